Source: an optimization exercise on an open RTL-to-GDS flow (aim: small area, a short achievable clock period and few clock cycles per item). Production flows keep margins and buffers that such runs may drop.
The RTL was checked by simulation tests, not by an equivalence proof against the original design.
The runs stand in the order in which they began. Some may have run side by side, so a run need not build on the results above it, and the first need not be the original design.
The series may have gaps, and a smaller design here may also do less where the tests do not look.

[flow/config.mk]
export PLATFORM = sky130hd
export DESIGN_NAME = fixed_point_q24_8_alu_unit
export DESIGN_NICKNAME = fixed_point_q24_8_alu_unit
export VERILOG_FILES = /design/flow/design.v
export SDC_FILE = /design/flow/constraint.sdc
export NUM_CORES = 4
export LEC_CHECK = 0
export CAP_MARGIN = 20
export CORE_MARGIN = 2
export CORE_UTILIZATION = 45
export PLACE_DENSITY = 0.6
export SLEW_MARGIN = 20
[flow/constraint.sdc]
create_clock -name core_clock -period 9.0 [get_ports {clk}]
set_input_delay 1.8000 -clock core_clock [delete_from_list [all_inputs] [get_ports {clk}]]
set_output_delay 1.8000 -clock core_clock [all_outputs]
set_load 0.01 [all_outputs]
[flow/design.v]
package fpalu_pkg;
	localparam int FIELD_BITS    = 32;
	localparam int OP_BITS       = 3;
	localparam int FRAC_BITS_DEF = 8;
	localparam int WORD_BITS_DEF = 32;
	typedef enum logic [OP_BITS-1:0] {
		OP_ADD = 3'd0,
		OP_SUB = 3'd1,
		OP_MUL = 3'd2,
		OP_DIV = 3'd3,
		OP_MIN = 3'd4,
		OP_MAX = 3'd5
	} op_t;
	typedef struct packed {
		logic [OP_BITS-1:0]           operation;
		logic signed [FIELD_BITS-1:0] operand_a;
		logic signed [FIELD_BITS-1:0] operand_b;
	} in_item_t;
	typedef struct packed {
		logic signed [FIELD_BITS-1:0] result;
		logic                         a_less;
		logic                         a_equal;
		logic                         a_greater;
		logic                         divide_by_zero;
	} out_item_t;
	typedef struct packed {
		logic               valid;
		logic [OP_BITS-1:0] op;
		logic               a_less;
		logic               a_equal;
		logic               a_greater;
		logic               div_zero;
		logic               neg;
	} ctrl_t;
endpackage
module fixed_point_q24_8_alu_unit #(
	parameter int WORD_BITS = fpalu_pkg::WORD_BITS_DEF,
	parameter int FRAC_BITS = fpalu_pkg::FRAC_BITS_DEF
) (
	input  logic      clk,
	input  logic      arst_n,
	input  logic      req_valid,
	output logic      req_ready,
	input  fpalu_pkg::in_item_t  req,
	output logic      rsp_valid,
	input  logic      rsp_ready,
	output fpalu_pkg::out_item_t rsp
);
	localparam logic [1:0] ST_FIRST = 2'd0;
	localparam logic [1:0] ST_SHIFT = 2'd1;
	localparam logic [1:0] ST_ITER  = 2'd2;
	localparam logic [1:0] ST_FIN   = 2'd3;
	logic        e_valid;
	logic [1:0]  e_st;
	logic [2:0]  e_op;
	logic [31:0] ea, eb;
	logic [30:0] xr;
	logic [39:0] xs;
	logic [5:0]  cnt;
	logic        m_prev;
	logic        f_lt, f_eq, f_gt, f_dz, f_neg;
	fpalu_pkg::out_item_t out_q, sk_q, item;
	logic        out_valid_q, sk_valid_q;
	logic        is_div, is_mul, first, done, push, adv;
	assign is_div = (e_op == fpalu_pkg::OP_DIV);
	assign is_mul = (e_op == fpalu_pkg::OP_MUL);
	assign first  = (e_st == ST_FIRST);
	assign done   = (first && !is_div && !is_mul) || (e_st == ST_FIN);
	assign adv    = ~sk_valid_q;
	assign push   = adv & e_valid & done;
	assign req_ready = adv & (~e_valid | done);
	logic lt, eq, gt;
	logic [31:0] simple;
	assign lt = (ea[31] ^ eb[31]) ? ea[31] : (ea[30:0] < eb[30:0]);
	assign eq = ea == eb;
	assign gt = ~lt & ~eq;
	always_comb begin
		case (e_op)
			fpalu_pkg::OP_ADD: simple = ea + eb;
			fpalu_pkg::OP_SUB: simple = ea - eb;
			fpalu_pkg::OP_MIN: simple = lt ? ea : eb;
			fpalu_pkg::OP_MAX: simple = gt ? ea : eb;
			default:           simple = '0;
		endcase
	end
	function automatic logic [5:0] lz32(input logic [31:0] v);
		lz32 = 6'd32;
		for (int i = 0; i < 32; i++) if (v[i]) lz32 = 6'(31 - i);
	endfunction
	logic [31:0] abs_a, abs_b;
	logic [5:0]  lza_raw, lzb_raw;
	logic [6:0]  lza_s, p0s;
	logic [5:0]  sh0;
	logic        qzero;
	assign abs_a   = ea[31] ? (~ea + 32'd1) : ea;
	assign abs_b   = eb[31] ? (~eb + 32'd1) : eb;
	assign lza_raw = lz32(ea ^ {32{ea[31]}});
	assign lzb_raw = lz32(eb ^ {32{eb[31]}});
	assign lza_s   = {1'b0, lza_raw} - {6'd0, (ea[31] && lza_raw != 6'd0)};
	assign p0s     = 7'd8 + {1'b0, lzb_raw} - lza_s;
	assign qzero   = p0s[6];
	assign sh0     = (p0s[5:0] >= 6'd39) ? 6'd0 : (6'd39 - p0s[5:0]);
	logic [70:0] dshift;
	assign dshift = {31'd0, ea, 8'd0} << cnt;
	logic [31:0] trial;
	logic [32:0] diff;
	logic        ge;
	assign trial = {xr, xs[39]};
	assign diff  = {1'b0, trial} - {1'b0, eb};
	assign ge    = ~diff[32];
	logic [39:0] ma, mp, pp0, pp1, mp_next;
	logic        bprev;
	logic        n0, o0, t0, n1, o1, t1;
	logic        mdone;
	assign ma    = first ? {{8{ea[31]}}, ea} : {xr[7:0], ea};
	assign mp    = first ? 40'd0 : xs;
	assign bprev = first ? 1'b0 : m_prev;
	assign n0 = eb[1] & ~(eb[0] & bprev);
	assign o0 = eb[0] ^ bprev;
	assign t0 = (eb[1] & ~eb[0] & ~bprev) | (~eb[1] & eb[0] & bprev);
	assign n1 = eb[3] & ~(eb[2] & eb[1]);
	assign o1 = eb[2] ^ eb[1];
	assign t1 = (eb[3] & ~eb[2] & ~eb[1]) | (~eb[3] & eb[2] & eb[1]);
	assign pp0 = ({40{o0}} & ma | {40{t0}} & {ma[38:0], 1'b0}) ^ {40{n0}};
	assign pp1 = ({40{o1}} & ma | {40{t1}} & {ma[38:0], 1'b0}) ^ {40{n1}};
	assign mp_next = mp + pp0 + {pp1[37:0], 2'b00} + {39'd0, n0} + {37'd0, n1, 2'b00};
	assign mdone = (eb[31:3] == '0) | (eb[31:3] == '1);
	logic [31:0] q_signed;
	assign q_signed = f_neg ? (~xs[31:0] + 32'd1) : xs[31:0];
	always_comb begin
		item = '0;
		if (first) begin
			item.result    = simple;
			item.a_less    = lt;
			item.a_equal   = eq;
			item.a_greater = gt;
		end else begin
			item.result         = is_div ? q_signed : xs[39:8];
			item.a_less         = f_lt;
			item.a_equal        = f_eq;
			item.a_greater      = f_gt;
			item.divide_by_zero = f_dz;
		end
	end
	always_ff @(posedge clk or negedge arst_n) begin
		if (!arst_n) begin
			e_valid <= 1'b0;
			e_st    <= ST_FIRST;
		end else if (adv) begin
			if (req_ready) begin
				e_valid <= req_valid;
				e_st    <= ST_FIRST;
			end else begin
				case (e_st)
					ST_FIRST: begin
						if (is_div) e_st <= (eb == '0 || qzero) ? ST_FIN : ST_SHIFT;
						else        e_st <= mdone ? ST_FIN : ST_ITER;
					end
					ST_SHIFT: e_st <= ST_ITER;
					ST_ITER: begin
						if (is_div) e_st <= (cnt == 6'd39) ? ST_FIN : ST_ITER;
						else        e_st <= mdone ? ST_FIN : ST_ITER;
					end
					default: e_st <= ST_FIRST;
				endcase
			end
		end
	end
	always_ff @(posedge clk) begin
		if (adv) begin
			if (req_ready) begin
				e_op <= req.operation;
				ea   <= req.operand_a;
				eb   <= req.operand_b;
			end else if (is_div) begin
				case (e_st)
					ST_FIRST: begin
						ea    <= abs_a;
						eb    <= abs_b;
						cnt   <= sh0;
						xs    <= '0;
						f_lt  <= lt;
						f_eq  <= eq;
						f_gt  <= gt;
						f_dz  <= (eb == '0);
						f_neg <= ea[31] ^ eb[31];
					end
					ST_SHIFT: begin
						xr <= dshift[70:40];
						xs <= dshift[39:0];
					end
					ST_ITER: begin
						xr  <= ge ? diff[30:0] : trial[30:0];
						xs  <= {xs[38:0], ge};
						cnt <= cnt + 6'd1;
					end
					default: ;
				endcase
			end else if (e_st != ST_FIN) begin
				if (first) begin
					f_lt  <= lt;
					f_eq  <= eq;
					f_gt  <= gt;
					f_dz  <= 1'b0;
				end
				{xr[7:0], ea} <= {ma[35:0], 4'd0};
				eb     <= {{4{eb[31]}}, eb[31:4]};
				m_prev <= eb[3];
				xs     <= mp_next;
			end
		end
	end
	logic take;
	assign take = out_valid_q & rsp_ready;
	always_ff @(posedge clk or negedge arst_n) begin
		if (!arst_n) begin
			out_valid_q <= 1'b0;
			sk_valid_q  <= 1'b0;
		end else if (take || !out_valid_q) begin
			if (sk_valid_q) begin
				out_valid_q <= 1'b1;
				sk_valid_q  <= 1'b0;
			end else begin
				out_valid_q <= push;
			end
		end else if (push) begin
			sk_valid_q <= 1'b1;
		end
	end
	always_ff @(posedge clk) begin
		if (take || !out_valid_q) out_q <= sk_valid_q ? sk_q : item;
		if (!sk_valid_q) sk_q <= item;
	end
	assign rsp_valid = out_valid_q;
	assign rsp       = out_q;
endmodule
[flow/run.sh]
#!/bin/bash
# synth_recipe.tcl (not shown) runs the flow's synth.tcl, then flattens the netlist and writes it again
# the make line also repeats each setting of config.mk as NAME=value (left out here)
make -C /OpenROAD-flow-scripts/flow DESIGN_CONFIG=/design/flow/config.mk WORK_HOME=/design/flow/orfs CLKGATE_MAP_FILE= SYNTH_SCRIPT=/design/flow/synth_recipe.tcl finish
==> summary.txt, run 1 <==
Async S/R FF share, synth: 2.203%
Max transition margin: 19.76%
Iter 0 DRT Violations: 3,368
Max frequency: 0.1395 GHz
First-pass GRT wire length: 168,200 µm
Chip width: 247.1 µm
Netlist cell types: 90
DP Worst Slack: 1.958 ns
Vias in the first global route: 25,390
Clk Latency, worst-skew pair: 0.61 ns
Die boundary height: 247.1 µm
Core box area: 58,690 µm²
Starting Density: 45.33%
Worst hold path type: reg2reg
# rows: 89
Buffer and inverter count on the worst path: 2
Filler cell count: 5,660
Cts-stage hold buffer count: 0
Mapped Area: 26,600 µm²
Total gr overflow: 0
TritonCTS buffer count: 30
Gr usage total: 37.01%
FF+latch count, synth: 227
Clk root buf: clkbuf_16
Initial antenna violation count: 6
Worst setup margin: 1.829 ns
Worst slew pin tran: 1.196 ns
DR WL/cell: 27.99 µm
Via count: 26,960
I/O Buffers: 108
Yosys warns: 1
Register Area: 6431 µm²
Slew Limit Fails: 0
Worst setup SP type: register
Slowest stage delay, CP: 0.70 ns
Die area: 61,070 µm²
Main synth FF type: edfxtp_1
CTS Buffer Depth: 3
Clock-pin slew on the worst setup and hold paths: 0.06 ns
Synth Instances: 3,323
Detail Route Antenna Nets: 0
CTS-repair resized insts: 0
Final Skew: 0.02713 ns
Dpl hpwl: 86,200 µm
CP cell instances: inv_1 -> ha_1 -> mux2_2 -> a22oi_1 -> xnor2_1 -> fa_1 -> fa_1 -> inv_1 -> ha_1 -> a21o_1 -> a21oi_1 -> o21ai_0 -> a21oi_1 -> o21ai_0 -> and2_1 -> a41oi_1 -> o211ai_1 -> a221oi_1 -> o31ai_1 -> a41oi_1 -> a21oi_1 -> o2111ai_1 -> nand3b_1
Critical path type: reg2reg
Slowest CP cell: mux2_2
Crit-path leading delay family: compound AO/OA/AOI/OAI gates
P&R area growth vs syn: 10.04%
TritonCTS clock tree: done
# IOs: 109
Final period util: 79.68%
Syn_nets: 3,634
Detailed Routing Iterations Pass 1: 6
Minimum clock period: 7.171 ns
Setup repair bufs after CTS: 0
Multi-input gate area: 18,380 µm²
H-tree levels: 1
Status: no timing/DRC/antenna violations
DRC Markers: 0
CP Max Fanout: 39
Largest net degree at the start of global routing: 80
Critical Path AT: 7.53 ns
Final core occ: 49.88%
Clk sinks: 227
Max_cap viols: 0
Setup tns final: 0 ns
Share of layout cells above drive strength 1: 6.921%
CP endpoint kind: register
Final hold violations: 0
Drt total wl: 114,300 µm
GPL Wtd Cong: 1.001
Setup violations, final: 0
EDFF count, synth: 186
Critical Path RT: 9.36 ns
Sequential fraction of the synthesis area: 24.18%
Final #Nets: 3,598
Mean Syn Cell Area: 8.005 µm²
Most used cell, CP: a21oi_1
Vias/cell: 6.603
RSZ-0062 raised after global routing: no
-- cell usage in the layout (no fill, tap or decap), types with 11 or more instances in the layout --
master / n
nor2_1: 324
nand2_1: 275
o21ai_0: 250
a21oi_1: 207
inv_1: 206
ha_1: 196
edfxtp_1: 186
xnor2_1: 177
a22oi_1: 116
clkdlybuf4s50_1: 108
mux2i_1: 91
buf_4: 87
nand3_1: 74
nor3_1: 72
xor2_1: 70
a221oi_1: 66
a21o_1: 62
o22ai_1: 49
fa_1: 43
a31oi_1: 40
a211oi_1: 36
dfxtp_1: 36
clkbuf_16: 31
o21bai_1: 30
o211ai_1: 28
nor2b_1: 27
o31ai_1: 27
mux2_2: 23
or3_1: 22
nand2b_1: 21
nor4_1: 21
mux4_2: 20
nand4_1: 19
o221ai_1: 18
and3_1: 17
o21a_1: 13
or2_2: 11
nand3b_1: 11
-- flip-flops by register name, indices dropped and copies added (netlist names) --
register	cells
f_lt	1
f_eq	1
sk_valid_q	1
f_dz	1
f_gt	1
cnt	6
m_prev	1
xs	40
out_q	36
e_st	2
sk_q	36
e_valid	1
f_neg	1
ea	32
e_op	3
xr	31
out_valid_q	1
eb	32
-- cells by family after synthesis --
logic type | Yosys count | synth area share (%)
buffers and inverters | 479 | 6.887
flip-flops | 227 | 24.18
XOR/XNOR | 247 | 8.133
AND/OR/NAND/NOR | 945 | 16.24
multiplexers | 134 | 6.092
adder cells (fa/ha/maj) | 240 | 12.50
AO/OA/AOI/OAI | 1051 | 25.97
-- final timing paths --
path / cells past startpoint / slack [ns] / endpoint / start
max: 23 / 1.83 / xs[39] / eb[1]
min: 1 / 0.48 / sk_q[3] / sk_q[3]
max reg2reg: 23 / 1.83 / xs[39] / eb[1]
min reg2reg: 1 / 0.48 / sk_q[3] / sk_q[3]
max in group asynchronous: 1 / 7.16 / out_valid_q / arst_n
min in group asynchronous: 1 / 1.52 / sk_valid_q / arst_n
-- through the flow --
| stage | hold WS (ns) | instance area [µm²] | instances |
|---|---|---|---|
| finish | 0.4771 | 29270 | 4083 |
| detailed placement | 0.4633 | 28320 | 4028 |
| CTS | 0.4782 | 29270 | 4082 |
| global route | 0.4967 | 29270 | 4082 |
| global placement | 0.4594 | 28320 | 4028 |
| floorplan | 0.4307 | 26600 | 3323 |
-- worst reg2reg max path, delay by kind of cell (launching register included) --
| kind | cells | cell delay (ns) |
|---|---|---|
| AND/OR/NAND/NOR | 2 | 0.31 |
| XOR/XNOR | 1 | 0.25 |
| AO/OA/AOI/OAI | 13 | 3.29 |
| buffers and inverters | 2 | 0.39 |
| adder cells (fa/ha/maj) | 4 | 1.39 |
| flip-flops | 1 | 0.60 |
| multiplexers | 1 | 0.70 |
-- final cells by class --
class / count / share of cell area [%]
Tap cell: 773 / 3.304
Clock inverter: 16 / 0.4232
Clock buffer: 38 / 2.809
Antenna cell: 1 / 0.008550
Sequential cell: 227 / 21.97
Timing Repair Buffer: 195 / 5.925
Multi-Input combinational cell: 2617 / 62.79
Inverter: 216 / 2.770
-- synth_stat cells (all sizes together) (13+ instances only) --
cell type    n  area share, %
o211ai      28           0.79
mux2i       91            3.4
a211oi      37            1.0
nor2b       27           0.64
a22oi      116            3.3
clkbuf     214            3.0
nor3        73            1.4
o21ai      255            4.8
a21oi      210            4.0
or2         13           0.31
a31oi       41           0.99
xor2        70            2.3
mux4        20            1.7
o21a        13           0.37
edfxtp     186             21
o31ai       27           0.76
nand3       75            1.4
a21o        62            1.7
o22ai       49            1.2
a221oi      67            2.2
mux2        23           0.97
nand4       19           0.45
nand2      275            3.9
xnor2      177            5.8
fa          43            3.2
and3        17           0.40
o21bai      30           0.85
buf         49           0.81
o221ai      18           0.59
ha         197            9.3
nor4        21           0.49
dfxtp       36            2.7
nor2       333            4.8
or3         26           0.69
inv        211            3.0
nand2b      23           0.54
-- layer usage --
layer	part of all wire, %	routed length (µm)	global-route usage (%)	vias to the layer above
li1	-	-	-	12080
met2	43	48860	56.17	1502
met3	9.6	10920	6.143	276
met1	42	48170	51.03	13100
met5	0.011	13	0	-
met4	5.5	6331	17.61	2
Testbench counts, summed over its fixed seeds: cycles 120,184, items 32,000.
Power of run 1 is not shown: default switching activity piles up to over one toggle a cycle in this logic, so the estimate is an artifact.
==> run 2: changes to the inputs <==
--- a/flow/config.mk
+++ b/flow/config.mk
@@ -10,3 +10,4 @@
 export CORE_UTILIZATION = 45
 export PLACE_DENSITY = 0.6
+export SETUP_SLACK_MARGIN = 5
 export SLEW_MARGIN = 20
==> run 2 against run 1 <==
Net effect:
- area after synthesis is the same
- synthesized cell count is the same
- cell count grew 5.9%
- global-route usage grew 4.9 points
- critical path depth grew 2
- worst setup slack gained 1.5 ns
- hold slack lost 0.0081 ns
==> summary.txt, run 2 <==
TritonCTS clock tree: done (unchanged)
Setup violations, final: 0 (unchanged)
Async S/R FF share, synth: 2.203% (unchanged)
Finished layout cell area: 33,980 µm² (was 29,270 µm²)
Final #Nets: 3,836 (was 3,598)
Final hold violations: 0 (unchanged)
Most frequent cells in the layout: 316 x nor2_1, 265 x nand2_1, 220 x buf_4 (was 324 x nor2_1, 275 x nand2_1, 250 x o21ai_0)
# IOs: 109 (unchanged)
Post-synth top area share: 21.00% (unchanged)
Starting Density: 45.33% (unchanged)
Status: no timing/DRC/antenna violations (unchanged)
Biggest register: xs (unchanged)
Sequential fraction of the synthesis area: 24.18% (unchanged)
Critical path type: reg2reg (unchanged)
Mean Syn Cell Area: 8.005 µm² (unchanged)
First-pass GRT wire length: 187,000 µm (was 168,200 µm)
Worst hold path type: reg2reg (unchanged)
Number of flip-flops under the largest register name: 40 (unchanged)
Mapped Area: 26,600 µm² (unchanged)
Final period util: 62.84% (was 79.68%)
Die boundary height: 247.1 µm (unchanged)
Vias/cell: 6.769 (was 6.603)
Critical Path AT: 6.03 ns (was 7.53 ns)
Largest family of logic cells by synthesized area: compound AO/OA/AOI/OAI gates (unchanged)
Clock-pin slew on the worst setup and hold paths: 0.07 ns (was 0.06 ns)
Critical Path RT: 9.37 ns (was 9.36 ns)
Multiplexer area fraction after synthesis: 6.092% (unchanged)
Worst slew pin tran: 1.188 ns (was 1.196 ns)
Drt total wl: 133,400 µm (was 114,300 µm)
Yosys warns: 1 (unchanged)
Largest net degree at the start of global routing: 80 (unchanged)
Clk Latency, worst-skew pair: 0.63 ns (was 0.61 ns)
Cts-stage hold buffer count: 0 (unchanged)
Largest registers: xs x40, out_q x36, sk_q x36 (unchanged)
Detailed Routing Iterations Pass 1: 6 (unchanged)
Gr usage total: 41.88% (was 37.01%)
Compound-Gate Fraction of Synth Area: 25.97% (unchanged)
Via count: 29,260 (was 26,960)
Die area: 61,070 µm² (unchanged)
Worst setup SP type: register (unchanged)
Setup tns final: 0 ns (unchanged)
Max transition margin: 20.54% (was 19.76%)
Detail Route Antenna Nets: 0 (unchanged)
Share of layout cells above drive strength 1: 21.81% (was 6.921%)
Max_cap viols: 0 (unchanged)
I/O Buffers: 108 (unchanged)
TritonCTS buffer count: 30 (unchanged)
CTS Buffer Depth: 3 (unchanged)
FF+latch count, synth: 227 (unchanged)
DRC Markers: 0 (unchanged)
Final Skew: 0.03634 ns (was 0.02713 ns)
Dpl hpwl: 92,030 µm (was 86,200 µm)
RSZ-0062 raised after global routing: yes (was no)
P&R area growth vs syn: 27.75% (was 10.04%)
Slew Limit Fails: 0 (unchanged)
Fin cells: 4,323 (was 4,083)
Synth cell count leaders: 329 x nor2_1, 275 x nand2_1, 250 x o21ai_0 (unchanged)
CP Max Fanout: 6 (was 39)
Max frequency: 0.1768 GHz (was 0.1395 GHz)
Netlist cell types: 90 (unchanged)
DR WL/cell: 30.85 µm (was 27.99 µm)
Adder-cell share of the synthesized area: 12.50% (unchanged)
Syn_nets: 3,634 (unchanged)
EDFF count, synth: 186 (unchanged)
Clk root buf: clkbuf_16 (unchanged)
Synth top area cells: edfxtp_1 21%, ha_1 9.3%, xnor2_1 5.8% (unchanged)
Largest area contributor in the netlist: edfxtp_1 (unchanged)
Main synth FF type: edfxtp_1 (unchanged)
Initial antenna violation count: 7 (was 6)
CP endpoint kind: register (unchanged)
Clk sinks: 227 (unchanged)
Most common cell after layout, fill and taps aside: nor2_1 (unchanged)
# rows: 89 (unchanged)
Simple-Gate Fraction of Synth Area: 16.24% (unchanged)
Xor and xnor area share after synthesis: 8.133% (unchanged)
Vias in the first global route: 27,340 (was 25,390)
GPL Wtd Cong: 1.036 (was 1.001)
Core box area: 58,690 µm² (unchanged)
Chip width: 247.1 µm (unchanged)
Minimum clock period: 5.656 ns (was 7.171 ns)
Iter 0 DRT Violations: 3,931 (was 3,368)
DP Cell Count: 4,027 (was 4,028)
Total gr overflow: 0 (unchanged)
Placed Area: 28,520 µm² (was 28,320 µm²)
Synth Instances: 3,323 (unchanged)
H-tree levels: 1 (unchanged)
Most frequent cell after synthesis: nor2_1 (unchanged)
-- run 2: cell counts after synthesis --
No cell type changed its count.
-- run 2: critical path, stage by stage, from the launching register on --
cell	delay [ns]
dfrtp_1	0.39
inv_2	0.07
ha_4	0.17
nor2b_4	0.17
buf_6	0.12
mux2_4	0.34
a22oi_2	0.22
xnor2_2	0.11
fa_1	0.51
fa_2	0.55
inv_2	0.04
ha_4	0.15
a21o_1	0.16
a21oi_2	0.19
o21ai_2	0.09
a21oi_2	0.19
o21ai_2	0.09
and2_4	0.18
a41oi_4	0.29
o211ai_1	0.21
a221oi_2	0.34
o31ai_2	0.13
a41oi_2	0.26
a21oi_2	0.13
o2111ai_2	0.18
nand3b_1	0.09
-- run 2: area by class of cell --
| type | count | area, µm² |
|---|---|---|
| tap | 773 | 967.2 |
| sequential | 227 | 6431 |
| multi-input combinational | 2622 | 20370 |
| clock buffer | 35 | 820.8 |
| timing repair inverter | 1 | 7.507 |
| timing repair buffer | 427 | 4273 |
| inverter | 216 | 883.3 |
| antenna | 1 | 2.502 |
| clock inverter | 21 | 230.2 |
| fill | 5276 | 24700 |
-- run 2: kinds of logic (layout without fill, tap and decap cells) --
group / after synthesis / in the layout
and+or+nand+nor: 945 / 946
other: 0 / 1
AOI/OAI and AO/OA: 1051 / 1053
adders and majority gates: 240 / 240
buffers and inverters: 479 / 700
xor gates and xnor gates: 247 / 247
DFF: 227 / 227
muxes: 134 / 136
-- run 2: final timing paths --
path,start,endpoint,slack (ns),cells past startpoint
worst max-delay path,e_st[0],xs[39],3.34,25
worst min-delay path,sk_q[29],sk_q[29],0.47,2
worst max register to register,e_st[0],xs[39],3.34,25
worst min register to register,sk_q[29],sk_q[29],0.47,2
max in group asynchronous,arst_n,out_valid_q,7.19,1
min in group asynchronous,arst_n,e_st[1],1.48,1
-- run 2: stage by stage --
stage | setup WS [ns] | hold slack (ns) | util [%]
6_report | 3.344 | 0.4690 | 57.90
5_1_grt | 3.158 | 0.4830 | 57.90
4_1_cts | 3.454 | 0.4758 | 54.71
3_5_place_dp | 2.762 | 0.4670 | 48.60
3_3_place_gp | 2.848 | 0.4485 | 48.60
2_1_floorplan | 3.663 | 0.4307 | -
-- run 2: repair_timing --
action,4_1_cts,5_1_grt
endpoints found under the hold margin,0,0
endpoints found under the setup margin,214,144
pin swaps,120,205
setup buffers,141,79
resized for setup,269,269
cloned,13,6
-- run 2: layer usage --
layer / global-route usage [%] / share of wire (%) / vias up
met5: 0 / 0.018 / -
met3: 10.52 / 12 / 514
met2: 62.32 / 42 / 1997
li1: - / - / 12580
met4: 25.67 / 8.3 / 4
met1: 54.34 / 38 / 14170
Power of run 2 is left out for the same reason.
==> run 3: changes to the inputs <==
--- a/flow/config.mk
+++ b/flow/config.mk
@@ -6,4 +6,5 @@
 export NUM_CORES = 4
 export LEC_CHECK = 0
+export ABC_AREA = 1
 export CAP_MARGIN = 20
 export CORE_MARGIN = 2
==> run 3 against run 2 <==
Net effect:
- sequential share of layout area fell by 0.62 points
- global-route usage fell by 3.5 points
- register-to-register slack improved by 0.52 ns
- cell count up 13%
- hold slack got worse by 0.0060 ns
- critical endpoint is now xs[31]
- die area is 1.2% higher
- count of clock-buffer cells in the layout grew 7
- via count increased by 4.4%
- core utilization increased by 1.5 points
- non-clock buffer count shrank 30
- first-iteration DRC count rose by 6.9%
- highest routed layer unchanged
- area after synthesis increased by 1.2%
==> summary.txt, run 3 <==
Status: no timing/DRC/antenna violations (unchanged)
Max frequency: 0.1948 GHz (was 0.1768 GHz)
Iter 0 DRT Violations: 4,203 (was 3,931)
Synth Instances: 3,859 (was 3,323)
Biggest register: xs (unchanged)
Critical path type: reg2reg (unchanged)
DRC Markers: 0 (unchanged)
Slew Limit Fails: 0 (unchanged)
Chip width: 248.6 µm (was 247.1 µm)
Cts-stage hold buffer count: 0 (unchanged)
Die area: 61,810 µm² (was 61,070 µm²)
EDFF count, synth: 186 (unchanged)
RSZ-0062 raised after global routing: yes (unchanged)
Worst hold path type: reg2reg (unchanged)
Final hold violations: 0 (unchanged)
Largest area contributor in the netlist: edfxtp_1 (unchanged)
Largest family of logic cells by synthesized area: compound AO/OA/AOI/OAI gates (unchanged)
Drt total wl: 126,800 µm (was 133,400 µm)
Antenna cells: 0 (was 1)
CTS Buffer Depth: 3 (unchanged)
Most frequent cells in the layout: 729 x nand2_1, 371 x inv_1, 295 x nor2_1 (was 316 x nor2_1, 265 x nand2_1, 220 x buf_4)
DR WL/cell: 25.86 µm (was 30.85 µm)
Most common cell after layout, fill and taps aside: nand2_1 (was nor2_1)
First-pass GRT wire length: 180,500 µm (was 187,000 µm)
Synth top area cells: edfxtp_1 21%, nand2_1 11%, ha_1 9.2% (was edfxtp_1 21%, ha_1 9.3%, xnor2_1 5.8%)
Adder-cell share of the synthesized area: 12.35% (was 12.50%)
Yosys warns: 1 (unchanged)
Total gr overflow: 0 (unchanged)
Compound-Gate Fraction of Synth Area: 23.75% (was 25.97%)
Vias in the first global route: 28,020 (was 27,340)
Clock-pin slew on the worst setup and hold paths: 0.06 ns (was 0.07 ns)
Clk sinks: 227 (unchanged)
Post-synth top area share: 20.74% (was 21.00%)
Starting Density: 45.54% (was 45.33%)
Final #Nets: 4,417 (was 3,836)
Detail Route Antenna Nets: 0 (unchanged)
# IOs: 109 (unchanged)
Detailed Routing Iterations Pass 1: 22 (was 6)
Sequential fraction of the synthesis area: 23.88% (was 24.18%)
Setup violations, final: 0 (unchanged)
Netlist cell types: 74 (was 90)
Worst setup SP type: register (unchanged)
TritonCTS buffer count: 30 (unchanged)
Max_cap viols: 0 (unchanged)
# rows: 89 (unchanged)
Largest registers: xs x40, out_q x36, sk_q x36 (unchanged)
Initial antenna violation count: 3 (was 7)
Die boundary height: 248.6 µm (was 247.1 µm)
Multi-input gate area: 21,030 µm² (was 20,370 µm²)
Via count: 30,550 (was 29,260)
Vias/cell: 6.230 (was 6.769)
Register Area: 6431 µm² (unchanged)
GPL Wtd Cong: 1.024 (was 1.036)
Largest net degree at the start of global routing: 75 (was 80)
P&R area growth vs syn: 30.49% (was 27.75%)
Final period util: 57.04% (was 62.84%)
Critical Path RT: 9.31 ns (was 9.37 ns)
Simple-Gate Fraction of Synth Area: 21.40% (was 16.24%)
Xor and xnor area share after synthesis: 7.871% (was 8.133%)
Clk Latency, worst-skew pair: 0.63 ns (about the same)
Clk root buf: clkbuf_16 (unchanged)
Syn_nets: 4,170 (was 3,634)
FF+latch count, synth: 227 (unchanged)
I/O Buffers: 108 (unchanged)
TritonCTS clock tree: done (unchanged)
CP endpoint kind: register (unchanged)
Max transition margin: 15.59% (was 20.54%)
Core box area: 59,130 µm² (was 58,690 µm²)
Gr usage total: 38.40% (was 41.88%)
Critical Path AT: 5.45 ns (was 6.03 ns)
Mapped Area: 26,930 µm² (was 26,600 µm²)
Setup tns final: 0 ns (unchanged)
Most frequent cell after synthesis: nand2_1 (was nor2_1)
Number of flip-flops under the largest register name: 40 (unchanged)
Main synth FF type: edfxtp_1 (unchanged)
Share of layout cells above drive strength 1: 20.97% (was 21.81%)
Dpl hpwl: 88,650 µm (was 92,030 µm)
Minimum clock period: 5.133 ns (was 5.656 ns)
Synth cell count leaders: 780 x nand2_1, 422 x inv_1, 344 x a21oi_1 (was 329 x nor2_1, 275 x nand2_1, 250 x o21ai_0)
Worst slew pin tran: 1.263 ns (was 1.188 ns)
CP Max Fanout: 10 (was 6)
Mean Syn Cell Area: 6.978 µm² (was 8.005 µm²)
Async S/R FF share, synth: 2.203% (unchanged)
H-tree levels: 1 (unchanged)
Multiplexer area fraction after synthesis: 1.269% (was 6.092%)
Filler cell count: 5,372 (was 5,276)
Final Skew: 0.03010 ns (was 0.03634 ns)
==> run 3: changes by cell type after synthesis, sizes merged, moves of 68 or more <==
cell    previous run  this run
xor2              70       161
clkbuf           214       126
xnor2            177        81
o22ai             49       117
nand2            275       786
inv              211       432
a21oi            210       346
o21ai            255       390
a22oi            116         2
==> run 3: final cells by class <==
type / instances / area share [%]
clock buffers: 42 / 2.525
multi-input cells: 2988 / 59.84
clock inverters: 14 / 0.3739
well taps: 773 / 2.753
inverters: 454 / 5.249
repair buffers: 397 / 10.71
flip-flops and latches: 227 / 18.30
repair inverters: 8 / 0.2528
==> run 3: routing by layer <==
metal / GRT usage (%) / vias to the layer above / part of all wire (%)
met5: 0 / - / 0.021
met4: 22.82 / 4 / 7.5
met3: 6.113 / 449 / 9.9
met2: 59.11 / 1827 / 43
met1: 50.91 / 14470 / 39
li1: - / 13800 / -
==> run 3: timing repair <==
| action | 4_1_cts | 5_1_grt |
|---|---|---|
| setup endpoints to repair | 239 | 174 |
| resized for setup | 413 | 245 |
| cloned | 15 | 3 |
| setup buffers | 126 | 102 |
| pin swaps | 122 | 169 |
==> run 3: worst max-delay path, stage by stage, from the launching register on <==
cell and delay (ns):
edfxtp_1 0.71, clkinv_1 0.58, o22ai_1 0.39, xor2_1 0.21
fa_1 0.46, inv_2 0.10, ha_4 0.21, ha_4 0.27
a21oi_4 0.17, o21ai_4 0.08, a21oi_4 0.19, o21ai_4 0.10
nand3_2 0.11, nand2_4 0.07, a21oi_4 0.20, inv_2 0.07
a21oi_2 0.18, inv_1 0.07, nand2_1 0.06, o211ai_1 0.11
a21boi_1 0.20, xnor2_1 0.10, nand2_1 0.08, o221ai_2 0.11
==> run 3: path summary, 6_finish.rpt <==
| check | from | end | slack, ns | cells past startpoint |
|---|---|---|---|---|
| worst max-delay path | ea[10] | xs[31] | 3.87 | 23 |
| worst max register to register | ea[10] | xs[31] | 3.87 | 23 |
| max in group asynchronous | arst_n | e_st[1] | 7.27 | 1 |
| min in group asynchronous | arst_n | out_valid_q | 1.46 | 1 |
| worst min-delay path | sk_q[2] | sk_q[2] | 0.46 | 2 |
| worst min register to register | sk_q[2] | sk_q[2] | 0.46 | 2 |
==> run 3: logic make-up after synthesis <==
kind of cell    Yosys count
simple gates           1371
flops                   227
fa+ha+maj               240
mux                      34
compound gates         1096
buf+inv                 649
xor+xnor                242
==> run 3: metrics by stage <==
stage / hold WS, ns / cell area, µm² / instances / worst slack, ns / utilization (%)
6_report: 0.4630 / 35140 / 4903 / 3.867 / 59.42
5_1_grt: 0.4897 / 35140 / 4903 / 3.610 / 59.42
4_1_cts: 0.4587 / 33120 / 4797 / 4.066 / 56.01
3_5_place_dp: 0.4370 / 28900 / 4600 / 3.059 / 48.87
3_3_place_gp: 0.4346 / 28900 / 4600 / 3.086 / 48.87
2_1_floorplan: 0.4184 / 27250 / 3859 / 4.287 / -
Power of run 3 is left out for the same reason.
==> run 4: changes to the inputs <==
--- a/flow/design.v
+++ b/flow/design.v
@@ -54,7 +54,9 @@
 	logic [1:0]  e_st;
 	logic [2:0]  e_op;
-	logic [31:0] ea, eb;
-	logic [30:0] xr;
-	logic [39:0] xs;
+	logic [31:0] ea, eb;      
+	logic [7:0]  sl, cl;      
+	logic [30:0] xr;          
+	logic        bx;          
+	logic [39:0] xs;          
 	logic [5:0]  cnt;
 	logic        m_prev;
@@ -70,18 +72,15 @@
 	assign push   = adv & e_valid & done;
 	assign req_ready = adv & (~e_valid | done);
+	logic [39:0] sum;
+	logic [31:0] trial, dx;
+	logic [32:0] dif;
+	assign sum   = {ea, sl} + {eb, cl};
+	assign trial = {xr, xs[39]};
+	assign dx    = first ? ea : trial;
+	assign dif   = {1'b0, dx} - {1'b0, eb};
 	logic lt, eq, gt;
-	logic [31:0] simple;
-	assign lt = (ea[31] ^ eb[31]) ? ea[31] : (ea[30:0] < eb[30:0]);
+	assign lt = (ea[31] ^ eb[31]) ? ea[31] : dif[32];
 	assign eq = ea == eb;
 	assign gt = ~lt & ~eq;
-	always_comb begin
-		case (e_op)
-			fpalu_pkg::OP_ADD: simple = ea + eb;
-			fpalu_pkg::OP_SUB: simple = ea - eb;
-			fpalu_pkg::OP_MIN: simple = lt ? ea : eb;
-			fpalu_pkg::OP_MAX: simple = gt ? ea : eb;
-			default:           simple = '0;
-		endcase
-	end
 	function automatic logic [5:0] lz32(input logic [31:0] v);
 		lz32 = 6'd32;
@@ -103,43 +102,55 @@
 	logic [70:0] dshift;
 	assign dshift = {31'd0, ea, 8'd0} << cnt;
-	logic [31:0] trial;
-	logic [32:0] diff;
-	logic        ge;
-	assign trial = {xr, xs[39]};
-	assign diff  = {1'b0, trial} - {1'b0, eb};
-	assign ge    = ~diff[32];
-	logic [39:0] ma, mp, pp0, pp1, mp_next;
+	logic ge;
+	assign ge = ~dif[32];
+	logic [39:0] ma, ms, mc, x0, x1, pp0, pp1s, s1, c1, c1s, s2, c2, c2s;
+	logic [31:0] mb;
 	logic        bprev;
 	logic        n0, o0, t0, n1, o1, t1;
 	logic        mdone;
-	assign ma    = first ? {{8{ea[31]}}, ea} : {xr[7:0], ea};
-	assign mp    = first ? 40'd0 : xs;
+	assign ma    = first ? {{8{ea[31]}}, ea} : xs;
+	assign mb    = first ? eb : {xr, bx};
+	assign ms    = first ? 40'd0 : {ea, sl};
+	assign mc    = first ? 40'd0 : {eb, cl};
 	assign bprev = first ? 1'b0 : m_prev;
-	assign n0 = eb[1] & ~(eb[0] & bprev);
-	assign o0 = eb[0] ^ bprev;
-	assign t0 = (eb[1] & ~eb[0] & ~bprev) | (~eb[1] & eb[0] & bprev);
-	assign n1 = eb[3] & ~(eb[2] & eb[1]);
-	assign o1 = eb[2] ^ eb[1];
-	assign t1 = (eb[3] & ~eb[2] & ~eb[1]) | (~eb[3] & eb[2] & eb[1]);
-	assign pp0 = ({40{o0}} & ma | {40{t0}} & {ma[38:0], 1'b0}) ^ {40{n0}};
-	assign pp1 = ({40{o1}} & ma | {40{t1}} & {ma[38:0], 1'b0}) ^ {40{n1}};
-	assign mp_next = mp + pp0 + {pp1[37:0], 2'b00} + {39'd0, n0} + {37'd0, n1, 2'b00};
-	assign mdone = (eb[31:3] == '0) | (eb[31:3] == '1);
+	assign n0 = mb[1] & ~(mb[0] & bprev);
+	assign o0 = mb[0] ^ bprev;
+	assign t0 = (mb[1] & ~mb[0] & ~bprev) | (~mb[1] & mb[0] & bprev);
+	assign n1 = mb[3] & ~(mb[2] & mb[1]);
+	assign o1 = mb[2] ^ mb[1];
+	assign t1 = (mb[3] & ~mb[2] & ~mb[1]) | (~mb[3] & mb[2] & mb[1]);
+	assign x0 = {40{o0}} & ma | {40{t0}} & {ma[38:0], 1'b0};
+	assign x1 = {40{o1}} & ma | {40{t1}} & {ma[38:0], 1'b0};
+	assign pp0  = x0 ^ {40{n0}};
+	assign pp1s = {x1[37:0] ^ {38{n1}}, n1, n1};
+	assign s1  = ms ^ mc ^ pp0;
+	assign c1  = (ms & mc) | (ms & pp0) | (mc & pp0);
+	assign c1s = {c1[38:0], n0};
+	assign s2  = s1 ^ c1s ^ pp1s;
+	assign c2  = (s1 & c1s) | (s1 & pp1s) | (c1s & pp1s);
+	assign c2s = {c2[38:0], n1};
+	assign mdone = (mb[31:3] == '0) | (mb[31:3] == '1);
 	logic [31:0] q_signed;
 	assign q_signed = f_neg ? (~xs[31:0] + 32'd1) : xs[31:0];
 	always_comb begin
 		item = '0;
+		case (e_op)
+			fpalu_pkg::OP_ADD, fpalu_pkg::OP_MUL: item.result = sum[39:8];
+			fpalu_pkg::OP_SUB: item.result = dif[31:0];
+			fpalu_pkg::OP_MIN: item.result = lt ? ea : eb;
+			fpalu_pkg::OP_MAX: item.result = gt ? ea : eb;
+			fpalu_pkg::OP_DIV: item.result = q_signed;
+			default:           item.result = '0;
+		endcase
 		if (first) begin
-			item.result    = simple;
 			item.a_less    = lt;
 			item.a_equal   = eq;
 			item.a_greater = gt;
 		end else begin
-			item.result         = is_div ? q_signed : xs[39:8];
-			item.a_less         = f_lt;
-			item.a_equal        = f_eq;
-			item.a_greater      = f_gt;
-			item.divide_by_zero = f_dz;
-		end
+			item.a_less    = f_lt;
+			item.a_equal   = f_eq;
+			item.a_greater = f_gt;
+		end
+		item.divide_by_zero = is_div & f_dz;
 	end
 	always_ff @(posedge clk or negedge arst_n) begin
@@ -173,4 +184,6 @@
 				ea   <= req.operand_a;
 				eb   <= req.operand_b;
+				sl   <= '0;
+				cl   <= '0;
 			end else if (is_div) begin
 				case (e_st)
@@ -191,5 +204,5 @@
 					end
 					ST_ITER: begin
-						xr  <= ge ? diff[30:0] : trial[30:0];
+						xr  <= ge ? dif[30:0] : trial[30:0];
 						xs  <= {xs[38:0], ge};
 						cnt <= cnt + 6'd1;
@@ -204,8 +217,9 @@
 					f_dz  <= 1'b0;
 				end
-				{xr[7:0], ea} <= {ma[35:0], 4'd0};
-				eb     <= {{4{eb[31]}}, eb[31:4]};
-				m_prev <= eb[3];
-				xs     <= mp_next;
+				xs          <= {ma[35:0], 4'd0};
+				{xr, bx}    <= {{4{mb[31]}}, mb[31:4]};
+				m_prev      <= mb[3];
+				{ea, sl}    <= s2;
+				{eb, cl}    <= c2s;
 			end
 		end
--- a/flow/config.mk
+++ b/flow/config.mk
@@ -6,5 +6,4 @@
 export NUM_CORES = 4
 export LEC_CHECK = 0
-export ABC_AREA = 1
 export CAP_MARGIN = 20
 export CORE_MARGIN = 2
==> run 4 against run 3 <==
Net effect:
- register-to-register slack worse by 0.07 ns
- non-clock buffer count up 20
- critical path type unchanged
- clock skew rose by 0.016 ns
- area after synthesis decreased by 5.0%
- still clean on timing, DRC and antenna
- global-route usage rose by 8.1 points
- core utilization decreased by 0.53 points
- count of clock-buffer cells in the layout rose by 2
- die area shrank 4.9%
- critical endpoint is now cnt[2]
- routed wire length increased by 15%
==> summary.txt, run 4 <==
GPL Wtd Cong: 1.141 (was 1.024)
Critical Path AT: 5.60 ns (was 5.45 ns)
Multiplexer area fraction after synthesis: 6.646% (was 1.269%)
Final Skew: 0.04614 ns (was 0.03010 ns)
Die area: 58,780 µm² (was 61,810 µm²)
First-pass GRT wire length: 197,400 µm (was 180,500 µm)
CP endpoint kind: register (unchanged)
Async S/R FF share, synth: 2.049% (was 2.203%)
Worst setup margin: 3.798 ns (was 3.867 ns)
Minimum clock period: 5.202 ns (was 5.133 ns)
Mapped Area: 25,590 µm² (was 26,930 µm²)
Vias in the first global route: 27,250 (was 28,020)
CP Max Fanout: 13 (was 10)
Mean Syn Cell Area: 8.288 µm² (was 6.978 µm²)
RSZ-0062 raised after global routing: yes (unchanged)
CTS Buffer Depth: 3 (unchanged)
Simple-Gate Fraction of Synth Area: 16.58% (was 21.40%)
I/O Buffers: 108 (unchanged)
Compound-Gate Fraction of Synth Area: 24.71% (was 23.75%)
DRC Markers: 0 (unchanged)
Vias/cell: 7.139 (was 6.230)
Status: no timing/DRC/antenna violations (unchanged)
Final #Nets: 3,529 (was 4,417)
Die boundary height: 242.4 µm (was 248.6 µm)
Adder-cell share of the synthesized area: 10.91% (was 12.35%)
Final hold violations: 0 (unchanged)
Worst reg2reg path depth: 25 (was 23)
Share of layout cells above drive strength 1: 22.13% (was 20.97%)
Worst slew pin tran: 1.288 ns (was 1.263 ns)
Iter 0 DRT Violations: 5,337 (was 4,203)
P&R area growth vs syn: 29.54% (was 30.49%)
EDFF count, synth: 203 (was 186)
Core box area: 56,280 µm² (was 59,130 µm²)
Slew Limit Fails: 0 (unchanged)
TritonCTS clock tree: done (unchanged)
Gr usage total: 46.53% (was 38.40%)
Main synth FF type: edfxtp_1 (unchanged)
DR WL/cell: 35.87 µm (was 25.86 µm)
Largest registers: xs x40, out_q x36, sk_q x36 (unchanged)
Largest area contributor in the netlist: edfxtp_1 (unchanged)
Max frequency: 0.1922 GHz (was 0.1948 GHz)
Largest net degree at the start of global routing: 72 (was 75)
Critical path type: reg2reg (unchanged)
Synth top area cells: edfxtp_1 24%, xnor2_1 6.7%, fa_1 6.3% (was edfxtp_1 21%, nand2_1 11%, ha_1 9.2%)
Dpl hpwl: 99,800 µm (was 88,650 µm)
Biggest register: xs (unchanged)
Hold path depth: 2 (unchanged)
H-tree levels: 1 (unchanged)
Synth Instances: 3,087 (was 3,859)
Setup violations, final: 0 (unchanged)
Syn_nets: 3,333 (was 4,170)
Initial antenna violation count: 8 (was 3)
Drt total wl: 145,800 µm (was 126,800 µm)
Detailed Routing Iterations Pass 1: 13 (was 22)
# IOs: 109 (unchanged)
Via count: 29,030 (was 30,550)
DP Worst Slack: 2.700 ns (was 3.059 ns)
Post-synth top area share: 23.83% (was 20.74%)
Clock-pin slew on the worst setup and hold paths: 0.07 ns (was 0.06 ns)
Final period util: 57.80% (was 57.04%)
Setup tns final: 0 ns (unchanged)
Yosys warns: 1 (unchanged)
FF+latch count, synth: 244 (was 227)
Sequential fraction of the synthesis area: 27.13% (was 23.88%)
Netlist cell types: 81 (was 74)
Worst hold path type: reg2reg (unchanged)
Clk Latency, worst-skew pair: 0.66 ns (was 0.63 ns)
Largest family of logic cells by synthesized area: compound AO/OA/AOI/OAI gates (unchanged)
Total gr overflow: 0 (unchanged)
Number of flip-flops under the largest register name: 40 (unchanged)
# rows: 87 (was 89)
Worst setup SP type: register (unchanged)
Clk sinks: 244 (was 227)
Most frequent cells in the layout: 277 x nand2_1, 272 x nor2_1, 203 x edfxtp_1 (was 729 x nand2_1, 371 x inv_1, 295 x nor2_1)
Max transition margin: 11.70% (was 15.59%)
Synth cell count leaders: 292 x nand2_1, 292 x nor2_1, 226 x o21ai_0 (was 780 x nand2_1, 422 x inv_1, 344 x a21oi_1)
Detail Route Antenna Nets: 0 (unchanged)
TritonCTS buffer count: 31 (was 30)
Xor and xnor area share after synthesis: 7.702% (was 7.871%)
Critical Path RT: 9.40 ns (was 9.31 ns)
Most common cell after layout, fill and taps aside: nand2_1 (unchanged)
Clk root buf: clkbuf_16 (unchanged)
Chip width: 242.4 µm (was 248.6 µm)
Starting Density: 45.46% (was 45.54%)
Max_cap viols: 0 (unchanged)
-- run 4: cell types whose count changed after synthesis, sizes merged, moves of 53 or more --
cell,previous run,this run
nand2,786,292
nand3,124,70
mux2i,33,108
xnor2,81,195
inv,432,167
o22ai,117,45
ha,197,95
a21oi,346,172
xor2,161,30
clkbuf,126,209
a22oi,2,112
o21ai,390,229
a221oi,8,61
-- run 4: logic make-up after synthesis --
kind of cell	after synthesis
xor gates and xnor gates	225
and+or+nand+nor	929
buffers and inverters	428
muxes	146
AOI/OAI and AO/OA	940
adders and majority gates	175
DFF	244
-- run 4: area by class of cell --
class                      instances  area [µm²]
timing repair buffer             417        4556
antenna                            2       5.005
clock inverter                    14       180.2
inverter                         173       695.7
multi-input combinational       2416       18860
clock buffer                      44       960.9
sequential                       244        6943
tap                              756       945.9
fill                            4914       23130
-- run 4: per-stage QoR --
stage                     utilization [%]  hold slack [ns]  area, µm²  std cells
after global routing                58.89           0.4849      33140       4064
after detailed placement            49.05           0.4558      27600       3802
after global placement              49.05           0.4492      27600       3802
final                               58.89           0.4693      33140       4066
after CTS                           55.27           0.4707      31110       3991
after floorplan                         -           0.4295      25780       3087
-- run 4: worst paths after layout --
path / startpoint / end / slack, ns
max: eb[7] / cnt[2] / 3.80
min: sk_q[25] / sk_q[25] / 0.47
max reg2reg: eb[7] / cnt[2] / 3.80
min reg2reg: sk_q[25] / sk_q[25] / 0.47
max in group asynchronous: arst_n / sk_valid_q / 7.18
min in group asynchronous: arst_n / e_st[0] / 1.49
-- run 4: repair_timing --
action,in CTS,in global routing
cloned,17,12
setup endpoints to repair,190,160
hold buffers,0,0
hold endpoints to repair,0,0
setup buffers,114,59
pin swaps,90,183
resized for setup,250,290
-- run 4: critical path, stage by stage, from the launching register on --
cell	delay (ns)
edfxtp_1	0.34
buf_6	0.20
clkinvlp_4	0.24
a2111oi_4	0.38
o31ai_2	0.13
a21oi_1	0.16
o2111ai_1	0.15
a31oi_1	0.27
o21ai_1	0.11
a2111oi_2	0.39
o31ai_1	0.11
a21oi_1	0.21
nor3_2	0.08
o31ai_4	0.44
ha_2	0.29
fa_2	0.22
a21oi_2	0.05
nor2_1	0.09
nor2_1	0.07
xnor2_1	0.13
inv_1	0.08
ha_2	0.18
nand4b_1	0.11
a31oi_1	0.15
nor2_1	0.09
a22o_1	0.25
-- run 4: layer usage --
layer	up-vias	routed length (µm)	global-route usage, %
li1	11720	-	-
met1	13990	51680	59.18
met2	2596	58430	65.21
met3	716	22080	17.34
met4	6	13550	31.81
met5	-	93	0
Testbench counts for the RTL of run 4, summed over its fixed seeds: cycles 120,184, items 32,000.
Power of run 4 is left out for the same reason.
==> run 5: changes to the inputs <==
--- a/flow/design.v
+++ b/flow/design.v
@@ -48,5 +48,4 @@
 );
 	localparam logic [1:0] ST_FIRST = 2'd0;
-	localparam logic [1:0] ST_SHIFT = 2'd1;
 	localparam logic [1:0] ST_ITER  = 2'd2;
 	localparam logic [1:0] ST_FIN   = 2'd3;
@@ -62,14 +61,15 @@
 	logic        m_prev;
 	logic        f_lt, f_eq, f_gt, f_dz, f_neg;
-	fpalu_pkg::out_item_t out_q, sk_q, item;
-	logic        out_valid_q, sk_valid_q;
-	logic        is_div, is_mul, first, done, push, adv;
+	fpalu_pkg::out_item_t out_q, item;
+	logic        out_valid_q;
+	logic        is_div, is_mul, first, done, push, adv, can_push;
 	assign is_div = (e_op == fpalu_pkg::OP_DIV);
 	assign is_mul = (e_op == fpalu_pkg::OP_MUL);
 	assign first  = (e_st == ST_FIRST);
 	assign done   = (first && !is_div && !is_mul) || (e_st == ST_FIN);
-	assign adv    = ~sk_valid_q;
-	assign push   = adv & e_valid & done;
-	assign req_ready = adv & (~e_valid | done);
+	assign can_push = ~out_valid_q | rsp_ready;
+	assign adv    = ~(e_valid & done) | can_push;
+	assign push   = e_valid & done & can_push;
+	assign req_ready = ~e_valid | (done & can_push);
 	logic [39:0] sum;
 	logic [31:0] trial, dx;
@@ -84,6 +84,31 @@
 	assign gt = ~lt & ~eq;
 	function automatic logic [5:0] lz32(input logic [31:0] v);
-		lz32 = 6'd32;
-		for (int i = 0; i < 32; i++) if (v[i]) lz32 = 6'(31 - i);
+		logic [15:0]      v1;
+		logic [15:0][0:0] c1;
+		logic [7:0]       v2;
+		logic [7:0][1:0]  c2;
+		logic [3:0]       v3;
+		logic [3:0][2:0]  c3;
+		logic [1:0]       v4;
+		logic [1:0][3:0]  c4;
+		logic [4:0]       c5;
+		for (int i = 0; i < 16; i++) begin
+			v1[i] = v[2*i+1] | v[2*i];
+			c1[i] = ~v[2*i+1];
+		end
+		for (int i = 0; i < 8; i++) begin
+			v2[i] = v1[2*i+1] | v1[2*i];
+			c2[i] = v1[2*i+1] ? {1'b0, c1[2*i+1]} : {1'b1, c1[2*i]};
+		end
+		for (int i = 0; i < 4; i++) begin
+			v3[i] = v2[2*i+1] | v2[2*i];
+			c3[i] = v2[2*i+1] ? {1'b0, c2[2*i+1]} : {1'b1, c2[2*i]};
+		end
+		for (int i = 0; i < 2; i++) begin
+			v4[i] = v3[2*i+1] | v3[2*i];
+			c4[i] = v3[2*i+1] ? {1'b0, c3[2*i+1]} : {1'b1, c3[2*i]};
+		end
+		c5 = v4[1] ? {1'b0, c4[1]} : {1'b1, c4[0]};
+		lz32 = (v4[1] | v4[0]) ? {1'b0, c5} : 6'd32;
 	endfunction
 	logic [31:0] abs_a, abs_b;
@@ -101,5 +126,5 @@
 	assign sh0     = (p0s[5:0] >= 6'd39) ? 6'd0 : (6'd39 - p0s[5:0]);
 	logic [70:0] dshift;
-	assign dshift = {31'd0, ea, 8'd0} << cnt;
+	assign dshift = {31'd0, abs_a, 8'd0} << sh0;
 	logic ge;
 	assign ge = ~dif[32];
@@ -165,8 +190,7 @@
 				case (e_st)
 					ST_FIRST: begin
-						if (is_div) e_st <= (eb == '0 || qzero) ? ST_FIN : ST_SHIFT;
+						if (is_div) e_st <= (eb == '0 || qzero) ? ST_FIN : ST_ITER;
 						else        e_st <= mdone ? ST_FIN : ST_ITER;
 					end
-					ST_SHIFT: e_st <= ST_ITER;
 					ST_ITER: begin
 						if (is_div) e_st <= (cnt == 6'd39) ? ST_FIN : ST_ITER;
@@ -189,8 +213,8 @@
 				case (e_st)
 					ST_FIRST: begin
-						ea    <= abs_a;
 						eb    <= abs_b;
 						cnt   <= sh0;
-						xs    <= '0;
+						xr    <= dshift[70:40];
+						xs    <= (eb == '0 || qzero) ? 40'd0 : dshift[39:0];
 						f_lt  <= lt;
 						f_eq  <= eq;
@@ -198,8 +222,4 @@
 						f_dz  <= (eb == '0);
 						f_neg <= ea[31] ^ eb[31];
-					end
-					ST_SHIFT: begin
-						xr <= dshift[70:40];
-						xs <= dshift[39:0];
 					end
 					ST_ITER: begin
@@ -225,24 +245,13 @@
 		end
 	end
-	logic take;
-	assign take = out_valid_q & rsp_ready;
 	always_ff @(posedge clk or negedge arst_n) begin
 		if (!arst_n) begin
 			out_valid_q <= 1'b0;
-			sk_valid_q  <= 1'b0;
-		end else if (take || !out_valid_q) begin
-			if (sk_valid_q) begin
-				out_valid_q <= 1'b1;
-				sk_valid_q  <= 1'b0;
-			end else begin
-				out_valid_q <= push;
-			end
-		end else if (push) begin
-			sk_valid_q <= 1'b1;
+		end else if (can_push) begin
+			out_valid_q <= push;
 		end
 	end
 	always_ff @(posedge clk) begin
-		if (take || !out_valid_q) out_q <= sk_valid_q ? sk_q : item;
-		if (!sk_valid_q) sk_q <= item;
+		if (push) out_q <= item;
 	end
 	assign rsp_valid = out_valid_q;
--- a/flow/config.mk
+++ b/flow/config.mk
@@ -6,4 +6,5 @@
 export NUM_CORES = 4
 export LEC_CHECK = 0
+export ABC_AREA = 1
 export CAP_MARGIN = 20
 export CORE_MARGIN = 2
==> run 5 against run 4 <==
Net effect:
- synthesized cell count up 33%
- largest cell class unchanged
- register-to-register slack got worse by 0.21 ns
- core utilization rose by 4.0 points
- non-clock buffer count is 38 higher
- highest routed layer unchanged
- hold slack improved by 0.088 ns
==> summary.txt, run 5 <==
Status: no timing/DRC/antenna violations (unchanged)
Synth cell count leaders: 977 x nand2_1, 498 x nor2_1, 480 x nand3_1 (was 292 x nand2_1, 292 x nor2_1, 226 x o21ai_0)
Sequential fraction of the synthesis area: 23.33% (was 27.13%)
Largest registers: xs x40, out_q x36 (was xs x40, out_q x36, sk_q x36)
Die boundary height: 246.9 µm (was 242.4 µm)
Cts-stage hold buffer count: 0 (unchanged)
Core box area: 58,690 µm² (was 56,280 µm²)
CP Max Fanout: 23 (was 13)
Worst hold path type: reg2reg (unchanged)
Dpl hpwl: 109,000 µm (was 99,800 µm)
Clk root buf: clkbuf_16 (unchanged)
Final hold violations: 0 (unchanged)
H-tree levels: 1 (unchanged)
Synth Instances: 4,097 (was 3,087)
Clk sinks: 207 (was 244)
Setup violations, final: 0 (unchanged)
TritonCTS buffer count: 26 (was 31)
CP endpoint kind: register (unchanged)
Most frequent cells in the layout: 840 x nand2_1, 433 x nor2_1, 382 x inv_1 (was 277 x nand2_1, 272 x nor2_1, 203 x edfxtp_1)
Yosys warns: 1 (unchanged)
Netlist cell types: 60 (was 81)
Worst reg2reg path depth: 35 (was 25)
Slowest stage delay, CP: 0.46 ns (was 0.44 ns)
Syn_nets: 4,339 (was 3,333)
Total gr overflow: 0 (unchanged)
Most used cell, CP: nand2_2 (was nor2_1)
Vias in the first global route: 29,400 (was 27,250)
Number of flip-flops under the largest register name: 40 (unchanged)
Largest net degree at the start of global routing: 65 (was 72)
Final period util: 60.09% (was 57.80%)
Clock-pin slew on the worst setup and hold paths: 0.07 ns (about the same)
TritonCTS clock tree: done (unchanged)
Vias/cell: 6.575 (was 7.139)
Share of layout cells above drive strength 1: 24.67% (was 22.13%)
# IOs: 109 (unchanged)
Critical Path AT: 5.73 ns (was 5.60 ns)
Biggest register: xs (unchanged)
Async S/R FF share, synth: 1.932% (was 2.049%)
Worst setup SP type: register (unchanged)
CTS Buffer Depth: 3 (unchanged)
Max_cap viols: 0 (unchanged)
Slowest CP cell: edfxtp_1 (was o31ai_4)
Largest area contributor in the netlist: edfxtp_1 (unchanged)
Initial antenna violation count: 6 (was 8)
Main synth FF type: edfxtp_1 (unchanged)
Clk Latency, worst-skew pair: 0.62 ns (was 0.66 ns)
Synth top area cells: edfxtp_1 23%, nand2_1 14%, nand3_1 9.0% (was edfxtp_1 24%, xnor2_1 6.7%, fa_1 6.3%)
Setup tns final: 0 ns (unchanged)
Via count: 34,090 (was 29,030)
DR WL/cell: 30.19 µm (was 35.87 µm)
Most frequent cell after synthesis: nand2_1
Mean Syn Cell Area: 6.483 µm² (was 8.288 µm²)
I/O Buffers: 108 (unchanged)
# rows: 89 (was 87)
Detail Route Antenna Nets: 0 (unchanged)
P&R area growth vs syn: 39.04% (was 29.54%)
Hold path depth: 2 (unchanged)
Gr usage total: 47.11% (was 46.53%)
Mapped Area: 26,560 µm² (was 25,590 µm²)
Max transition margin: 26.42% (was 11.70%)
Most common cell after layout, fill and taps aside: nand2_1 (unchanged)
Minimum clock period: 5.408 ns (was 5.202 ns)
Final #Nets: 4,633 (was 3,529)
EDFF count, synth: 203 (unchanged)
Die area: 60,980 µm² (was 58,780 µm²)
Chip width: 246.9 µm (was 242.4 µm)
First-pass GRT wire length: 206,900 µm (was 197,400 µm)
Post-synth top area share: 22.95% (was 23.83%)
Iter 0 DRT Violations: 5,713 (was 5,337)
Worst slew pin tran: 1.092 ns (was 1.288 ns)
Critical path type: reg2reg (unchanged)
DRC Markers: 0 (unchanged)
Slew Limit Fails: 0 (unchanged)
GPL Wtd Cong: 1.059 (was 1.141)
Critical Path RT: 9.32 ns (was 9.40 ns)
Final Skew: 0.04023 ns (was 0.04614 ns)
Drt total wl: 156,600 µm (was 145,800 µm)
RSZ-0062 raised after global routing: yes (unchanged)
Starting Density: 45.26% (was 45.46%)
Detailed Routing Iterations Pass 1: 8 (was 13)
FF+latch count, synth: 207 (was 244)
Max frequency: 0.1849 GHz (was 0.1922 GHz)
run 5: cell types whose count changed after synthesis, sizes merged, moves of 50 or more:
cell / change
nand2: +691
xor2: +113
inv: +250
o211ai: +68
clkbuf: -80
nor2b: -50
a221oi: -60
xnor2: -174
a22oi: -112
nor2: +216
nand3: +411
a21oi: +83
mux2i: -108
run 5: path summary, 6_finish.rpt:
check / from / end / slack [ns]
min in group asynchronous: arst_n / e_valid / 1.40
hold reg to reg: f_dz / out_q[0] / 0.56
setup / recovery: ea[31] / xr[9] / 3.59
max in group asynchronous: arst_n / e_st[0] / 7.39
hold / removal: f_dz / out_q[0] / 0.56
setup reg to reg: ea[31] / xr[9] / 3.59
run 5: final cells by class:
type / count / area, µm²
Multi-Input combinational cell: 3263 / 22070
Fill cell: 5261 / 21760
Sequential cell: 207 / 6197
Timing Repair Buffer: 455 / 4947
Inverter: 429 / 1749
Tap cell: 773 / 967.2
Clock buffer: 29 / 661.9
Clock inverter: 18 / 201.4
Timing Repair inverter: 9 / 126.4
Antenna cell: 2 / 5.005
run 5: repair_timing:
item / 4_1_cts / 5_1_grt
gates cloned: 32 / 29
setup buffers: 98 / 129
pin swaps: 53 / 181
endpoints found under the setup margin: 186 / 135
gates resized for setup: 244 / 580
run 5: stage by stage:
step,instances,hold slack (ns),utilization [%],worst slack [ns],instance area [µm²]
after global routing,5183,0.6182,62.92,3.403,36920
final,5185,0.5570,62.93,3.592,36930
after floorplan,4097,0.5192,-,4.324,27720
after CTS,5025,0.5482,55.68,3.812,32680
after detailed placement,4848,0.5319,50.06,1.993,29380
after global placement,4847,0.5367,50.05,2.041,29370
run 5: worst max-delay path: cells and delay by family (launching register included):
family | cells | cell delay, ns
DFF | 1 | 0.46
adders and majority gates | 3 | 0.67
AOI/OAI and AO/OA | 2 | 0.22
and+or+nand+nor | 23 | 2.75
buffers and inverters | 7 | 1.00
run 5: kinds of logic (layout without fill, tap and decap cells):
| group | after synthesis | after routing | synth area share (%) |
|---|---|---|---|
| AO/OA/AOI/OAI | 765 | 766 | 16.96 |
| XOR/XNOR | 164 | 164 | 5.436 |
| adder cells (fa/ha/maj) | 171 | 171 | 10.32 |
| buffers and inverters | 647 | 940 | 9.592 |
| flip-flops | 207 | 207 | 23.33 |
| other | 0 | 2 | 0 |
| AND/OR/NAND/NOR | 2143 | 2162 | 34.37 |
run 5: per-layer routing:
layer / routed length [µm] / track usage, % / share of wire [%] / up-vias
li1: - / - / - / 14530
met1: 55110 / 59.92 / 35 / 15730
met2: 62740 / 68.52 / 40 / 2937
met3: 21610 / 11.81 / 14 / 896
met4: 17060 / 35.52 / 11 / 6
met5: 42 / 0 / 0.027 / -
Testbench counts for the RTL of run 5, summed over its fixed seeds: cycles 116,668, items 32,000.
Power of run 5 is left out for the same reason.
==> run 6: changes to the inputs <==
--- a/flow/design.v
+++ b/flow/design.v
@@ -59,5 +59,8 @@
 	logic [39:0] xs;          
 	logic [5:0]  cnt;
+	logic [5:0]  sh_q;        
+	logic        qz_q;        
 	logic        m_prev;
+	logic        m_swap;      
 	logic        f_lt, f_eq, f_gt, f_dz, f_neg;
 	fpalu_pkg::out_item_t out_q, item;
@@ -67,5 +70,5 @@
 	assign is_mul = (e_op == fpalu_pkg::OP_MUL);
 	assign first  = (e_st == ST_FIRST);
-	assign done   = (first && !is_div && !is_mul) || (e_st == ST_FIN);
+	assign done   = (first && !is_div && !is_mul) || (e_st == ST_FIN) || (is_div && e_st == ST_ITER && cnt == 6'd38);
 	assign can_push = ~out_valid_q | rsp_ready;
 	assign adv    = ~(e_valid & done) | can_push;
@@ -73,14 +76,17 @@
 	assign req_ready = ~e_valid | (done & can_push);
 	logic [39:0] sum;
-	logic [31:0] trial, dx;
-	logic [32:0] dif;
 	assign sum   = {ea, sl} + {eb, cl};
-	assign trial = {xr, xs[39]};
-	assign dx    = first ? ea : trial;
-	assign dif   = {1'b0, dx} - {1'b0, eb};
+	logic [32:0] trial, dx;
+	logic [33:0] dif;
+	assign trial = {xr, xs[39:38]};
+	assign dx    = first ? {1'b0, ea} : trial;
+	assign dif   = {1'b0, dx} - {2'b0, eb};
 	logic lt, eq, gt;
-	assign lt = (ea[31] ^ eb[31]) ? ea[31] : dif[32];
+	assign lt = (ea[31] ^ eb[31]) ? ea[31] : dif[33];
 	assign eq = ea == eb;
 	assign gt = ~lt & ~eq;
+	logic flt, fgt;
+	assign flt = m_swap ? gt : lt;
+	assign fgt = m_swap ? lt : gt;
 	function automatic logic [5:0] lz32(input logic [31:0] v);
 		logic [15:0]      v1;
@@ -113,20 +119,36 @@
 	endfunction
 	logic [31:0] abs_a, abs_b;
-	logic [5:0]  lza_raw, lzb_raw;
-	logic [6:0]  lza_s, p0s;
-	logic [5:0]  sh0;
 	logic        qzero;
+	logic [5:0]  lza_req, lzb_req;
+	logic [6:0]  sht;
+	logic        qz_req;
+	logic [5:0]  sh_req;
+	assign lza_req = lz32(req.operand_a[31] ? {~req.operand_a[30:0], 1'b1} : req.operand_a);
+	assign lzb_req = lz32(req.operand_b ^ {32{req.operand_b[31]}});
+	assign sht     = {1'b0, lza_req} + {1'b0, ~lzb_req};    
+	assign qz_req  = sht > 7'd71;                            
+	assign sh_req  = (sht < 7'd32) ? 6'd0 : {sht[5:1] - 5'd16, 1'b0};
+	assign qzero   = qz_q;
 	assign abs_a   = ea[31] ? (~ea + 32'd1) : ea;
 	assign abs_b   = eb[31] ? (~eb + 32'd1) : eb;
-	assign lza_raw = lz32(ea ^ {32{ea[31]}});
-	assign lzb_raw = lz32(eb ^ {32{eb[31]}});
-	assign lza_s   = {1'b0, lza_raw} - {6'd0, (ea[31] && lza_raw != 6'd0)};
-	assign p0s     = 7'd8 + {1'b0, lzb_raw} - lza_s;
-	assign qzero   = p0s[6];
-	assign sh0     = (p0s[5:0] >= 6'd39) ? 6'd0 : (6'd39 - p0s[5:0]);
 	logic [70:0] dshift;
-	assign dshift = {31'd0, abs_a, 8'd0} << sh0;
-	logic ge;
-	assign ge = ~dif[32];
+	assign dshift = {31'd0, abs_a, 8'd0} << sh_q;
+	logic [32:0] b3;
+	logic [33:0] dif2, dif3;
+	logic [1:0]  qd;
+	logic [30:0] rem4;
+	assign dif2 = {1'b0, trial} - {1'b0, eb, 1'b0};
+	assign dif3 = {1'b0, trial} - {1'b0, b3};
+	assign qd   = !dif3[33] ? 2'd3 : !dif2[33] ? 2'd2 : !dif[33] ? 2'd1 : 2'd0;
+	always_comb begin
+		case (qd)
+			2'd3:    rem4 = dif3[30:0];
+			2'd2:    rem4 = dif2[30:0];
+			2'd1:    rem4 = dif[30:0];
+			default: rem4 = trial[30:0];
+		endcase
+	end
+	logic       swap_req;
+	assign swap_req = (req.operation == fpalu_pkg::OP_MUL) && (lza_req > lzb_req);
 	logic [39:0] ma, ms, mc, x0, x1, pp0, pp1s, s1, c1, c1s, s2, c2, c2s;
 	logic [31:0] mb;
@@ -156,6 +178,10 @@
 	assign c2s = {c2[38:0], n1};
 	assign mdone = (mb[31:3] == '0) | (mb[31:3] == '1);
+	logic [29:0] xs_neg;
 	logic [31:0] q_signed;
-	assign q_signed = f_neg ? (~xs[31:0] + 32'd1) : xs[31:0];
+	assign xs_neg   = ~xs[29:0] + 30'd1;
+	assign q_signed = (e_st == ST_FIN) ? 32'd0 :
+	                  !f_neg ? {xs[29:0], qd} :
+	                  (qd != 2'd0) ? {~xs[29:0], 2'd0 - qd} : {xs_neg, 2'b00};
 	always_comb begin
 		item = '0;
@@ -169,7 +195,7 @@
 		endcase
 		if (first) begin
-			item.a_less    = lt;
+			item.a_less    = flt;
 			item.a_equal   = eq;
-			item.a_greater = gt;
+			item.a_greater = fgt;
 		end else begin
 			item.a_less    = f_lt;
@@ -194,5 +220,5 @@
 					end
 					ST_ITER: begin
-						if (is_div) e_st <= (cnt == 6'd39) ? ST_FIN : ST_ITER;
+						if (is_div) e_st <= ST_ITER;
 						else        e_st <= mdone ? ST_FIN : ST_ITER;
 					end
@@ -206,13 +232,17 @@
 			if (req_ready) begin
 				e_op <= req.operation;
-				ea   <= req.operand_a;
-				eb   <= req.operand_b;
-				sl   <= '0;
-				cl   <= '0;
+				ea     <= swap_req ? req.operand_b : req.operand_a;
+				eb     <= swap_req ? req.operand_a : req.operand_b;
+				sh_q   <= sh_req;
+				qz_q   <= qz_req;
+				m_swap <= swap_req;
+				sl     <= '0;
+				cl     <= '0;
 			end else if (is_div) begin
 				case (e_st)
 					ST_FIRST: begin
 						eb    <= abs_b;
-						cnt   <= sh0;
+						b3    <= {1'b0, abs_b} + {abs_b, 1'b0};
+						cnt   <= sh_q;
 						xr    <= dshift[70:40];
 						xs    <= (eb == '0 || qzero) ? 40'd0 : dshift[39:0];
@@ -224,7 +254,7 @@
 					end
 					ST_ITER: begin
-						xr  <= ge ? dif[30:0] : trial[30:0];
-						xs  <= {xs[38:0], ge};
-						cnt <= cnt + 6'd1;
+						xr  <= rem4;
+						xs  <= {xs[37:0], qd};
+						cnt <= cnt + 6'd2;
 					end
 					default: ;
@@ -232,7 +262,7 @@
 			end else if (e_st != ST_FIN) begin
 				if (first) begin
-					f_lt  <= lt;
+					f_lt  <= flt;
 					f_eq  <= eq;
-					f_gt  <= gt;
+					f_gt  <= fgt;
 					f_dz  <= 1'b0;
 				end
--- a/flow/config.mk
+++ b/flow/config.mk
@@ -6,9 +6,8 @@
 export NUM_CORES = 4
 export LEC_CHECK = 0
-export ABC_AREA = 1
 export CAP_MARGIN = 20
 export CORE_MARGIN = 2
 export CORE_UTILIZATION = 45
 export PLACE_DENSITY = 0.6
-export SETUP_SLACK_MARGIN = 5
+export SETUP_SLACK_MARGIN = 2.5
 export SLEW_MARGIN = 20
==> run 6 against run 5 <==
Net effect:
- critical path type unchanged
- register-to-register slack got worse by 1.1 ns
- highest routed layer unchanged
- core utilization down 13 points
- flip-flop and latch count rose by 39
- first-iteration DRC count is 2.1% higher
- largest cell class unchanged
- maximum frequency is 16% lower
- critical endpoint is now xr[16]
- critical path depth shrank 21
- area after synthesis rose by 24%
- count of clock-buffer cells in the layout is 13 higher
- clock skew grew 0.0075 ns
- routed wire length grew 19%
- worst setup slack lost 1.1 ns
==> summary.txt, run 6 <==
H-tree levels: 2 (was 1)
Syn_nets: 4,528 (was 4,339)
Minimum clock period: 6.472 ns (was 5.408 ns)
TritonCTS clock tree: done (unchanged)
Setup violations, final: 0 (unchanged)
TritonCTS buffer count: 35 (was 26)
DR WL/cell: 35.97 µm (was 30.19 µm)
Synth top area cells: edfxtp_1 22%, ha_1 6.9%, xnor2_1 5.7% (was edfxtp_1 23%, nand2_1 14%, nand3_1 9.0%)
Final hold violations: 0 (unchanged)
Met3 Wirelength: 26,820 µm (was 21,610 µm)
Total gr overflow: 0 (unchanged)
Drt total wl: 186,300 µm (was 156,600 µm)
Max_cap viols: 0 (unchanged)
Core box area: 72,830 µm² (was 58,690 µm²)
Most common cell after layout, fill and taps aside: nand2_1 (unchanged)
Async S/R FF share, synth: 1.626% (was 1.932%)
Simple-Gate Fraction of Synth Area: 21.03% (was 34.37%)
Final period util: 71.91% (was 60.09%)
CP Max Fanout: 13 (was 23)
Critical Path AT: 6.77 ns (was 5.73 ns)
Gr usage total: 47.98% (was 47.11%)
Iter 0 DRT Violations: 5,832 (was 5,713)
First-pass GRT wire length: 257,500 µm (was 206,900 µm)
Chip width: 275.0 µm (was 246.9 µm)
Main synth FF type: edfxtp_1 (unchanged)
Number of flip-flops under the largest register name: 40 (unchanged)
Synth Instances: 4,192 (was 4,097)
RSZ-0062 raised after global routing: no (was yes)
Dpl hpwl: 143,500 µm (was 109,000 µm)
Largest family of logic cells by synthesized area: compound AO/OA/AOI/OAI gates (was simple AND/OR/NAND/NOR gates)
Register Area: 7368 µm² (was 6197 µm²)
Worst slew pin tran: 1.241 ns (was 1.092 ns)
Via count: 37,250 (was 34,090)
Top Layer Used: met5 (unchanged)
Largest net degree at the start of global routing: 81 (was 65)
Yosys warns: 1 (unchanged)
WL met2: 74,040 µm (was 62,740 µm)
Status: no timing/DRC/antenna violations (unchanged)
Critical Path RT: 9.30 ns (was 9.32 ns)
Worst hold path type: reg2reg (unchanged)
P&R area growth vs syn: 11.02% (was 39.04%)
Synth cell count leaders: 486 x nand2_1, 302 x nor2_1, 290 x a21oi_1 (was 977 x nand2_1, 498 x nor2_1, 480 x nand3_1)
Post-synth top area share: 21.99% (was 22.95%)
# IOs: 109 (unchanged)
Multiplexer area fraction after synthesis: 4.228% (was 0%)
Detail Route Antenna Nets: 0 (unchanged)
Initial antenna violation count: 15 (was 6)
DRC Markers: 0 (unchanged)
Share of layout cells above drive strength 1: 6.956% (was 24.67%)
Critical path type: reg2reg (unchanged)
Max frequency: 0.1545 GHz (was 0.1849 GHz)
CP endpoint kind: register (unchanged)
I/O Buffers: 108 (unchanged)
Clk root buf: clkbuf_16 (unchanged)
Final #Nets: 4,522 (was 4,633)
CTS Buffer Depth: 3 (unchanged)
Vias in the first global route: 33,960 (was 29,400)
R2R setup slack: 2.53 ns (was 3.59 ns)
Most frequent cells in the layout: 485 x nand2_1, 297 x nor2_1, 289 x a21oi_1 (was 840 x nand2_1, 433 x nor2_1, 382 x inv_1)
# rows: 99 (was 89)
Largest area contributor in the netlist: edfxtp_1 (unchanged)
FF+latch count, synth: 246 (was 207)
Die area: 75,640 µm² (was 60,980 µm²)
Starting Density: 45.38% (was 45.26%)
Adder-cell share of the synthesized area: 11.92% (was 10.32%)
Multi-input gate area: 24,120 µm² (was 22,070 µm²)
Finished layout cell area: 36,700 µm² (was 36,930 µm²)
M1 WL: 69,360 µm (was 55,110 µm)
Most frequent cell after synthesis: nand2_1 (unchanged)
Largest registers: xs x40, out_q x36, b3 x33 (was xs x40, out_q x36)
Biggest register: xs (unchanged)
Detailed Routing Iterations Pass 1: 6 (was 8)
Clk sinks: 246 (was 207)
Mapped Area: 33,050 µm² (was 26,560 µm²)
Max transition margin: 16.66% (was 26.42%)
Sequential fraction of the synthesis area: 22.29% (was 23.33%)
Compound-Gate Fraction of Synth Area: 28.19% (was 16.96%)
Filler cell count: 7,210 (was 5,261)
Placed Area: 35,340 µm² (was 29,380 µm²)
Clk Latency, worst-skew pair: 0.60 ns (was 0.62 ns)
GPL Wtd Cong: 1.129 (was 1.059)
Slew Limit Fails: 0 (unchanged)
EDFF count, synth: 242 (was 203)
Die boundary height: 275.0 µm (was 246.9 µm)
Worst setup SP type: register (unchanged)
Setup tns final: 0 ns (unchanged)
Final Skew: 0.04772 ns (was 0.04023 ns)
Vias/cell: 7.190 (was 6.575)
Xor and xnor area share after synthesis: 6.889% (was 5.436%)
Netlist cell types: 101 (was 60)
Clock-pin slew on the worst setup and hold paths: 0.06 ns (was 0.07 ns)
Mean Syn Cell Area: 7.885 µm² (was 6.483 µm²)
-- run 6: changes by cell type after synthesis, moves of 91 or more --
cell	delta
inv_1	-231
nor2_1	-196
xor2_1	-99
nand2_1	-491
xnor2_1	+196
ha_1	+91
clkbuf_1	+107
nand3_1	-376
mux2i_1	+107
-- run 6: cells by family (layout without fill, tap and decap cells) --
kind of cell / Yosys count / count (layout)
simple gates: 1432 / 1434
compound gates: 1384 / 1389
buf+inv: 472 / 485
fa+ha+maj: 265 / 265
xor+xnor: 260 / 260
flops: 246 / 246
mux: 133 / 133
other cells: 0 / 9
-- run 6: area by class of cell --
type | instances | share of cell area, %
clock buffers | 42 | 2.516
flip-flops and latches | 246 | 20.08
diodes | 9 | 0.06137
inverters | 186 | 1.902
well taps | 959 | 3.270
repair buffers | 236 | 5.690
multi-input cells | 3481 | 65.73
clock inverters | 21 | 0.7501
-- run 6: worst paths after layout --
kind                       startpoint       end  cells after the start
setup / recovery                eb[1]    xr[16]                     14
hold / removal                   f_dz  out_q[0]                      1
setup reg to reg                eb[1]    xr[16]                     14
hold reg to reg                  f_dz  out_q[0]                      1
max in group asynchronous      arst_n   e_st[0]                      1
min in group asynchronous      arst_n   e_st[1]                      1
-- run 6: critical path, cell delays in order, from the launching register on --
cell,delay (ns)
edfxtp_1,0.71
inv_1,0.46
fa_1,0.59
a211oi_1,0.35
o211ai_1,0.24
a41oi_2,0.41
a211oi_1,0.26
a2111o_1,0.56
a21oi_4,0.50
inv_2,0.37
ha_1,0.47
buf_4,0.23
a221o_1,0.40
a21oi_1,0.45
o21ai_0,0.16
-- run 6: routing by layer --
| metal | GRT usage (%) | vias to the layer above |
|---|---|---|
| met5 | 0 | - |
| met4 | 33.54 | 10 |
| met3 | 17.73 | 732 |
| met2 | 67.28 | 2850 |
| met1 | 60.68 | 17880 |
| li1 | - | 15770 |
-- run 6: timing repair --
action	4_1_cts	5_1_grt
pin swaps	3	1
hold buffers	0	0
resized for setup	6	5
setup buffers	2	0
cloned	5	2
endpoints found under the setup margin	64	80
-- run 6: per-stage QoR --
stage          setup slack [ns]  hold WS (ns)  util, %  cells
4_1_cts                   2.579        0.5268    50.30   5169
5_1_grt                   2.504        0.5474    50.35   5171
6_report                  2.528        0.5325    50.38   5180
2_1_floorplan             2.595        0.4967        -   4192
3_5_place_dp              1.639        0.5239    48.51   5099
3_3_place_gp              1.761        0.5172    48.48   5097
Testbench counts for the RTL of run 6, summed over its fixed seeds: cycles 83,188, items 32,000.
Power of run 6 is left out for the same reason.
==> run 7: changes to the inputs <==
--- a/flow/design.v
+++ b/flow/design.v
@@ -69,5 +69,6 @@
 	assign is_div = (e_op == fpalu_pkg::OP_DIV);
 	assign is_mul = (e_op == fpalu_pkg::OP_MUL);
-	assign first  = (e_st == ST_FIRST);
+	logic        e_first;
+	assign first  = e_first;
 	assign done   = (first && !is_div && !is_mul) || (e_st == ST_FIN) || (is_div && e_st == ST_ITER && cnt == 6'd38);
 	assign can_push = ~out_valid_q | rsp_ready;
@@ -209,9 +210,12 @@
 			e_valid <= 1'b0;
 			e_st    <= ST_FIRST;
+			e_first <= 1'b1;
 		end else if (adv) begin
 			if (req_ready) begin
 				e_valid <= req_valid;
 				e_st    <= ST_FIRST;
+				e_first <= 1'b1;
 			end else begin
+				e_first <= 1'b0;
 				case (e_st)
 					ST_FIRST: begin
--- a/flow/config.mk
+++ b/flow/config.mk
@@ -10,4 +10,4 @@
 export CORE_UTILIZATION = 45
 export PLACE_DENSITY = 0.6
-export SETUP_SLACK_MARGIN = 2.5
+export SETUP_SLACK_MARGIN = 4
 export SLEW_MARGIN = 20
==> run 7 against run 6 <==
Net effect:
- first-iteration DRC count fell by 10%
- clock skew fell by 0.0040 ns
- global-route usage fell by 1.2 points
- count of clock-buffer cells in the layout rose by 1
- sequential share of layout area fell by 0.28 points
- largest cell class unchanged
==> summary.txt, run 7 <==
Async S/R FF share, synth: 2.024% (was 1.626%)
Synth cell count leaders: 421 x nand2_1, 354 x nor2_1, 314 x o21ai_0 (was 486 x nand2_1, 302 x nor2_1, 290 x a21oi_1)
Largest family of logic cells by synthesized area: compound AO/OA/AOI/OAI gates (unchanged)
Critical Path RT: 9.32 ns (was 9.30 ns)
Setup tns final: 0 ns (unchanged)
Final Skew: 0.04369 ns (was 0.04772 ns)
Via count: 35,830 (was 37,250)
R2R setup slack: 3.96 ns (was 2.53 ns)
Xor and xnor area share after synthesis: 7.129% (was 6.889%)
First-pass GRT wire length: 247,100 µm (was 257,500 µm)
H-tree levels: 2 (unchanged)
Biggest register: xs (unchanged)
CTS Buffer Depth: 3 (unchanged)
Crit Reg-Reg Endpoint: xr[30] (was xr[16])
Cts-stage hold buffer count: 0 (unchanged)
TritonCTS clock tree: done (unchanged)
Most common cell after layout, fill and taps aside: nand2_1 (unchanged)
RSZ-0062 raised after global routing: yes (was no)
Detail Route Antenna Nets: 0 (unchanged)
# IOs: 109 (unchanged)
Mapped Area: 32,190 µm² (was 33,050 µm²)
R2r startpoint: ea[0] (was eb[1])
Die area: 73,680 µm² (was 75,640 µm²)
Critical path type: reg2reg (unchanged)
Netlist cell types: 109 (was 101)
Simple-Gate Fraction of Synth Area: 20.01% (was 21.03%)
Share of layout cells above drive strength 1: 11.06% (was 6.956%)
Crit path to: xr[30] (was xr[16])
Synth top area cells: edfxtp_1 23%, ha_1 7.1%, xnor2_1 5.7% (was edfxtp_1 22%, ha_1 6.9%, xnor2_1 5.7%)
Compound-Gate Fraction of Synth Area: 27.45% (was 28.19%)
Critical Path AT: 5.36 ns (was 6.77 ns)
Setup violations, final: 0 (unchanged)
Die boundary height: 271.4 µm (was 275.0 µm)
Starting Density: 45.26% (was 45.38%)
Largest net degree at the start of global routing: 70 (was 81)
GPL Wtd Cong: 1.102 (was 1.129)
Iter 0 DRT Violations: 5,247 (was 5,832)
Most frequent cell after synthesis: nand2_1 (unchanged)
Final #Nets: 4,496 (was 4,522)
# rows: 98 (was 99)
Mean Syn Cell Area: 7.904 µm² (was 7.885 µm²)
Clock-pin slew on the worst setup and hold paths: 0.06 ns (about the same)
Sequential fraction of the synthesis area: 22.97% (was 22.29%)
DRC Markers: 0 (unchanged)
Clk Latency, worst-skew pair: 0.60 ns (about the same)
Critical Path Start: ea[0] (was eb[1])
Vias/cell: 6.962 (was 7.190)
CP endpoint kind: register (unchanged)
DR WL/cell: 34.50 µm (was 35.97 µm)
Max_cap viols: 0 (unchanged)
Gr usage total: 46.81% (was 47.98%)
Clk sinks: 247 (was 246)
Largest area contributor in the netlist: edfxtp_1 (unchanged)
Main synth FF type: edfxtp_1 (unchanged)
FF+latch count, synth: 247 (was 246)
Total gr overflow: 0 (unchanged)
Dpl hpwl: 135,900 µm (was 143,500 µm)
CP Max Fanout: 9 (was 13)
Synth Instances: 4,072 (was 4,192)
Max transition margin: 19.27% (was 16.66%)
Largest registers: xs x40, out_q x36, b3 x33 (unchanged)
Worst setup SP type: register (unchanged)
Yosys warns: 1 (unchanged)
P&R area growth vs syn: 16.10% (was 11.02%)
Worst reg2reg path depth: 12 (was 14)
Status: no timing/DRC/antenna violations (unchanged)
Final hold violations: 0 (unchanged)
EDFF count, synth: 242 (unchanged)
Initial antenna violation count: 16 (was 15)
Worst hold path type: reg2reg (unchanged)
Most frequent cells in the layout: 420 x nand2_1, 346 x nor2_1, 295 x o21ai_0 (was 485 x nand2_1, 297 x nor2_1, 289 x a21oi_1)
Minimum clock period: 5.036 ns (was 6.472 ns)
Post-synth top area share: 22.58% (was 21.99%)
Adder-cell share of the synthesized area: 12.27% (was 11.92%)
Core box area: 71,120 µm² (was 72,830 µm²)
Multiplexer area fraction after synthesis: 4.614% (was 4.228%)
Slew Limit Fails: 0 (unchanged)
I/O Buffers: 108 (unchanged)
Clk root buf: clkbuf_16 (unchanged)
Detailed Routing Iterations Pass 1: 8 (was 6)
Number of flip-flops under the largest register name: 40 (unchanged)
Max frequency: 0.1986 GHz (was 0.1545 GHz)
Vias in the first global route: 32,900 (was 33,960)
Syn_nets: 4,408 (was 4,528)
TritonCTS buffer count: 36 (was 35)
Chip width: 271.4 µm (was 275.0 µm)
Final period util: 55.95% (was 71.91%)
Drt total wl: 177,600 µm (was 186,300 µm)
Worst slew pin tran: 1.207 ns (was 1.241 ns)
[run 7: changes by cell type in the layout (fill, tap and decap cells not counted), moves of 39 or more]
| cell | delta |
|---|---|
| clkdlybuf4s50_1 | -50 |
| nor2_1 | +49 |
| o21ai_0 | +61 |
| buf_4 | +51 |
| nor2b_1 | +39 |
| nand2_1 | -65 |
[run 7: logic make-up (layout without fill, tap and decap cells)]
logic type,after synthesis,in the layout
AOI/OAI and AO/OA,1342,1343
muxes,145,145
DFF,247,247
and+or+nand+nor,1344,1344
adders and majority gates,266,266
xor gates and xnor gates,262,262
buffers and inverters,466,581
other,0,8
[run 7: layout make-up]
class	count	area (µm²)
inverters	211	827.0
flip-flops and latches	247	7397
multi-input cells	3360	23780
diodes	8	20.02
fillers	6930	33750
repair buffers	303	2893
clock inverters	23	314.1
well taps	950	1189
repair inverters	1	5.005
clock buffers	43	948.4
[run 7: worst min-delay path by stage]
stage	from	endpoint	slack [ns]	cells past startpoint
6_report	f_dz	out_q[0]	0.57	1
5_1_grt	f_dz	out_q[0]	0.60	1
4_1_cts	f_dz	out_q[0]	0.58	1
3_5_place_dp	f_dz	out_q[0]	0.56	1
3_3_place_gp	f_dz	out_q[0]	0.55	1
2_1_floorplan	qz_q	e_st[0]	0.49	2
[run 7: worst max-delay path, cell delays in order, from the launching register on]
cell	delay (ns)
edfxtp_1	0.56
inv_1	0.26
ha_1	0.27
or3b_2	0.60
nor4_4	0.31
a41oi_1	0.17
o31a_1	0.27
mux2i_1	0.72
mux2i_1	0.24
mux2i_1	0.60
o21ai_1	0.30
a2111oi_2	0.36
a21oi_1	0.12
[run 7: repair_timing]
item	4_1_cts	5_1_grt
pin swaps	13	16
gates resized for setup	93	129
gates cloned	7	0
setup buffers	33	21
endpoints found under the setup margin	154	127
[run 7: metrics by stage]
stage / hold slack (ns) / utilization (%) / setup slack [ns] / std cells / instance area, µm²
detailed placement: 0.5645 / 48.77 / 2.497 / 5011 / 34680
global placement: 0.5546 / 48.73 / 2.503 / 5010 / 34650
CTS: 0.5777 / 51.61 / 4.006 / 5117 / 36700
finish: 0.5747 / 52.54 / 3.964 / 5146 / 37370
floorplan: 0.4860 / - / 4.020 / 4072 / 32220
global route: 0.5996 / 52.52 / 3.932 / 5138 / 37350
[run 7: routing by layer]
| layer | share of wire, % | global-route usage (%) | vias up |
|---|---|---|---|
| met2 | 40 | 65.41 | 2696 |
| met1 | 38 | 59.32 | 17120 |
| met3 | 13 | 16.93 | 670 |
| met4 | 8.9 | 33.34 | 4 |
| li1 | - | - | 15340 |
| met5 | 0.064 | 1.155 | - |
Testbench counts for the RTL of run 7, summed over its fixed seeds: cycles 83,188, items 32,000.
Power of run 7 is left out for the same reason.
==> run 8: changes to the inputs <==
--- a/flow/config.mk
+++ b/flow/config.mk
@@ -10,4 +10,4 @@
 export CORE_UTILIZATION = 45
 export PLACE_DENSITY = 0.6
-export SETUP_SLACK_MARGIN = 4
+export SETUP_SLACK_MARGIN = 4.5
 export SLEW_MARGIN = 20
==> run 8 against run 7 <==
Net effect:
- still clean
- register-to-register slack improved by 0.42 ns
- design area increased by 6.5%
- first-iteration DRC count increased by 17%
- die area unchanged
- cell count increased by 1.7%
- maximum frequency increased by 5.9%
==> summary.txt, run 8 <==
R2r startpoint: eb[1] (was ea[0])
CTS Buffer Depth: 3 (unchanged)
First-pass GRT wire length: 243,600 µm (was 247,100 µm)
Worst reg2reg path depth: 21 (was 12)
Max transition margin: 17.70% (was 19.27%)
DRC Markers: 0 (unchanged)
Setup violations, final: 0 (unchanged)
Netlist cell types: 109 (unchanged)
Synth Instances: 4,072 (unchanged)
Share of layout cells above drive strength 1: 18.22% (was 11.06%)
Final Skew: 0.03183 ns (was 0.04369 ns)
Detailed Routing Iterations Pass 1: 9 (was 8)
FF+latch count, synth: 247 (unchanged)
Final #Nets: 4,590 (was 4,496)
Chip width: 271.4 µm (unchanged)
Gr usage total: 45.74% (was 46.81%)
Critical Path AT: 5.03 ns (was 5.36 ns)
Final hold violations: 0 (unchanged)
Worst setup margin: 4.245 ns (was 3.964 ns)
Filler cell count: 6,617 (was 6,930)
Largest area contributor in the netlist: edfxtp_1 (unchanged)
CP endpoint kind: register (unchanged)
Worst slew pin tran: 1.230 ns (was 1.207 ns)
I/O Buffers: 108 (unchanged)
Crit path to: eb[20] (was xr[30])
Worst setup SP type: primary input (was register)
Largest net degree at the start of global routing: 95 (was 70)
# IOs: 109 (unchanged)
Clk Latency, worst-skew pair: 0.59 ns (was 0.60 ns)
EDFF count, synth: 242 (unchanged)
# rows: 98 (unchanged)
CP Max Fanout: 7 (was 9)
Status: no timing/DRC/antenna violations (unchanged)
Initial antenna violation count: 9 (was 16)
Vias in the first global route: 33,410 (was 32,900)
Dpl hpwl: 127,700 µm (was 135,900 µm)
Sequential fraction of the synthesis area: 22.97% (unchanged)
Critical path type: in2reg (was reg2reg)
Critical Path RT: 9.27 ns (was 9.32 ns)
Async S/R FF share, synth: 2.024% (unchanged)
Clock-pin slew on the worst setup and hold paths: 0.06 ns (about the same)
Mean Syn Cell Area: 7.904 µm² (unchanged)
Total gr overflow: 0 (unchanged)
Post-synth top area share: 22.58% (unchanged)
Yosys warns: 1 (unchanged)
Max_cap viols: 0 (unchanged)
H-tree levels: 2 (unchanged)
Minimum clock period: 4.755 ns (was 5.036 ns)
Worst hold path type: reg2reg (unchanged)
Clk root buf: clkbuf_16 (unchanged)
DR WL/cell: 33.54 µm (was 34.50 µm)
Biggest register: xs (unchanged)
Finished layout cell area: 39,800 µm² (was 37,370 µm²)
Via count: 36,540 (was 35,830)
TritonCTS buffer count: 35 (was 36)
Number of flip-flops under the largest register name: 40 (unchanged)
Syn_nets: 4,408 (unchanged)
Die boundary height: 271.4 µm (unchanged)
Max frequency: 0.2103 GHz (was 0.1986 GHz)
Die area: 73,680 µm² (unchanged)
R2R setup slack: 4.38 ns (was 3.96 ns)
Multi-input gate area: 25,130 µm² (was 23,780 µm²)
Clk sinks: 247 (unchanged)
Crit Reg-Reg Endpoint: b3[30] (was xr[30])
Iter 0 DRT Violations: 6,135 (was 5,247)
Slew Limit Fails: 0 (unchanged)
Starting Density: 45.26% (unchanged)
Main synth FF type: edfxtp_1 (unchanged)
Core box area: 71,120 µm² (unchanged)
Final period util: 52.84% (was 55.95%)
TritonCTS clock tree: done (unchanged)
Synth top area cells: edfxtp_1 23%, ha_1 7.1%, xnor2_1 5.7% (unchanged)
Final hold slack: 0.5269 ns (was 0.5747 ns)
Critical Path Start: req[31] (was ea[0])
Register Area: 7397 µm² (unchanged)
Placed Area: 34,650 µm² (was 34,680 µm²)
Setup tns final: 0 ns (unchanged)
Detail Route Antenna Nets: 0 (unchanged)
Drt total wl: 175,600 µm (was 177,600 µm)
Most common cell after layout, fill and taps aside: nand2_1 (unchanged)
Most frequent cell after synthesis: nand2_1 (unchanged)
Largest registers: xs x40, out_q x36, b3 x33 (unchanged)
Vias/cell: 6.980 (was 6.962)
GPL Wtd Cong: 1.143 (was 1.102)
Mapped Area: 32,190 µm² (unchanged)
Most frequent cells in the layout: 407 x nand2_1, 319 x nor2_1, 260 x a21oi_1 (was 420 x nand2_1, 346 x nor2_1, 295 x o21ai_0)
Synth cell count leaders: 421 x nand2_1, 354 x nor2_1, 314 x o21ai_0 (unchanged)
P&R area growth vs syn: 23.65% (was 16.10%)
RSZ-0062 raised after global routing: yes (unchanged)
DP Worst Slack: 2.885 ns (was 2.497 ns)
[run 8: cell counts after synthesis]
No cell type changed its count.
[run 8: layout make-up]
class | count | share of cell area, %
timing repair buffer | 396 | 9.909
multi-input combinational | 3362 | 63.13
timing repair inverter | 1 | 0.01886
sequential | 247 | 18.59
clock buffer | 39 | 2.238
clock inverter | 24 | 0.9965
inverter | 211 | 2.100
antenna | 5 | 0.03144
tap | 950 | 2.986
[run 8: worst min-delay path by stage]
stage / startpoint / endpoint / slack (ns) / cells past startpoint
6_report: f_dz / out_q[0] / 0.53 / 1
5_1_grt: f_dz / out_q[0] / 0.57 / 1
4_1_cts: f_dz / out_q[0] / 0.53 / 1
3_5_place_dp: f_dz / out_q[0] / 0.52 / 1
3_3_place_gp: f_dz / out_q[0] / 0.51 / 1
2_1_floorplan: qz_q / e_st[0] / 0.49 / 2
[run 8: timing repair]
action                                  CTS  global route
setup buffers                            90            48
cloned                                   18             6
endpoints found under the setup margin  172           145
hold buffers                              0             0
gates resized for setup                 391           229
pin swaps                                88            84
[run 8: worst max-delay path, cell delays in order]
cell,delay [ns]
buf_8,0.10
buf_12,0.13
or4_4,0.55
nor2_4,0.13
a31oi_4,0.06
buf_6,0.15
a311oi_2,0.17
nor2_1,0.09
o221ai_2,0.29
and2_4,0.20
ha_4,0.19
nand3_2,0.06
nand3_2,0.09
a21oi_4,0.16
buf_12,0.15
buf_12,0.13
buf_12,0.12
buf_16,0.13
nor2b_4,0.04
a211oi_2,0.20
a31oi_1,0.06
[run 8: metal layers]
metal / wire length, µm / vias up / GRT usage [%] / part of all wire (%)
li1: - / 15540 / - / -
met4: 15180 / 6 / 31.71 / 8.6
met1: 64340 / 17560 / 57.85 / 37
met5: 37 / - / 0 / 0.021
met3: 25100 / 649 / 16.84 / 14
met2: 70920 / 2789 / 64.35 / 40
[run 8: logic make-up after synthesis]
kind of cell | after synthesis | share of synthesized area [%]
AND/OR/NAND/NOR | 1344 | 20.01
adder cells (fa/ha/maj) | 266 | 12.27
buffers and inverters | 466 | 5.563
XOR/XNOR | 262 | 7.129
multiplexers | 145 | 4.614
AO/OA/AOI/OAI | 1342 | 27.45
flip-flops | 247 | 22.97
[run 8: stage by stage]
stage                     instances  util, %
after global placement         5004    48.72
after global routing           5230    55.95
final                          5235    55.96
after CTS                      5175    53.88
after floorplan                4072        -
after detailed placement       5004    48.72
Power of run 8 is left out for the same reason.
==> run 9: changes to the inputs <==
--- a/flow/design.v
+++ b/flow/design.v
@@ -87,7 +87,4 @@
 	assign eq = ea == eb;
 	assign gt = ~lt & ~eq;
-	logic flt, fgt;
-	assign flt = m_swap ? gt : lt;
-	assign fgt = m_swap ? lt : gt;
 	function automatic logic [5:0] lz32(input logic [31:0] v);
 		logic [15:0]      v1;
@@ -131,8 +128,8 @@
 	assign sh_req  = (sht < 7'd32) ? 6'd0 : {sht[5:1] - 5'd16, 1'b0};
 	assign qzero   = qz_q;
-	assign abs_a   = ea[31] ? (~ea + 32'd1) : ea;
-	assign abs_b   = eb[31] ? (~eb + 32'd1) : eb;
+	assign abs_a   = req.operand_a[31] ? (~req.operand_a + 32'd1) : req.operand_a;
+	assign abs_b   = req.operand_b[31] ? (~req.operand_b + 32'd1) : req.operand_b;
 	logic [70:0] dshift;
-	assign dshift = {31'd0, abs_a, 8'd0} << sh_q;
+	assign dshift = {31'd0, xs[31:0], 8'd0} << sh_q;
 	logic [32:0] b3;
 	logic [33:0] dif2, dif3;
@@ -157,6 +154,9 @@
 	logic        n0, o0, t0, n1, o1, t1;
 	logic        mdone;
-	assign ma    = first ? {{8{ea[31]}}, ea} : xs;
-	assign mb    = first ? eb : {xr, bx};
+	logic [31:0] m0a, m0b;
+	assign m0a   = m_swap ? eb : ea;
+	assign m0b   = m_swap ? ea : eb;
+	assign ma    = first ? {{8{m0a[31]}}, m0a} : xs;
+	assign mb    = first ? m0b : {xr, bx};
 	assign ms    = first ? 40'd0 : {ea, sl};
 	assign mc    = first ? 40'd0 : {eb, cl};
@@ -196,7 +196,7 @@
 		endcase
 		if (first) begin
-			item.a_less    = flt;
+			item.a_less    = lt;
 			item.a_equal   = eq;
-			item.a_greater = fgt;
+			item.a_greater = gt;
 		end else begin
 			item.a_less    = f_lt;
@@ -210,5 +210,5 @@
 			e_valid <= 1'b0;
 			e_st    <= ST_FIRST;
-			e_first <= 1'b1;
+			e_first <= 1'b0;
 		end else if (adv) begin
 			if (req_ready) begin
@@ -236,6 +236,8 @@
 			if (req_ready) begin
 				e_op <= req.operation;
-				ea     <= swap_req ? req.operand_b : req.operand_a;
-				eb     <= swap_req ? req.operand_a : req.operand_b;
+				ea     <= req.operand_a;
+				eb     <= req.operand_b;
+				xs     <= {8'd0, abs_a};
+				{xr, bx} <= abs_b;
 				sh_q   <= sh_req;
 				qz_q   <= qz_req;
@@ -246,6 +248,6 @@
 				case (e_st)
 					ST_FIRST: begin
-						eb    <= abs_b;
-						b3    <= {1'b0, abs_b} + {abs_b, 1'b0};
+						eb    <= {xr, bx};
+						b3    <= {1'b0, xr, bx} + {xr, bx, 1'b0};
 						cnt   <= sh_q;
 						xr    <= dshift[70:40];
@@ -266,7 +268,7 @@
 			end else if (e_st != ST_FIN) begin
 				if (first) begin
-					f_lt  <= flt;
+					f_lt  <= lt;
 					f_eq  <= eq;
-					f_gt  <= fgt;
+					f_gt  <= gt;
 					f_dz  <= 1'b0;
 				end
--- a/flow/config.mk
+++ b/flow/config.mk
@@ -10,4 +10,4 @@
 export CORE_UTILIZATION = 45
 export PLACE_DENSITY = 0.6
-export SETUP_SLACK_MARGIN = 4.5
+export SETUP_SLACK_MARGIN = 4
 export SLEW_MARGIN = 20
==> run 9 against run 8 <==
Net effect:
- still clean
- synthesized cell count is 2.5% lower
- sequential share of layout area grew 1.5 points
- count of clock-buffer cells in the layout increased by 8
- hold slack lost 0.0044 ns
- critical path type is now reg2reg
- critical endpoint is now out_q[31]
==> summary.txt, run 9 <==
Status: no timing/DRC/antenna violations (unchanged)
Most common cell after layout, fill and taps aside: nand2_1 (unchanged)
Die area: 72,370 µm² (was 73,680 µm²)
Synth cell count leaders: 426 x nand2_1, 324 x nor2_1, 318 x a21oi_1 (was 421 x nand2_1, 354 x nor2_1, 314 x o21ai_0)
CTS Buffer Depth: 3 (unchanged)
Clk root buf: clkbuf_16 (unchanged)
Critical Path RT: 9.31 ns (was 9.27 ns)
Most frequent cells in the layout: 418 x nand2_1, 312 x nor2_1, 308 x a21oi_1 (was 407 x nand2_1, 319 x nor2_1, 260 x a21oi_1)
GRT busiest layer: met2 (unchanged)
Yosys warns: 1 (unchanged)
Vias in the first global route: 30,230 (was 33,410)
Final #Nets: 4,364 (was 4,590)
Setup tns final: 0 ns (unchanged)
Critical path type: reg2reg (was in2reg)
# IOs: 109 (unchanged)
R2R setup slack: 3.19 ns (was 4.38 ns)
Vias/cell: 6.773 (was 6.980)
Core box area: 69,790 µm² (was 71,120 µm²)
Met1 usage: 58.49% (was 57.85%)
RSZ-0062 raised after global routing: yes (unchanged)
Hold path startpoint: f_dz (unchanged)
Syn_nets: 4,308 (was 4,408)
Hold endpoint: out_q[0] (unchanged)
Post-synth top area share: 22.99% (was 22.58%)
Most frequent cell after synthesis: nand2_1 (unchanged)
Synth top area cells: edfxtp_1 23%, ha_1 7.3%, xnor2_1 5.9% (was edfxtp_1 23%, ha_1 7.1%, xnor2_1 5.7%)
Largest net degree at the start of global routing: 178 (was 95)
Number of flip-flops under the largest register name: 40 (unchanged)
Setup violations, final: 0 (unchanged)
Main synth FF type: edfxtp_1 (unchanged)
CP endpoint kind: register (unchanged)
Die boundary height: 269.0 µm (was 271.4 µm)
Largest registers: xs x40, out_q x36, b3 x33 (unchanged)
Total gr overflow: 0 (unchanged)
Async S/R FF share, synth: 2.024% (unchanged)
GPL Wtd Cong: 1.084 (was 1.143)
Worst setup SP type: register (was primary input)
Final Skew: 0.02918 ns (was 0.03183 ns)
Netlist cell types: 97 (was 109)
Max frequency: 0.1721 GHz (was 0.2103 GHz)
Biggest register: xs (unchanged)
Cts-stage hold buffer count: 0 (unchanged)
Share of layout cells above drive strength 1: 12.45% (was 18.22%)
# rows: 97 (was 98)
Met2 track demand over resource: 60.92% (was 64.35%)
Starting Density: 45.29% (was 45.26%)
Chip width: 269.0 µm (was 271.4 µm)
Mean Syn Cell Area: 7.963 µm² (was 7.904 µm²)
Critical Path AT: 6.12 ns (was 5.03 ns)
Max transition margin: 27.55% (was 17.70%)
I/O Buffers: 108 (unchanged)
Final hold violations: 0 (unchanged)
TritonCTS buffer count: 36 (was 35)
Clk sinks: 247 (unchanged)
P&R area growth vs syn: 16.58% (was 23.65%)
Clock-pin slew on the worst setup and hold paths: 0.06 ns (about the same)
Worst slew pin tran: 1.083 ns (was 1.230 ns)
Worst hold path type: reg2reg (unchanged)
Initial antenna violation count: 7 (was 9)
Via count: 33,810 (was 36,540)
Crit Reg-Reg Endpoint: out_q[31] (was b3[30])
Sequential fraction of the synthesis area: 23.39% (was 22.97%)
Met3 Resource Use GR: 12.51% (was 16.84%)
Clk Latency, worst-skew pair: 0.59 ns (about the same)
Drt total wl: 160,700 µm (was 175,600 µm)
Mapped Area: 31,610 µm² (was 32,190 µm²)
EDFF count, synth: 242 (unchanged)
H-tree levels: 2 (unchanged)
DRC Markers: 0 (unchanged)
Placed Area: 33,800 µm² (was 34,650 µm²)
Iter 0 DRT Violations: 5,074 (was 6,135)
Minimum clock period: 5.811 ns (was 4.755 ns)
Hold path depth: 1 (unchanged)
First-pass GRT wire length: 223,400 µm (was 243,600 µm)
Dpl hpwl: 120,800 µm (was 127,700 µm)
Largest area contributor in the netlist: edfxtp_1 (unchanged)
DR WL/cell: 32.19 µm (was 33.54 µm)
Slew Limit Fails: 0 (unchanged)
Worst reg2reg path depth: 22 (was 21)
Synth Instances: 3,969 (was 4,072)
TritonCTS clock tree: done (unchanged)
Detail Route Antenna Nets: 0 (unchanged)
FF+latch count, synth: 247 (unchanged)
CP Max Fanout: 6 (was 7)
Gr usage total: 43.45% (was 45.74%)
Final period util: 64.56% (was 52.84%)
Max_cap viols: 0 (unchanged)
Finished layout cell area: 36,850 µm² (was 39,800 µm²)
R2r startpoint: xs[39] (was eb[1])
Detailed Routing Iterations Pass 1: 6 (was 9)
## run 9: cells by family after synthesis
kind of cell	Yosys count	synth area share [%]
compound gates	1287	26.25
simple gates	1243	18.38
buf+inv	457	5.519
xor+xnor	295	8.175
fa+ha+maj	269	12.61
flops	247	23.39
mux	171	5.669
## run 9: metrics by stage
step           setup WS [ns]  std cells  hold slack [ns]  util, %
6_report               3.189       4991           0.5226    52.80
5_1_grt                3.060       4988           0.5580    52.79
4_1_cts                3.112       4949           0.5286    51.47
3_5_place_dp           1.783       4837           0.5162    48.44
3_3_place_gp           1.933       4837           0.5006    48.44
2_1_floorplan          2.896       3969           0.4804        -
## run 9: metal layers
| layer | part of all wire [%] | vias up | routed length [µm] |
|---|---|---|---|
| met3 | 13 | 450 | 20680 |
| met1 | 40 | 16200 | 63720 |
| li1 | - | 14760 | - |
| met5 | 0.014 | - | 23 |
| met2 | 40 | 2391 | 64110 |
| met4 | 7.5 | 4 | 12120 |
## run 9: worst max path at each step
stage	from	end	slack, ns	cells past startpoint
6_report	xs[39]	out_q[31]	3.19	22
3_5_place_dp	eb[0]	out_q[31]	1.78	24
4_1_cts	eb[0]	out_q[31]	3.11	25
3_3_place_gp	eb[0]	out_q[31]	1.93	24
2_1_floorplan	e_first	out_q[31]	2.90	31
5_1_grt	eb[0]	out_q[29]	3.06	25
## run 9: layout make-up
class,count,area [µm²]
well taps,940,1176
flip-flops and latches,247,7396
inverters,175,690.7
clock buffers,47,1015
clock inverters,14,110.1
multi-input cells,3265,23540
repair buffers,299,2899
repair inverters,1,8.758
fillers,6795,32940
diodes,3,7.507
## run 9: repair_timing
action	CTS	global route
gates resized for setup	165	164
setup buffers	48	36
pin swaps	51	64
gates cloned	3	3
endpoints found under the setup margin	78	49
## run 9: critical path: stages, from the launching register on
cell and delay [ns]:
edfxtp_1 0.41, buf_4 0.18, ha_1 0.30, nand2b_1 0.17, a21oi_2 0.11, or4_4 0.45
a31o_4 0.27, a31o_4 0.27, nor2b_1 0.14, o21ai_2 0.31, a21boi_4 0.38, ha_4 0.18
or4b_4 0.45, or3_4 0.34, nand2b_4 0.16, or2_4 0.27, nor4_4 0.17, buf_4 0.18
a21boi_2 0.05, xor2_1 0.15, a22oi_1 0.16, o21ai_1 0.09, or3_1 0.32
Testbench counts for the RTL of run 9, summed over its fixed seeds: cycles 83,188, items 32,000.
Power of run 9 is left out for the same reason.
==> run 10: changes to the inputs <==
--- a/flow/design.v
+++ b/flow/design.v
@@ -76,4 +76,6 @@
 	assign push   = e_valid & done & can_push;
 	assign req_ready = ~e_valid | (done & can_push);
+	logic [31:0] add;
+	assign add   = ea + eb;
 	logic [39:0] sum;
 	assign sum   = {ea, sl} + {eb, cl};
@@ -188,5 +190,6 @@
 		item = '0;
 		case (e_op)
-			fpalu_pkg::OP_ADD, fpalu_pkg::OP_MUL: item.result = sum[39:8];
+			fpalu_pkg::OP_ADD: item.result = add;
+			fpalu_pkg::OP_MUL: item.result = sum[39:8];
 			fpalu_pkg::OP_SUB: item.result = dif[31:0];
 			fpalu_pkg::OP_MIN: item.result = lt ? ea : eb;
@@ -243,6 +246,4 @@
 				qz_q   <= qz_req;
 				m_swap <= swap_req;
-				sl     <= '0;
-				cl     <= '0;
 			end else if (is_div) begin
 				case (e_st)
==> run 10 against run 9 <==
Net effect:
- still clean
- clock skew hardly changed
- area after synthesis rose by 4.2%
- non-clock buffer count increased by 45
- critical path type unchanged
- highest routed layer unchanged
==> summary.txt, run 10 <==
Status: no timing/DRC/antenna violations (unchanged)
DRC Markers: 0 (unchanged)
CP endpoint kind: register (unchanged)
Vias/cell: 7.049 (was 6.773)
Minimum clock period: 5.396 ns (was 5.811 ns)
Clk Latency, worst-skew pair: 0.59 ns (about the same)
Final hold violations: 0 (unchanged)
Worst setup SP type: register (unchanged)
# rows: 99 (was 97)
Hold path startpoint: f_dz (unchanged)
Iter 0 DRT Violations: 5,761 (was 5,074)
Main synth FF type: edfxtp_1 (unchanged)
Mean Syn Cell Area: 7.908 µm² (was 7.963 µm²)
Max frequency: 0.1853 GHz (was 0.1721 GHz)
Cts-stage hold buffer count: 0 (unchanged)
Total gr overflow: 0 (unchanged)
Die boundary height: 274.6 µm (was 269.0 µm)
Hold endpoint: out_q[0] (unchanged)
CP cell instances: buf_12 -> mux2_4 -> ha_4 -> a21o_1 -> a21o_1 -> a211oi_4 -> a311oi_4 -> a211oi_4 -> o21bai_4 -> inv_2 -> ha_4 -> nand2_2 -> or3_4 -> or4_4 -> or3b_4 -> o41ai_4 -> xor2_1 -> nor2_1 -> a221o_1 -> a221o_1 (was buf_4 -> ha_1 -> nand2b_1 -> a21oi_2 -> or4_4 -> a31o_4 -> a31o_4 -> nor2b_1 -> o21ai_2 -> a21boi_4 -> ha_4 -> or4b_4 -> or3_4 -> nand2b_4 -> or2_4 -> nor4_4 -> buf_4 -> a21boi_2 -> xor2_1 -> a22oi_1 -> o21ai_1 -> or3_1)
Chip width: 274.6 µm (was 269.0 µm)
Setup violations, final: 0 (unchanged)
Post-synth top area share: 22.06% (was 22.99%)
Clk sinks: 247 (unchanged)
Core box area: 72,710 µm² (was 69,790 µm²)
Die area: 75,390 µm² (was 72,370 µm²)
Largest area contributor in the netlist: edfxtp_1 (unchanged)
Max_cap viols: 0 (unchanged)
Via count: 36,830 (was 33,810)
Drt total wl: 176,300 µm (was 160,700 µm)
Slew Limit Fails: 0 (unchanged)
Worst reg2reg path depth: 20 (was 22)
Initial antenna violation count: 22 (was 7)
Slowest stage delay, CP: 0.54 ns (was 0.45 ns)
Setup tns final: 0 ns (unchanged)
Clk root buf: clkbuf_16 (unchanged)
Final #Nets: 4,567 (was 4,364)
Most frequent cell after synthesis: nand2_1 (unchanged)
Number of flip-flops under the largest register name: 40 (unchanged)
Dpl hpwl: 129,300 µm (was 120,800 µm)
Sequential fraction of the synthesis area: 22.44% (was 23.39%)
CTS Buffer Depth: 3 (unchanged)
TritonCTS clock tree: done (unchanged)
Biggest register: xs (unchanged)
DR WL/cell: 33.75 µm (was 32.19 µm)
Async S/R FF share, synth: 2.024% (unchanged)
Most frequent cells in the layout: 466 x nand2_1, 330 x nor2_1, 323 x a21oi_1 (was 418 x nand2_1, 312 x nor2_1, 308 x a21oi_1)
Synth cell count leaders: 473 x nand2_1, 347 x nor2_1, 336 x a21oi_1 (was 426 x nand2_1, 324 x nor2_1, 318 x a21oi_1)
Slowest CP cell: dfrtp_4 (was or4_4)
Filler cell count: 7,081 (was 6,795)
Final period util: 59.95% (was 64.56%)
Synth Instances: 4,166 (was 3,969)
Clock-pin slew on the worst setup and hold paths: 0.07 ns (was 0.06 ns)
Final Skew: 0.02961 ns (was 0.02918 ns)
Crit Reg-Reg Endpoint: out_q[30] (was out_q[31])
Most common cell after layout, fill and taps aside: nand2_1 (unchanged)
Largest registers: xs x40, out_q x36, b3 x33 (unchanged)
Critical path type: reg2reg (unchanged)
Worst slew pin tran: 1.132 ns (was 1.083 ns)
FF+latch count, synth: 247 (unchanged)
CP Max Fanout: 8 (was 6)
H-tree levels: 2 (unchanged)
RSZ-0062 raised after global routing: yes (unchanged)
Share of layout cells above drive strength 1: 13.68% (was 12.45%)
Syn_nets: 4,506 (was 4,308)
Hold path depth: 1 (unchanged)
GPL Wtd Cong: 1.103 (was 1.084)
P&R area growth vs syn: 15.72% (was 16.58%)
Critical Path RT: 9.32 ns (was 9.31 ns)
Max transition margin: 24.24% (was 27.55%)
Final core occ: 52.43% (was 52.80%)
Gr usage total: 45.79% (was 43.45%)
# IOs: 109 (unchanged)
R2r startpoint: e_first (was xs[39])
Starting Density: 45.31% (was 45.29%)
Mapped Area: 32,950 µm² (was 31,610 µm²)
Synth top area cells: edfxtp_1 22%, ha_1 7.0%, nand2_1 5.4% (was edfxtp_1 23%, ha_1 7.3%, xnor2_1 5.9%)
R2R setup slack: 3.60 ns (was 3.19 ns)
Detailed Routing Iterations Pass 1: 7 (was 6)
Netlist cell types: 91 (was 97)
EDFF count, synth: 242 (unchanged)
Vias in the first global route: 33,230 (was 30,230)
First-pass GRT wire length: 246,800 µm (was 223,400 µm)
Worst hold path type: reg2reg (unchanged)
Yosys warns: 1 (unchanged)
Detail Route Antenna Nets: 0 (unchanged)
Critical Path AT: 5.72 ns (was 6.12 ns)
TritonCTS buffer count: 35 (was 36)
I/O Buffers: 108 (unchanged)
Largest net degree at the start of global routing: 82 (was 178)
run 10: logic make-up after synthesis:
logic type	share of synthesized area, %
simple gates	19.14
buf+inv	5.659
mux	5.746
compound gates	27.04
flops	22.44
fa+ha+maj	12.16
xor+xnor	7.816
run 10: how the worst max path moves through the flow:
stage,from,endpoint,slack (ns)
floorplan,e_first,out_q[30],3.12
global placement,e_first,out_q[35],2.48
detailed placement,e_first,out_q[35],2.37
CTS,e_first,out_q[30],3.71
global route,e_first,out_q[30],3.50
finish,e_first,out_q[30],3.60
run 10: cell type report:
class / instances / area (µm²) / area share [%]
antenna: 13 / 32.53 / 0.08533
clock buffer: 43 / 905.9 / 2.376
clock inverter: 20 / 224.0 / 0.5875
inverter: 164 / 643.1 / 1.687
multi-input combinational: 3433 / 24760 / 64.94
sequential: 247 / 7396 / 19.40
tap: 959 / 1200 / 3.147
timing repair buffer: 344 / 2953 / 7.746
timing repair inverter: 2 / 12.51 / 0.03282
run 10: critical path: cells and delay by family, from the launching register on:
family          cells  cell delay [ns]
simple gates        5             1.37
xor+xnor            1             0.18
flops               1             0.54
mux                 1             0.32
buf+inv             2             0.26
compound gates      9             2.09
fa+ha+maj           2             0.39
run 10: repair_timing:
item | 4_1_cts | 5_1_grt
gates resized for setup | 135 | 135
cloned | 2 | 2
pin swaps | 25 | 32
endpoints found under the setup margin | 80 | 53
setup buffers | 100 | 27
endpoints found under the hold margin | 0 | 0
run 10: routing by layer:
metal	track usage (%)	part of all wire [%]
met1	57.26	37
met2	62.18	38
met3	19.52	15
met4	34.00	9.9
met5	0	0.099
run 10: metrics by stage:
stage	instances	cell area, µm²	worst slack (ns)	hold WS, ns
3_3_place_gp	5015	35070	2.477	0.5043
5_1_grt	5215	38100	3.501	0.5453
4_1_cts	5180	37450	3.705	0.5288
2_1_floorplan	4166	33270	3.120	0.4967
3_5_place_dp	5015	35070	2.370	0.5156
6_report	5225	38120	3.604	0.5242
Testbench counts for the RTL of run 10, summed over its fixed seeds: cycles 83,188, items 32,000.
Power of run 10 is left out for the same reason.
==> run 11: changes to the inputs <==
--- a/flow/design.v
+++ b/flow/design.v
@@ -89,4 +89,7 @@
 	assign eq = ea == eb;
 	assign gt = ~lt & ~eq;
+	logic flt, fgt;
+	assign flt = m_swap ? gt : lt;
+	assign fgt = m_swap ? lt : gt;
 	function automatic logic [5:0] lz32(input logic [31:0] v);
 		logic [15:0]      v1;
@@ -130,8 +133,8 @@
 	assign sh_req  = (sht < 7'd32) ? 6'd0 : {sht[5:1] - 5'd16, 1'b0};
 	assign qzero   = qz_q;
-	assign abs_a   = req.operand_a[31] ? (~req.operand_a + 32'd1) : req.operand_a;
-	assign abs_b   = req.operand_b[31] ? (~req.operand_b + 32'd1) : req.operand_b;
+	assign abs_a   = ea[31] ? (~ea + 32'd1) : ea;
+	assign abs_b   = eb[31] ? (~eb + 32'd1) : eb;
 	logic [70:0] dshift;
-	assign dshift = {31'd0, xs[31:0], 8'd0} << sh_q;
+	assign dshift = {31'd0, abs_a, 8'd0} << sh_q;
 	logic [32:0] b3;
 	logic [33:0] dif2, dif3;
@@ -156,9 +159,6 @@
 	logic        n0, o0, t0, n1, o1, t1;
 	logic        mdone;
-	logic [31:0] m0a, m0b;
-	assign m0a   = m_swap ? eb : ea;
-	assign m0b   = m_swap ? ea : eb;
-	assign ma    = first ? {{8{m0a[31]}}, m0a} : xs;
-	assign mb    = first ? m0b : {xr, bx};
+	assign ma    = first ? {{8{ea[31]}}, ea} : xs;
+	assign mb    = first ? eb : {xr, bx};
 	assign ms    = first ? 40'd0 : {ea, sl};
 	assign mc    = first ? 40'd0 : {eb, cl};
@@ -199,7 +199,7 @@
 		endcase
 		if (first) begin
-			item.a_less    = lt;
+			item.a_less    = flt;
 			item.a_equal   = eq;
-			item.a_greater = gt;
+			item.a_greater = fgt;
 		end else begin
 			item.a_less    = f_lt;
@@ -213,5 +213,5 @@
 			e_valid <= 1'b0;
 			e_st    <= ST_FIRST;
-			e_first <= 1'b0;
+			e_first <= 1'b1;
 		end else if (adv) begin
 			if (req_ready) begin
@@ -239,8 +239,6 @@
 			if (req_ready) begin
 				e_op <= req.operation;
-				ea     <= req.operand_a;
-				eb     <= req.operand_b;
-				xs     <= {8'd0, abs_a};
-				{xr, bx} <= abs_b;
+				ea     <= swap_req ? req.operand_b : req.operand_a;
+				eb     <= swap_req ? req.operand_a : req.operand_b;
 				sh_q   <= sh_req;
 				qz_q   <= qz_req;
@@ -249,6 +247,6 @@
 				case (e_st)
 					ST_FIRST: begin
-						eb    <= {xr, bx};
-						b3    <= {1'b0, xr, bx} + {xr, bx, 1'b0};
+						eb    <= abs_b;
+						b3    <= {1'b0, abs_b} + {abs_b, 1'b0};
 						cnt   <= sh_q;
 						xr    <= dshift[70:40];
@@ -269,7 +267,7 @@
 			end else if (e_st != ST_FIN) begin
 				if (first) begin
-					f_lt  <= lt;
+					f_lt  <= flt;
 					f_eq  <= eq;
-					f_gt  <= gt;
+					f_gt  <= fgt;
 					f_dz  <= 1'b0;
 				end
--- a/flow/config.mk
+++ b/flow/config.mk
@@ -10,4 +10,4 @@
 export CORE_UTILIZATION = 45
 export PLACE_DENSITY = 0.6
-export SETUP_SLACK_MARGIN = 4
+export SETUP_SLACK_MARGIN = 4.5
 export SLEW_MARGIN = 20
==> run 11 against run 10 <==
Net effect:
- count of clock-buffer cells in the layout fell by 2
- synthesized cell count rose by 2.7%
- maximum frequency rose by 7.7%
- critical path type unchanged
- largest cell class unchanged
==> summary.txt, run 11 <==
Synth top area cells: edfxtp_1 22%, ha_1 6.8%, xnor2_1 5.4% (was edfxtp_1 22%, ha_1 7.0%, nand2_1 5.4%)
Worst slew pin tran: 1.262 ns (was 1.132 ns)
Critical Path Start: eb[0] (was e_first)
Critical Path AT: 5.36 ns (was 5.72 ns)
Via count: 38,300 (was 36,830)
Clock-pin slew on the worst setup and hold paths: 0.07 ns (about the same)
Synth cell count leaders: 418 x nand2_1, 396 x nor2_1, 356 x a21oi_1 (was 473 x nand2_1, 347 x nor2_1, 336 x a21oi_1)
Initial antenna violation count: 13 (was 22)
Starting Density: 45.53% (was 45.31%)
Die area: 76,130 µm² (was 75,390 µm²)
Synth Instances: 4,278 (was 4,166)
Slowest CP cell: or4_4 (was dfrtp_4)
Netlist cell types: 99 (was 91)
Hold path depth: 1 (unchanged)
Largest area contributor in the netlist: edfxtp_1 (unchanged)
R2R setup slack: 3.99 ns (was 3.60 ns)
Final hold slack: 0.6085 ns (was 0.5242 ns)
Sequential fraction of the synthesis area: 22.22% (was 22.44%)
Iter 0 DRT Violations: 5,871 (was 5,761)
Vias/cell: 7.023 (was 7.049)
Cts-stage hold buffer count: 0 (unchanged)
Minimum clock period: 5.011 ns (was 5.396 ns)
Critical Path RT: 9.35 ns (was 9.32 ns)
Max_cap viols: 0 (unchanged)
Vias in the first global route: 34,820 (was 33,230)
EDFF count, synth: 242 (unchanged)
GPL Wtd Cong: 1.088 (was 1.103)
# rows: 99 (unchanged)
Largest registers: xs x40, out_q x36, b3 x33 (unchanged)
Biggest register: xs (unchanged)
Share of layout cells above drive strength 1: 16.53% (was 13.68%)
Hold endpoint: out_q[2] (was out_q[0])
DP Worst Slack: 2.007 ns (was 2.370 ns)
CTS Buffer Depth: 3 (unchanged)
FF+latch count, synth: 247 (unchanged)
Total gr overflow: 0 (unchanged)
Most frequent cell after synthesis: nand2_1 (unchanged)
Setup violations, final: 0 (unchanged)
Most common cell after layout, fill and taps aside: nand2_1 (unchanged)
Async S/R FF share, synth: 2.024% (unchanged)
Max frequency: 0.1995 GHz (was 0.1853 GHz)
R2r startpoint: eb[0] (was e_first)
Status: no timing/DRC/antenna violations (unchanged)
Final #Nets: 4,798 (was 4,567)
Clk Latency, worst-skew pair: 0.60 ns (was 0.59 ns)
Syn_nets: 4,615 (was 4,506)
Mapped Area: 33,270 µm² (was 32,950 µm²)
Yosys warns: 1 (unchanged)
Finished layout cell area: 40,700 µm² (was 38,120 µm²)
Gr usage total: 46.88% (was 45.79%)
Final period util: 55.68% (was 59.95%)
CP endpoint kind: register (unchanged)
Worst setup margin: 3.989 ns (was 3.604 ns)
Most frequent cells in the layout: 407 x nand2_1, 363 x nor2_1, 309 x a21oi_1 (was 466 x nand2_1, 330 x nor2_1, 323 x a21oi_1)
I/O Buffers: 108 (unchanged)
Final hold violations: 0 (unchanged)
Chip width: 275.9 µm (was 274.6 µm)
DRC Markers: 0 (unchanged)
Mean Syn Cell Area: 7.778 µm² (was 7.908 µm²)
DR WL/cell: 33.70 µm (was 33.75 µm)
Worst hold path type: reg2reg (unchanged)
Drt total wl: 183,800 µm (was 176,300 µm)
TritonCTS clock tree: done (unchanged)
H-tree levels: 2 (unchanged)
Slowest stage delay, CP: 0.49 ns (was 0.54 ns)
CP Max Fanout: 10 (was 8)
Die boundary height: 275.9 µm (was 274.6 µm)
Placed Area: 35,760 µm² (was 35,070 µm²)
First-pass GRT wire length: 254,800 µm (was 246,800 µm)
Max transition margin: 14.96% (was 24.24%)
Number of flip-flops under the largest register name: 40 (unchanged)
Worst reg2reg path depth: 21 (was 20)
Clk root buf: clkbuf_16 (unchanged)
Main synth FF type: edfxtp_1 (unchanged)
Detail Route Antenna Nets: 0 (unchanged)
CP cell instances: buf_8 -> clkinvlp_4 -> ha_1 -> and3_1 -> nand4_1 -> or3_4 -> or4_4 -> o21ai_2 -> xnor2_1 -> buf_4 -> ha_4 -> o21ai_2 -> nand2b_1 -> and3_4 -> o211ai_1 -> a31oi_1 -> o21a_1 -> o21a_1 -> o22ai_2 -> o21ba_2 -> xnor2_1 (was buf_12 -> mux2_4 -> ha_4 -> a21o_1 -> a21o_1 -> a211oi_4 -> a311oi_4 -> a211oi_4 -> o21bai_4 -> inv_2 -> ha_4 -> nand2_2 -> or3_4 -> or4_4 -> or3b_4 -> o41ai_4 -> xor2_1 -> nor2_1 -> a221o_1 -> a221o_1)
RSZ-0062 raised after global routing: yes (unchanged)
Worst setup SP type: register (unchanged)
Clk sinks: 247 (unchanged)
Dpl hpwl: 138,600 µm (was 129,300 µm)
Core box area: 73,080 µm² (was 72,710 µm²)
Critical path type: reg2reg (unchanged)
Largest net degree at the start of global routing: 88 (was 82)
Hold path startpoint: f_eq (was f_dz)
TritonCTS buffer count: 36 (was 35)
Post-synth top area share: 21.84% (was 22.06%)
Detailed Routing Iterations Pass 1: 27 (was 7)
Setup tns final: 0 ns (unchanged)
P&R area growth vs syn: 22.31% (was 15.72%)
Slew Limit Fails: 0 (unchanged)
# IOs: 109 (unchanged)
Final Skew: 0.02756 ns (was 0.02961 ns)
Crit Reg-Reg Endpoint: b3[29] (was out_q[30])
==> run 11: cell types whose count changed after synthesis, sizes merged, moves of 42 or more <==
cell / previous run / this run
mux2i: 104 / 146
o21ai: 274 / 343
xor2: 92 / 49
nand2: 474 / 419
nor2: 347 / 398
a31oi: 92 / 48
inv: 160 / 205
==> run 11: critical path, delay by kind of cell (launching register included) <==
family | cells | cell delay [ns]
buffers and inverters | 3 | 0.57
AND/OR/NAND/NOR | 6 | 1.75
adder cells (fa/ha/maj) | 2 | 0.56
AO/OA/AOI/OAI | 8 | 1.26
XOR/XNOR | 2 | 0.20
flip-flops | 1 | 0.41
==> run 11: kinds of logic after synthesis <==
| kind of cell | Yosys count | share of synthesized area, % |
|---|---|---|
| fa+ha+maj | 267 | 11.93 |
| buf+inv | 488 | 5.599 |
| flops | 247 | 22.22 |
| simple gates | 1420 | 20.29 |
| mux | 174 | 5.340 |
| xor+xnor | 255 | 6.712 |
| compound gates | 1427 | 27.91 |
==> run 11: how the worst max path moves through the flow <==
stage             end  slack (ns)  cells past startpoint
2_1_floorplan  eb[21]        4.02                     19
3_3_place_gp    eb[8]        2.13                     19
3_5_place_dp    eb[2]        2.01                     19
4_1_cts        b3[31]        4.06                     20
5_1_grt        b3[29]        3.88                     21
6_report       b3[29]        3.99                     21
==> run 11: area by class of cell <==
cell class	count	area, µm²
Clock buffer	41	940.9
Clock inverter	24	266.5
Multi-Input combinational cell	3545	25860
Inverter	210	829.5
Sequential cell	247	7397
Timing Repair Buffer	421	4190
Tap cell	959	1200
Antenna cell	6	15.01
Fill cell	6845	32390
==> run 11: per-stage QoR <==
step,cells,util [%]
floorplan,4278,-
global placement,5206,48.93
detailed placement,5206,48.93
CTS,5396,53.91
global route,5449,55.67
finish,5453,55.68
==> run 11: routing by layer <==
layer  vias up  global-route usage, %  share of wire [%]
li1      16310                      -                  -
met1     18400                  61.00                 38
met2      2878                  65.51                 40
met3       707                  13.47                 13
met4         6                  34.89                9.2
met5         -                  1.253              0.092
==> run 11: repair_timing <==
action | in CTS | in global routing
cloned | 16 | 4
setup buffers | 109 | 47
gates resized for setup | 347 | 212
pin swaps | 78 | 80
endpoints found under the setup margin | 192 | 151
Testbench counts for the RTL of run 11, summed over its fixed seeds: cycles 83,188, items 32,000.
Power of run 11 is left out for the same reason.

separate check: timing with driven ports:
No port has a modelled driver above. Below, the same layouts with a new extraction and two added sets of constraints.
Step 1: set_driving_cell puts a clkbuf_16 on clk and a buf_2 on each other input, an assumption about the parent block.
Step 2 moves the port delays by t, midway between the first and last clock arrival at a register: inputs arrive t later, outputs are due t later. That takes back most of the time a late clock gives input paths.
Three values: no drivers, after step 1, after step 2; two values: the first two.
run	t, ns	setup WS [ns]	clock arrival spread, ns	cell pins on the clock port's net
run 1	0.665	1.829 / 1.829 / 1.829	0.027 / 0.027	1
run 2	0.678	3.344 / 3.344 / 3.344	0.036 / 0.037	1
run 3	0.675	3.867 / 3.867 / 3.867	0.030 / 0.030	1
run 4	0.693	3.798 / 3.798 / 3.798	0.046 / 0.046	1
run 5	0.657	3.592 / 3.592 / 3.592	0.040 / 0.041	1
run 6	0.649	2.528 / 2.528 / 2.154	0.048 / 0.048	1
run 7	0.649	3.964 / 3.964 / 3.474	0.044 / 0.044	1
run 8	0.641	4.245 / 4.277 / 3.636	0.031 / 0.032	1
run 9	0.643	3.189 / 3.189 / 3.189	0.030 / 0.029	1
run 10	0.654	3.604 / 3.604 / 3.521	0.030 / 0.030	1
run 11	0.653	3.989 / 3.989 / 3.544	0.027 / 0.028	1
After both steps setup and hold are still met in every run listed. The setup slack of run 8, which loses most, moves by +0.032 ns with the drivers and by -0.609 ns with both steps.
